This design comes from an exercise in tuning for small area, a short achievable clock period and few clock cycles on the open sky130 flow, not from production work.
The RTL was checked by simulation tests, not by an equivalence proof against the original design.
The runs stand in the order in which they began. Some may have run side by side, so a run need not build on the results above it, and the first need not be the original design.
Some runs may be left out. An edit can pass the tests and still lose a function that they never use.
Power and IR drop assume default switching activity.

File: run.sh
#!/bin/bash
# synth_recipe.tcl (not shown) runs the flow's synth.tcl, then flattens the netlist and writes it again
# the make line also repeats each setting of config.mk as NAME=value (left out here)
make -C /OpenROAD-flow-scripts/flow DESIGN_CONFIG=/design/flow/config.mk WORK_HOME=/design/flow/orfs CLKGATE_MAP_FILE= SYNTH_SCRIPT=/design/flow/synth_recipe.tcl finish
File: config.mk
export PLATFORM = sky130hd
export DESIGN_NAME = ppu_top
export DESIGN_NICKNAME = ppu_top
export VERILOG_FILES = /design/flow/design.v
export SDC_FILE = /design/flow/constraint.sdc
export NUM_CORES = 4
export LEC_CHECK = 0
export CAP_MARGIN = 20
export CORE_MARGIN = 2
export CORE_UTILIZATION = 40
export SLEW_MARGIN = 20
File: constraint.sdc
create_clock -name core_clock -period 26.5 [get_ports {clk}]
set_input_delay 5.3000 -clock core_clock [delete_from_list [all_inputs] [get_ports {clk}]]
set_output_delay 5.3000 -clock core_clock [all_outputs]
set_load 0.01 [all_outputs]
File: design.v
`default_nettype none
package ppu_pkg;
  localparam int ROWS   = 16;                  
  localparam int SPIKES = 16;                  
  typedef logic [$clog2(ROWS)-1:0]     row_id_t;      
  typedef logic [SPIKES-1:0]           spike_pat_t;   
  typedef logic [$clog2(SPIKES+1)-1:0] popcnt_t;      
  typedef logic [ROWS-1:0]             row_mask_t;    
  typedef struct packed {
    row_id_t    addr;
    spike_pat_t pattern;
  } tile_write_t;
  typedef struct packed {
    row_id_t row_id;
    logic    last;                             
  } row_query_t;
  typedef struct packed {
    row_id_t   row_id;
    logic      last;
    row_mask_t subset_mask;                    
  } match_t;
  typedef struct packed {
    row_id_t    row_id;
    row_id_t    prefix_id;                     
    spike_pat_t residual;
    logic       last;
  } task_t;
  typedef enum logic [1:0] {
    SEQ_IDLE,                                  
    SEQ_ISSUE,                                 
    SEQ_DRAIN                                  
  } seq_state_t;
endpackage
`default_nettype wire
`timescale 1ns/1ps
`default_nettype none
module ppu_top
(
  input  logic        clk,
  input  logic        rst_n,
  input  logic        tile_wr_valid,           
  output logic        tile_wr_ready,
  input  logic [19:0] tile_wr,                 
  input  logic        tile_start,              
  output logic        busy,
  output logic        tile_done,
  output logic        task_valid,              
  input  logic        task_ready,
  output logic [24:0] task_data                
);
  localparam int ROWS = 16;
  logic        rdy_q;                          
  logic        busy_q;
  logic        done_q;
  logic        tv_q;                           
  logic        mv_q;                           
  logic [4:0]  p_q;                            
  logic [24:0] t_q;                            
  logic        we, start_acc, en, stall, take_last;
  assign we        = tile_wr_valid && rdy_q;
  assign start_acc = tile_start && rdy_q;
  assign en        = !tv_q || task_ready;
  assign stall     = tv_q && !task_ready;
  assign take_last = tv_q && task_ready && t_q[0];
  logic [15:0] pat [ROWS];
  always_ff @(posedge clk) begin
    for (int j = 0; j < ROWS; j++)
      if (we && (tile_wr[19:16] == j)) pat[j] <= tile_wr[15:0];
  end
  logic        wv_q;
  logic [3:0]  wa_q;
  logic [15:0] wd_q;
  logic [3:0]  wk;                             
  logic [4:0]  wcnt;
  always_ff @(posedge clk) begin
    if (!rst_n) wv_q <= 1'b0;
    else        wv_q <= we;
    wa_q <= tile_wr[19:16];
    wd_q <= tile_wr[15:0];
  end
  always_comb begin
    wcnt = '0;
    for (int b = 0; b < 16; b++) wcnt = wcnt + {4'd0, wd_q[b]};
  end
  assign wk = wcnt[3:0] - 4'd1;               
  logic [15:0] nz_q;                           
  logic [3:0]  pk_q [ROWS];                    
  always_ff @(posedge clk) begin
    if (!rst_n) nz_q <= '0;
    else if (wv_q) nz_q[wa_q] <= |wd_q;
  end
  always_ff @(posedge clk) begin
    for (int j = 0; j < ROWS; j++)
      if (wv_q && (wa_q == j)) pk_q[j] <= wk;
  end
  logic [15:0] qa;
  logic [15:0] hit_a;
  always_comb begin
    qa = pat[p_q[3:0]];
    for (int j = 0; j < ROWS; j++)
      hit_a[j] = ((pat[j] & ~qa) == 16'h0) && (p_q[3:0] != j);
  end
  logic [15:0] hit_q;
  logic [15:0] q_q;
  logic [3:0]  row_q;
  always_ff @(posedge clk) begin
    hit_q <= hit_a;
    q_q   <= qa;
    row_q <= p_q[3:0];
  end
  logic        nzr;
  logic [15:0] cand, a1, a2, best;
  logic        found;
  logic [3:0]  best_id;
  logic [15:0] pbest;
  logic [15:0] res;
  logic        g3, g2, g1, h3, h2, h1;
  logic        seen;
  always_comb begin
    nzr  = nz_q[row_q];
    cand = hit_q & nz_q & {16{nzr}};
    g3 = 1'b0; g2 = 1'b0; g1 = 1'b0;
    for (int j = 0; j < ROWS; j++) begin
      g3 = g3 | (cand[j] && pk_q[j][3:2] == 2'd3);
      g2 = g2 | (cand[j] && pk_q[j][3:2] >= 2'd2);
      g1 = g1 | (cand[j] && pk_q[j][3:2] >= 2'd1);
    end
    for (int j = 0; j < ROWS; j++)
      a1[j] = cand[j] && (pk_q[j][3:2] == 2'd3 || !g3)
                      && (pk_q[j][3:2] >= 2'd2 || !g2)
                      && (pk_q[j][3:2] >= 2'd1 || !g1);
    h3 = 1'b0; h2 = 1'b0; h1 = 1'b0;
    for (int j = 0; j < ROWS; j++) begin
      h3 = h3 | (a1[j] && pk_q[j][1:0] == 2'd3);
      h2 = h2 | (a1[j] && pk_q[j][1:0] >= 2'd2);
      h1 = h1 | (a1[j] && pk_q[j][1:0] >= 2'd1);
    end
    for (int j = 0; j < ROWS; j++)
      a2[j] = a1[j] && (pk_q[j][1:0] == 2'd3 || !h3)
                    && (pk_q[j][1:0] >= 2'd2 || !h2)
                    && (pk_q[j][1:0] >= 2'd1 || !h1);
    seen = 1'b0;
    for (int j = 0; j < ROWS; j++) begin
      best[j] = a2[j] && !seen;
      seen    = seen | a2[j];
    end
    found   = |cand;
    best_id = '0;
    pbest   = '0;
    for (int j = 0; j < ROWS; j++) begin
      if (best[j]) best_id = best_id | j[3:0];
      pbest = pbest | (pat[j] & {16{best[j]}});
    end
    res = q_q & ~pbest & {16{nzr}};            
  end
  always_ff @(posedge clk) begin
    if (en) t_q <= {row_q, found ? best_id : row_q, res, row_q == 4'd15};
  end
  always_ff @(posedge clk) begin
    if (!rst_n) begin
      rdy_q  <= 1'b1;
      busy_q <= 1'b0;
      done_q <= 1'b0;
      tv_q   <= 1'b0;
      mv_q   <= 1'b0;
      p_q    <= '0;
    end else begin
      done_q <= take_last;
      if (start_acc) begin
        rdy_q  <= 1'b0;
        busy_q <= 1'b1;
        p_q    <= 5'd1;
        mv_q   <= 1'b1;                        
      end else if (!busy_q) begin
        p_q    <= '0;
        mv_q   <= 1'b0;
      end else if (stall) begin
        p_q    <= {1'b0, t_q[24:21]} + 5'd1;   
        mv_q   <= 1'b0;
      end else begin
        if (!p_q[4]) p_q <= p_q + 5'd1;
        mv_q   <= !p_q[4];
      end
      if (take_last) begin
        busy_q <= 1'b0;
        rdy_q  <= 1'b1;
      end
      if (en) tv_q <= mv_q && busy_q;
    end
  end
  assign tile_wr_ready = rdy_q;
  assign busy          = busy_q;
  assign tile_done     = done_q;
  assign task_valid    = tv_q;
  assign task_data     = t_q;
endmodule
`default_nettype wire
==> results of run 1 <==
==> cells by family (layout without fill, tap and decap cells) <==
kind of cell             count (synthesis)  count (layout)  synth area share
buffers and inverters                  255             355            0.0477
AO/OA/AOI/OAI                          627             627             0.237
adder cells (fa/ha/maj)                 25              25            0.0184
flip-flops                             428             428             0.559
multiplexers                            28              28            0.0158
XOR/XNOR                                 9               9           0.00366
other                                    0               4                 0
AND/OR/NAND/NOR                        461             461             0.119
==> critical path, delay by kind of cell <==
kind	cells	cell delay, ns
and+or+nand+nor	3	1.43
buffers and inverters	1	0.53
==> metal layers <==
metal	GRT usage	part of all wire	vias to the layer above
li1	-	-	7527
met1	0.529	0.39	9626
met2	0.529	0.40	1728
met3	0.142	0.15	370
met4	0.190	0.062	14
met5	0	0.0011	-
==> stage by stage <==
step | setup WS [ns] | power, mW | cells | hold slack (ns) | instance area [sq um]
final | 19.45 | 1.75 | 2633 | 0.449 | 24900
after floorplan | 19.21 | 0.886 | 1833 | 0.329 | 21500
after global placement | 18.93 | 0.987 | 2536 | 0.441 | 23100
after CTS | 19.53 | 1.75 | 2629 | 0.447 | 24900
after global routing | 19.42 | 1.79 | 2629 | 0.474 | 24900
after detailed placement | 18.91 | 0.990 | 2537 | 0.437 | 23100
==> layout by cell type (no fill, tap or decap), drive strengths merged, types with 13 or more instances in the layout <==
cell type	count
mux2	17
a2111oi	20
ha	14
buf	73
dfxtp	83
nor3b	20
a21oi	33
a22oi	43
clkbuf	57
o2111ai	16
clkdlybuf4s50	52
a31oi	25
o22a	16
a211oi	34
nor4	14
o211ai	50
and2	33
clkinv	22
nor2	100
edfxtp	345
a221oi	121
o31a	17
a222oi	17
and4	22
nand3	32
nand4	55
o21ai	76
a22o	80
o22ai	14
o221a	14
and3	33
nand2	102
inv	140
or2	13
==> flip-flops by register name, indices dropped and copies added, names as in the netlist <==
| name | flops |
|---|---|
| row_q | 4 |
| hit_q | 16 |
| q_q | 16 |
| nz_q | 16 |
| mv_q | 1 |
| wv_q | 1 |
| tv_q | 1 |
| wa_q | 4 |
| p_q | 5 |
| wd_q | 16 |
| pk_q | 64 |
| busy_q | 1 |
| rdy_q | 1 |
| pat | 256 |
| done_q | 1 |
| t_q | 25 |
==> layout make-up <==
class,instances,area (sq um)
clock buffers,57,1330
multi-input cells,1150,8650
flip-flops and latches,428,12000
diodes,4,10.0
repair buffers,125,1070
fillers,4842,28600
inverters,138,518
well taps,696,871
clock inverters,35,468
==> path summary, 6_finish.rpt <==
| check | start | endpoint | slack (ns) |
|---|---|---|---|
| setup / recovery | tile_wr_valid | pat[12][3]$_DFFE_PP_ | 19.45 |
| hold / removal | p_q[1]$_SDFFE_PP0P_ | row_q[1]$_DFF_P_ | 0.45 |
| setup reg to reg | pk_q[11][3]$_DFFE_PP_ | t_q[10]$_DFFE_PN_ | 19.52 |
| hold reg to reg | p_q[1]$_SDFFE_PP0P_ | row_q[1]$_DFF_P_ | 0.45 |
==> where the power goes <==
part	total [mW]	internal, mW	switching (mW)	leakage [nW]
registers	0.794	0.780	0.0141	3.87
clock network	0.766	0.467	0.299	0.893
logic	0.191	0.0494	0.141	3.80
total	1.75	1.30	0.454	8.56
==> flow_metrics.tcl, run 1 <==
set metrics [dict create \
    drt_iter0_drc 3868 \
    ys_ff_latch 428 \
    p_per_area_mw_per_mm2 70.2 \
    synthMostInstantiatedCell "edfxtp_1" \
    setup-tns-final_ns 0 \
    seq_area_frac_synth 0.559 \
    cpPeakStageDelay_ns 0.85 \
    synth_edf_count 345 \
    wl_um 109000 \
    p_leak_nw 8.56 \
    hold_depth 0 \
    tritoncts "built" \
    yosysTopAreaCellShare 0.482 \
    hold_viol 0 \
    grt_pass1_wl_um 148000 \
    maxCapViolations 0 \
    syn_nets 1883 \
    antenna_left 0 \
    dieWidth_um 236 \
    cts_max_level 2 \
    fin_crit_sh 0.266 \
    overflow 0 \
    ioPinCount 54 \
    coreArea_sq_mm 0.0535 \
    worstPathMaxFanout 16 \
    reg2reg_depth 14 \
    crit_arrival_ns 7.28 \
    crit_path_start_kind "input pin" \
    dr.pass1.iters 6 \
    synth_top_cells_by_count "345 x edfxtp_1, 138 x inv_1, 114 x a221oi_1, 101 x nand2_1, 100 x nor2_1" \
    crit_chain "clkdlybuf4s50_1, nand2_1, or3_1, nor2_2" \
    start_util 0.402 \
    cts_resized 0 \
    grt_pass1_vias 17580 \
    finClkSkew_ns 0.0185 \
    cp.required_ns 26.72 \
    wire_per_inst_um 41.3 \
    synth_ff_type "edfxtp_1" \
    dp_hpwl_um 77600 \
    status "finished clean" \
    utilization 0.466 \
    path_class "in2reg" \
    final_layout_size_suffix_gt1_frac 0.144 \
    port_buffers 53 \
    maxSlewHeadroom 0.201 \
    track_usage 0.384 \
    worstSkewPairLatency_ns 0.61 \
    synth_area_leaders "edfxtp_1 48%, dfxtp_1 7.7%, a221oi_1 4.6%" \
    root_buffer "clkbuf_16" \
    setup_viol 0 \
    worst_pin_slew_ns 1.20 \
    grt_max_degree 38 \
    cts_hold_buf 0 \
    clk_path_buf_depth 3 \
    numCtsBuffers 49 \
    synth_cell_types 90 \
    avgSynthCellArea_sq_um 11.7 \
    antenna_found_initial 12 \
    min_period_ns 7.05 \
    synth_area_leader_cell "edfxtp_1" \
    die_area_sq_mm 0.0557 \
    routabilityCongestion 1.01 \
    synthArstFlopShare 0 \
    syn_area_sq_mm 0.0215 \
    min-delay-path-class "reg2reg" \
    postCtsSetupBuffers 0 \
    grt_setup_unrepaired "false" \
    cp_slowest_cell "nor2_2" \
    cts.clk_slew.worst_paths_ns 0.06 \
    avgViaCountPerCell 7.32 \
    die_h_um 236 \
    syn2layout_area_growth_pct 15.9 \
    cts_sinks 428 \
    worstSetupEndpointType "register" \
    drc 0 \
    nets 1942 \
    vias 19265 \
    yosys_warnings 3 \
    final_max_slew_viol_count 0 \
    num_rows 85 \
    peakVddDrop_v 0.0000439 \
    fmaxAchievable_mhz 142 \
    synthCells 1833 \
]
Testbench counts, summed over its fixed seeds: cycles 6,720.
==> inputs of run 2 (changes only) <==
--- a/design.v
+++ b/design.v
@@ -62,22 +62,25 @@
   assign en        = !tv_q || task_ready;
   assign stall     = tv_q && !task_ready;
   assign take_last = tv_q && task_ready && t_q[0];
-  logic [15:0] pat [ROWS];
-  always_ff @(posedge clk) begin
-    for (int j = 0; j < ROWS; j++)
-      if (we && (tile_wr[19:16] == j)) pat[j] <= tile_wr[15:0];
-  end
   logic        wv_q;
   logic [3:0]  wa_q;
   logic [15:0] wd_q;
   logic [3:0]  wk;                             
   logic [4:0]  wcnt;
+  logic [15:0] fw;                             
   always_ff @(posedge clk) begin
     if (!rst_n) wv_q <= 1'b0;
     else        wv_q <= we;
     wa_q <= tile_wr[19:16];
     wd_q <= tile_wr[15:0];
   end
+  always_comb
+    for (int j = 0; j < ROWS; j++) fw[j] = wv_q && (wa_q == j);
+  logic [15:0] pat [ROWS];
+  always_ff @(posedge clk) begin
+    for (int j = 0; j < ROWS; j++)
+      if (fw[j]) pat[j] <= wd_q;
+  end
   always_comb begin
     wcnt = '0;
     for (int b = 0; b < 16; b++) wcnt = wcnt + {4'd0, wd_q[b]};
@@ -91,14 +94,16 @@
   end
   always_ff @(posedge clk) begin
     for (int j = 0; j < ROWS; j++)
-      if (wv_q && (wa_q == j)) pk_q[j] <= wk;
+      if (fw[j]) pk_q[j] <= wk;
   end
   logic [15:0] qa;
   logic [15:0] hit_a;
+  logic        hit_w;
   always_comb begin
-    qa = pat[p_q[3:0]];
-    for (int j = 0; j < ROWS; j++)
-      hit_a[j] = ((pat[j] & ~qa) == 16'h0) && (p_q[3:0] != j);
+    qa = fw[p_q[3:0]] ? wd_q : pat[p_q[3:0]];
+    hit_w = ((wd_q & ~qa) == 16'h0);
+    for (int j = 0; j < ROWS; j++)
+      hit_a[j] = (fw[j] ? hit_w : ((pat[j] & ~qa) == 16'h0)) && (p_q[3:0] != j);
   end
   logic [15:0] hit_q;
   logic [15:0] q_q;
==> flow_metrics.tcl, run 2 <==
set metrics [dict create \
    synthMostInstantiatedCell "edfxtp_1" \
    num_rows 83 \
    start_util 0.407 \
    crit_arrival_ns 7.28 \
    final_max_slew_viol_count 0 \
    peakVddDrop_v 0.0000476 \
    worst_pin_slew_ns 1.20 \
    drt_iter0_drc 4175 \
    final_layout_size_suffix_gt1_frac 0.109 \
    grt_pass1_wl_um 128000 \
    wl_um 91800 \
    antenna_found_initial 2 \
    syn_area_sq_mm 0.0209 \
    antenna_left 0 \
    yosysTopAreaCellShare 0.495 \
    routabilityCongestion 1.01 \
    antenna_cells 0 \
    yosys_warnings 3 \
    cts_sinks 428 \
    avgViaCountPerCell 7.07 \
    overflow 0 \
    maxCapViolations 0 \
    synthCells 1796 \
    worstSetupEndpointType "register" \
    synth_area_leaders "edfxtp_1 49%, dfxtp_1 7.9%, a22oi_1 6.3%" \
    dp_hpwl_um 63500 \
    dieWidth_um 233 \
    tritoncts "built" \
    syn2layout_area_growth_pct 14.9 \
    regMostFlops "pat" \
    cts_resized 0 \
    synthArstFlopShare 0 \
    p_per_area_mw_per_mm2 66.2 \
    synth_edf_count 345 \
    root_buffer "clkbuf_16" \
    setup_viol 0 \
    port_buffers 53 \
    grt_pass1_vias 17261 \
    drc 0 \
    final_common_cell "edfxtp_1" \
    ioPinCount 54 \
    worstSkewPairLatency_ns 0.61 \
    die_area_sq_mm 0.0542 \
    cts_max_level 2 \
    fin_crit_sh 0.262 \
    synth_ff_type "edfxtp_1" \
    wire_per_inst_um 35.5 \
    min-delay-path-class "reg2reg" \
    avgSynthCellArea_sq_um 11.7 \
    synth_area_leader_cell "edfxtp_1" \
    p_leak_nw 8.28 \
    numCtsBuffers 47 \
    die_h_um 233 \
    seq_area_frac_synth 0.574 \
    critPathTopFamily "simple AND/OR/NAND/NOR gates" \
    coreArea_sq_mm 0.0515 \
    cpPeakStageDelay_ns 0.98 \
    worstPathMaxFanout 22 \
    synth_cell_types 87 \
    ys_ff_latch 428 \
    n_fill_cell 4763 \
    path_buf_inv 2 \
    crit_path_start_kind "register" \
    dr.pass1.iters 12 \
    fmaxAchievable_mhz 144 \
    path_class "reg2reg" \
    maxSlewHeadroom 0.199 \
    utilization 0.467 \
    mostFrequentLayoutCells "345 x edfxtp_1, 175 x a22oi_1, 119 x inv_1" \
    crit_chain "o211ai_1, o2111ai_1, nor4_4, o211ai_1, a2111oi_2, a22oi_1, nand4_2, o31ai_1, a21oi_1, or2_1, o21ai_2, buf_4, nor4b_4, buf_4, a221oi_1, and3_1" \
    synth_top_cells_by_count "345 x edfxtp_1, 176 x a22oi_1, 120 x inv_1, 107 x nand3_1, 105 x nand2_1" \
    largest_reg_flops 256 \
    syn_nets 1846 \
    postCtsSetupBuffers 0 \
    status "finished clean" \
    cp_slowest_cell "nor4_4" \
    cp.required_ns 26.84 \
    vias 18313 \
    total_power_mw 1.59 \
    nets 1923 \
    clk_path_buf_depth 3 \
    cts_hold_buf 0 \
    largestRegisters "pat x256, pk_q x64, t_q x25" \
    holdWs_ns 0.450 \
    grt_max_degree 38 \
    cts.clk_slew.worst_paths_ns 0.06 \
    track_usage 0.335 \
    min_period_ns 6.93 \
    grt_setup_unrepaired "false" \
    finClkSkew_ns 0.0292 \
    hold_viol 0 \
    setup-tns-final_ns 0 \
]
-- run 2: cell types whose count changed in the layout (fill, tap and decap cells not counted), sizes merged, moves of 18 or more --
| cell | delta |
|---|---|
| a21oi | +21 |
| nand3 | +75 |
| o21ai | -54 |
| inv | -18 |
| a222oi | +43 |
| a22o | -66 |
| nand4 | -18 |
| a221oi | -62 |
| a22oi | +134 |
| o211ai | -22 |
| and4 | -21 |
-- run 2: per-stage QoR --
step                setup WS, ns  area (sq um)  cells
floorplan                  19.75         20900   1796
global placement           19.54         22500   2503
detailed placement         19.59         22500   2503
CTS                        19.50         24000   2589
global route               19.44         24100   2590
finish                     19.57         24100   2590
-- run 2: routing by layer --
layer	GRT usage	up-vias	wire, um
met3	0.0944	364	12300
met2	0.486	1678	38600
met1	0.451	8864	35100
met5	0	-	22
met4	0.183	4	5800
li1	-	7403	-
-- run 2: worst paths after layout --
kind / start / endpoint / slack (ns) / cells after the start
setup / recovery: pk_q[0][3]$_DFFE_PP_ / t_q[13]$_DFFE_PN_ / 19.57 / 16
hold / removal: mv_q$_SDFF_PN0_ / tv_q$_SDFFE_PN0N_ / 0.45 / 2
setup reg to reg: pk_q[0][3]$_DFFE_PP_ / t_q[13]$_DFFE_PN_ / 19.57 / 16
hold reg to reg: mv_q$_SDFF_PN0_ / tv_q$_SDFFE_PN0N_ / 0.45 / 2
-- run 2: kinds of logic (layout without fill, tap and decap cells) --
group / after synthesis / count (layout) / share of synthesized area
mux: 17 / 17 / 0.0107
flops: 428 / 428 / 0.574
xor+xnor: 13 / 13 / 0.00544
compound gates: 583 / 583 / 0.223
simple gates: 504 / 504 / 0.125
fa+ha+maj: 25 / 25 / 0.0189
buf+inv: 226 / 340 / 0.0428
-- run 2: worst reg2reg max path, delay by kind of cell, from the launching register on --
| kind | cells | cell delay, ns |
|---|---|---|
| and+or+nand+nor | 5 | 3.17 |
| AOI/OAI and AO/OA | 9 | 2.36 |
| buffers and inverters | 2 | 0.70 |
| DFF | 1 | 0.45 |
-- run 2: power breakdown --
group | switching [mW] | internal (mW) | leakage, nW
Clock | 0.275 | 0.370 | 0.735
Sequential | 0.0121 | 0.775 | 3.87
Combinational | 0.114 | 0.0464 | 3.68
-- run 2: cell type report --
| cell class | count | area, sq um | area share |
|---|---|---|---|
| clock buffers | 59 | 1270 | 0.0529 |
| clock inverters | 27 | 220 | 0.00915 |
| inverters | 121 | 454 | 0.0189 |
| multi-input cells | 1142 | 8090 | 0.336 |
| flip-flops and latches | 428 | 12000 | 0.500 |
| well taps | 680 | 851 | 0.0354 |
| repair buffers | 133 | 1150 | 0.0478 |
Testbench counts for the RTL of run 2, summed over its fixed seeds: cycles 6,720.
==> inputs of run 3 (changes only) <==
==> flow/run.sh (new file) <==
#!/bin/bash
# Standard layout; timing repair aimed at 20.7 ns of slack at the design's
# period, and a clock tree without dummy balancing loads
set -euo pipefail
bash standard.sh SETUP_SLACK_MARGIN=20.7 \
  "CTS_ARGS=-sink_clustering_enable -repair_clock_nets -dont_use_dummy_load -sink_clustering_size 20 -sink_clustering_max_diameter 60" \
  > standard.log 2>&1
==> standard.sh (new file) <==
#!/bin/bash
# synth_recipe.tcl (not shown) runs the flow's synth.tcl, then flattens the netlist and writes it again
# the make line also repeats each setting of config.mk as NAME=value (left out here)
make -C /OpenROAD-flow-scripts/flow DESIGN_CONFIG=/design/flow/config.mk WORK_HOME=/design/flow/orfs CLKGATE_MAP_FILE= SYNTH_SCRIPT=/design/flow/synth_recipe.tcl "${@:-finish}"
removed: run.sh
==> flow_metrics.tcl, run 3 <==
set metrics [dict create \
    cpPeakStageDelay_ns 0.43 \
    grt_pass1_vias 17130 \
    routabilityCongestion 1.02 \
    maxCapViolations 0 \
    overflow 0 \
    synth_edf_count 345 \
    synthCells 1796 \
    die_area_sq_mm 0.0542 \
    crit_path_start_kind "register" \
    synthArstFlopShare 0 \
    vias 18140 \
    regMostFlops "pat" \
    fin_crit_sh 0.245 \
    peakVddDrop_v 0.0000494 \
    crit_arrival_ns 1.18 \
    worstSkewPairLatency_ns 0.59 \
    status "finished clean" \
    dp_slack_ns 19.62 \
    synth_compound_area_frac 0.223 \
    drt_iter0_drc 3910 \
    finClkSkew_ns 0.0513 \
    track_usage 0.338 \
    min_period_ns 6.48 \
    syn_area_sq_mm 0.0209 \
    cts_max_level 2 \
    num_rows 83 \
    synth_xor_area_frac 0.00544 \
    avgSynthCellArea_sq_um 11.7 \
    drc 0 \
    synth_area_leader_cell "edfxtp_1" \
    synth_area_leaders "edfxtp_1 49%, dfxtp_1 7.9%, a22oi_1 6.3%" \
    clk_path_buf_depth 3 \
    largest_reg_flops 256 \
    cts.clk_slew.worst_paths_ns 0.08 \
    path_buf_inv 1 \
    yosysTopAreaCellShare 0.495 \
    die_h_um 233 \
    dp_hpwl_um 62300 \
    path_class "reg2out" \
    place_area_sq_mm 0.0225 \
    synthAdderAreaFrac 0.0189 \
    grt_setup_unrepaired "true" \
    hold_viol 0 \
    tritoncts "built" \
    cts_hold_buf 0 \
    n_fill_cell 4699 \
    cts_sinks 428 \
    p_per_area_mw_per_mm2 61.6 \
    root_buffer "clkbuf_16" \
    synthMostInstantiatedCell "edfxtp_1" \
    multi_input_area_sq_mm 0.00821 \
    reg2reg_from "nz_q[0]$_SDFFE_PN0P_" \
    ys_ff_latch 428 \
    wl_um 92500 \
    synth.area.mux_share 0.0107 \
    setup_viol 0 \
    crit_cells 1 \
    critPathTopFamily "flip-flops" \
    worst_pin_slew_ns 1.25 \
    dr.pass1.iters 19 \
    setup-tns-final_ns 0 \
    synth_top_cells_by_count "345 x edfxtp_1, 176 x a22oi_1, 120 x inv_1, 107 x nand3_1, 105 x nand2_1" \
    regArea_sq_mm 0.0120 \
    seq_area_frac_synth 0.574 \
    cp.required_ns 21.20 \
    crit_chain "buf_2" \
    final_max_slew_viol_count 0 \
    worstPathMaxFanout 1 \
    r2r-end "t_q[18]$_DFFE_PN_" \
    synth_comb_area_leader "compound AO/OA/AOI/OAI gates" \
    start_util 0.407 \
    largestRegisters "pat x256, pk_q x64, t_q x25" \
    avgViaCountPerCell 7.07 \
    final_common_cell "edfxtp_1" \
    utilization 0.462 \
    antenna_left 0 \
    nets 1935 \
    p_leak_nw 8.26 \
    numCtsBuffers 41 \
    fmaxAchievable_mhz 154 \
    final_layout_size_suffix_gt1_frac 0.132 \
    syn_nets 1846 \
    coreArea_sq_mm 0.0515 \
    port_buffers 53 \
    maxSlewHeadroom 0.169 \
    syn2layout_area_growth_pct 13.6 \
    cp_slowest_cell "edfxtp_1" \
    yosys_warnings 3 \
    reg2reg_depth 16 \
    startpoint "t_q[7]$_DFFE_PN_" \
    wire_per_inst_um 36.1 \
    synthSimpleGateAreaFrac 0.125 \
    endpoint "task_data[7]" \
    worstSetupEndpointType "primary output" \
    synth_cell_types 87 \
    fin_ws_ns 20.02 \
    antenna_found_initial 3 \
    synth_ff_type "edfxtp_1" \
    fin_area_sq_mm 0.0238 \
    min-delay-path-class "reg2reg" \
    dieWidth_um 233 \
    mostFrequentLayoutCells "345 x edfxtp_1, 175 x a22oi_1, 119 x inv_1" \
    ioPinCount 54 \
    grt_max_degree 36 \
    grt_pass1_wl_um 129000 \
    rrSetupSlack_ns 20.92 \
]
[run 3: cell counts after synthesis]
Identical to the previous run, type by type.
[run 3: final cells by class]
cell class,count,area share
repair inverters,1,0.000316
flip-flops and latches,428,0.506
inverters,121,0.0192
clock buffers,41,0.0431
well taps,680,0.0358
multi-input cells,1143,0.345
diodes,1,0.000105
repair buffers,149,0.0504
[run 3: repair_timing]
item                                    CTS  global route
endpoints found under the hold margin     0             0
pin swaps                                 0             3
endpoints found under the setup margin   97            60
gates resized for setup                 137            30
setup buffers                            13             7
gates cloned                              2             0
[run 3: power by group]
part	total, mW	switching, mW	internal [mW]
sequential	0.786	0.0106	0.776
combinational	0.162	0.118	0.0440
clock	0.516	0.244	0.271
[run 3: how the worst min path moves through the flow]
stage,slack [ns],endpoint,depth (start not counted),start
after floorplan,0.37,row_q[3]$_DFF_P_,0,p_q[3]$_SDFFE_PP0P_
after global placement,0.46,tv_q$_SDFFE_PN0N_,2,mv_q$_SDFF_PN0_
after detailed placement,0.46,tv_q$_SDFFE_PN0N_,2,mv_q$_SDFF_PN0_
after CTS,0.46,tv_q$_SDFFE_PN0N_,2,mv_q$_SDFF_PN0_
after global routing,0.49,tv_q$_SDFFE_PN0N_,2,mv_q$_SDFF_PN0_
final,0.46,tv_q$_SDFFE_PN0N_,2,mv_q$_SDFF_PN0_
[run 3: logic make-up after synthesis]
logic type               count (synthesis)
AND/OR/NAND/NOR                        504
buffers and inverters                  226
multiplexers                            17
adder cells (fa/ha/maj)                 25
AO/OA/AOI/OAI                          583
flip-flops                             428
XOR/XNOR                                13
[run 3: per-stage QoR]
stage / cells / total power, mW / hold slack (ns)
6_report: 2564 / 1.46 / 0.458
4_1_cts: 2556 / 1.46 / 0.465
3_3_place_gp: 2500 / 0.956 / 0.459
3_5_place_dp: 2500 / 0.958 / 0.457
5_1_grt: 2563 / 1.50 / 0.493
2_1_floorplan: 1796 / 0.877 / 0.371
[run 3: layer usage]
| metal | vias up | global-route usage | part of all wire |
|---|---|---|---|
| li1 | 7389 | - | - |
| met1 | 8837 | 0.447 | 0.39 |
| met2 | 1544 | 0.503 | 0.43 |
| met3 | 368 | 0.100 | 0.13 |
| met4 | 2 | 0.171 | 0.061 |
| met5 | - | 0 | 0.00017 |
==> inputs of run 4 (changes only) <==
==> flow/run.sh (replaced) <==
#!/bin/bash
# Standard layout, with timing repair aimed at a slack of 20.7 ns at the design's period
set -euo pipefail
bash standard.sh SETUP_SLACK_MARGIN=20.7 > standard.log 2>&1
==> flow_metrics.tcl, run 4 <==
set metrics [dict create \
    numCtsBuffers 46 \
    num_rows 83 \
    start_util 0.407 \
    port_buffers 53 \
    synth_ff_type "edfxtp_1" \
    wl_met2_um 39700 \
    cp_slowest_cell "edfxtp_1" \
    ioPinCount 54 \
    syn2layout_area_growth_pct 15.5 \
    wire_per_inst_um 35.6 \
    path_buf_inv 1 \
    synthMostInstantiatedCell "edfxtp_1" \
    min_period_ns 6.49 \
    synth_edf_count 345 \
    wl_met3_um 12100 \
    largestRegisters "pat x256, pk_q x64, t_q x25" \
    n_fill_cell 4679 \
    grt_pass1_wl_um 129000 \
    fin_crit_sh 0.245 \
    yosys_warnings 3 \
    multi_input_area_sq_mm 0.00820 \
    drc 0 \
    hold_viol 0 \
    p_per_area_mw_per_mm2 65.8 \
    syn_area_sq_mm 0.0209 \
    syn_nets 1846 \
    peakVddDrop_v 0.0000515 \
    dp_hpwl_um 62300 \
    die_area_sq_mm 0.0542 \
    fmaxAchievable_mhz 154 \
    finClkSkew_ns 0.0289 \
    overflow 0 \
    worstSetupEndpointType "primary output" \
    synth_top_cells_by_count "345 x edfxtp_1, 176 x a22oi_1, 120 x inv_1, 107 x nand3_1, 105 x nand2_1" \
    synth_compound_area_frac 0.223 \
    crit_path_start_kind "register" \
    place_area_sq_mm 0.0225 \
    largest_reg_flops 256 \
    die_h_um 233 \
    root_buffer "clkbuf_16" \
    ys_ff_latch 428 \
    final_layout_size_suffix_gt1_frac 0.141 \
    cts_max_level 2 \
    cts_hold_buf 0 \
    crit_arrival_ns 1.19 \
    final_common_cell "edfxtp_1" \
    dr.pass1.iters 8 \
    maxCapViolations 0 \
    grt_max_degree 36 \
    synth_comb_area_leader "compound AO/OA/AOI/OAI gates" \
    drt_iter0_drc 3902 \
    track_usage 0.338 \
    worstSkewPairLatency_ns 0.61 \
    synth.area.mux_share 0.0107 \
    tritoncts "built" \
    path_class "reg2out" \
    worstPathMaxFanout 2 \
    maxSlewHeadroom 0.185 \
    fin_area_sq_mm 0.0242 \
    antenna_left 0 \
    critPathTopFamily "flip-flops" \
    p_leak_nw 8.45 \
    clk_path_buf_depth 3 \
    cp.required_ns 21.20 \
    synthCells 1796 \
    min-delay-path-class "reg2reg" \
    vias 18465 \
    avgSynthCellArea_sq_um 11.7 \
    synth_area_leader_cell "edfxtp_1" \
    setup_viol 0 \
    dieWidth_um 233 \
    status "finished clean" \
    yosysTopAreaCellShare 0.495 \
    top_layer_used "met5" \
    wl_um 92800 \
    coreArea_sq_mm 0.0515 \
    mostFrequentLayoutCells "345 x edfxtp_1, 175 x a22oi_1, 119 x inv_1" \
    synthArstFlopShare 0 \
    synthSimpleGateAreaFrac 0.125 \
    grt_pass1_vias 17173 \
    routabilityCongestion 1.02 \
    nets 1938 \
    worst_pin_slew_ns 1.22 \
    avgViaCountPerCell 7.09 \
    regArea_sq_mm 0.0120 \
    synth_cell_types 87 \
    antenna_found_initial 2 \
    cpPeakStageDelay_ns 0.44 \
    cts.clk_slew.worst_paths_ns 0.06 \
    grt_setup_unrepaired "true" \
    synthAdderAreaFrac 0.0189 \
    synth_xor_area_frac 0.00544 \
    final_max_slew_viol_count 0 \
    crit_chain "buf_6" \
    synth_area_leaders "edfxtp_1 49%, dfxtp_1 7.9%, a22oi_1 6.3%" \
    wl_met1_um 35300 \
    setup-tns-final_ns 0 \
    cts_sinks 428 \
    regMostFlops "pat" \
    seq_area_frac_synth 0.574 \
]
[run 4: changes by cell type in the layout (fill, tap and decap cells not counted), moves of 2 or more]
cell and change:
clkbuf_1 +12, clkinv_2 +9, clkbuf_16 +7, clkbuf_8 +5, clkinv_4 +4, a211oi_1 +3
a211oi_2 -3, buf_12 -3, clkbuf_2 -2, clkinv_1 +2, dlygate4sd2_1 +2
[run 4: path summary, 6_finish.rpt]
path	cells after the start	start	to	slack (ns)
hold reg to reg	2	mv_q$_SDFF_PN0_	tv_q$_SDFFE_PN0N_	0.46
setup / recovery	1	t_q[21]$_DFFE_PN_	task_data[21]	20.01
setup reg to reg	16	row_q[3]$_DFF_P_	t_q[3]$_DFFE_PN_	20.75
hold / removal	2	mv_q$_SDFF_PN0_	tv_q$_SDFFE_PN0N_	0.46
[run 4: through the flow]
stage / std cells / setup slack (ns) / util / total power, mW / hold slack [ns]
2_1_floorplan: 1796 / 20.58 / - / 0.877 / 0.371
3_3_place_gp: 2500 / 19.59 / 0.437 / 0.956 / 0.459
3_5_place_dp: 2500 / 19.62 / 0.437 / 0.958 / 0.457
4_1_cts: 2596 / 19.98 / 0.466 / 1.59 / 0.462
5_1_grt: 2605 / 19.98 / 0.469 / 1.63 / 0.490
6_report: 2606 / 20.01 / 0.469 / 1.59 / 0.464
[run 4: layout make-up]
| type | count | area share |
|---|---|---|
| clock buffer | 65 | 0.0544 |
| clock inverter | 20 | 0.00662 |
| multi-input combinational | 1143 | 0.339 |
| inverter | 121 | 0.0189 |
| timing repair buffer | 147 | 0.0478 |
| timing repair inverter | 1 | 0.000310 |
| tap | 680 | 0.0352 |
| antenna | 1 | 0.000103 |
| sequential | 428 | 0.498 |
[run 4: logic make-up after synthesis]
family                   after synthesis
AO/OA/AOI/OAI                        583
buffers and inverters                226
flip-flops                           428
AND/OR/NAND/NOR                      504
multiplexers                          17
adder cells (fa/ha/maj)               25
XOR/XNOR                              13
[run 4: report_power, final]
part / internal, mW / switching, mW
logic: 0.0438 / 0.117
registers: 0.776 / 0.0107
clock network: 0.359 / 0.284
total: 1.18 / 0.412
[run 4: per-layer routing]
metal  GRT usage  vias up
met1       0.450     9064
met3      0.0989      354
met4       0.167        2
li1            -     7435
met2       0.504     1610
met5           0        -
[run 4: worst reg2reg max path: cells and delay by family (launching register included)]
family / cells / cell delay (ns)
AOI/OAI and AO/OA: 7 / 1.71
buffers and inverters: 3 / 0.89
and+or+nand+nor: 5 / 2.04
muxes: 1 / 0.38
DFF: 1 / 0.51
[run 4: what timing repair did]
action / in CTS / in global routing
gates cloned: 2 / 0
endpoints found under the setup margin: 97 / 61
setup buffers: 9 / 9
pin swaps: 0 / 3
gates resized for setup: 138 / 20
==> inputs of run 5 (changes only) <==
--- a/design.v
+++ b/design.v
@@ -62,24 +62,21 @@
   assign en        = !tv_q || task_ready;
   assign stall     = tv_q && !task_ready;
   assign take_last = tv_q && task_ready && t_q[0];
+  logic [15:0] pat [ROWS];
+  always_ff @(posedge clk) begin
+    for (int j = 0; j < ROWS; j++)
+      if (we && (tile_wr[19:16] == j)) pat[j] <= tile_wr[15:0];
+  end
   logic        wv_q;
   logic [3:0]  wa_q;
   logic [15:0] wd_q;
   logic [3:0]  wk;                             
   logic [4:0]  wcnt;
-  logic [15:0] fw;                             
   always_ff @(posedge clk) begin
     if (!rst_n) wv_q <= 1'b0;
     else        wv_q <= we;
     wa_q <= tile_wr[19:16];
     wd_q <= tile_wr[15:0];
-  end
-  always_comb
-    for (int j = 0; j < ROWS; j++) fw[j] = wv_q && (wa_q == j);
-  logic [15:0] pat [ROWS];
-  always_ff @(posedge clk) begin
-    for (int j = 0; j < ROWS; j++)
-      if (fw[j]) pat[j] <= wd_q;
   end
   always_comb begin
     wcnt = '0;
@@ -94,16 +91,14 @@
   end
   always_ff @(posedge clk) begin
     for (int j = 0; j < ROWS; j++)
-      if (fw[j]) pk_q[j] <= wk;
+      if (wv_q && (wa_q == j)) pk_q[j] <= wk;
   end
   logic [15:0] qa;
   logic [15:0] hit_a;
-  logic        hit_w;
   always_comb begin
-    qa = fw[p_q[3:0]] ? wd_q : pat[p_q[3:0]];
-    hit_w = ((wd_q & ~qa) == 16'h0);
+    qa = pat[p_q[3:0]];
     for (int j = 0; j < ROWS; j++)
-      hit_a[j] = (fw[j] ? hit_w : ((pat[j] & ~qa) == 16'h0)) && (p_q[3:0] != j);
+      hit_a[j] = ((pat[j] & ~qa) == 16'h0) && (p_q[3:0] != j);
   end
   logic [15:0] hit_q;
   logic [15:0] q_q;
==> flow/run.sh (replaced) <==
#!/bin/bash
# Standard layout; timing repair aimed at 20.7 ns of slack at the design's
# period, and a clock tree without dummy balancing loads
set -euo pipefail
bash standard.sh SETUP_SLACK_MARGIN=20.7 \
  "CTS_ARGS=-sink_clustering_enable -repair_clock_nets -dont_use_dummy_load -sink_clustering_size 20 -sink_clustering_max_diameter 60" \
  > standard.log 2>&1
==> flow_metrics.tcl, run 5 <==
set metrics [dict create \
    syn_nets 1883 \
    cp.required_ns 21.20 \
    cts_max_level 2 \
    reg2reg_from "nz_q[0]$_SDFFE_PN0P_" \
    final_max_slew_viol_count 0 \
    multi_input_area_sq_mm 0.00907 \
    internal_power_mw 1.09 \
    cts_sinks 428 \
    holdWs_ns 0.447 \
    status "finished clean" \
    regMostFlops "pat" \
    synthArstFlopShare 0 \
    path_buf_inv 1 \
    dp_hpwl_um 72600 \
    port_buffers 53 \
    synth_area_leaders "edfxtp_1 48%, dfxtp_1 7.7%, a221oi_1 4.6%" \
    p_leak_nw 8.72 \
    worstSkewPairLatency_ns 0.58 \
    track_usage 0.353 \
    seq_area_frac_synth 0.559 \
    wire_per_inst_um 38.6 \
    fin_crit_sh 0.249 \
    routabilityCongestion 1.03 \
    final_common_cell "edfxtp_1" \
    synthMostInstantiatedCell "edfxtp_1" \
    synthCells 1833 \
    path_class "reg2out" \
    cts.clk_slew.worst_paths_ns 0.07 \
    synth_area_leader_cell "edfxtp_1" \
    coreArea_sq_mm 0.0535 \
    yosysTopAreaCellShare 0.482 \
    grt_pass1_wl_um 138000 \
    clk_path_buf_depth 3 \
    num_rows 85 \
    antenna_found_initial 5 \
    avgSynthCellArea_sq_um 11.7 \
    n_fill_cell 4791 \
    p_switching_uw 404 \
    setup-tns-final_ns 0 \
    drt_iter0_drc 3673 \
    vias 19028 \
    final_layout_size_suffix_gt1_frac 0.191 \
    dieWidth_um 236 \
    p_comb_frac 0.137 \
    overflow 0 \
    worstPathMaxFanout 1 \
    fmaxAchievable_mhz 151 \
    cts_hold_buf 0 \
    crit_arrival_ns 1.30 \
    sw_frac_of_total 0.271 \
    maxCapViolations 0 \
    antenna_left 0 \
    drc 0 \
    nets 1992 \
    dp_slack_ns 18.60 \
    synth_ff_type "edfxtp_1" \
    r2r-end "t_q[3]$_DFFE_PN_" \
    worstSetupEndpointType "primary output" \
    p_per_area_mw_per_mm2 58.9 \
    peakVddDrop_v 0.0000693 \
    die_h_um 236 \
    wl_um 102000 \
    syn2layout_area_growth_pct 17.8 \
    grt_pass1_vias 17360 \
    cpPeakStageDelay_ns 0.52 \
    ioPinCount 54 \
    min-delay-path-class "reg2reg" \
    grt_setup_unrepaired "true" \
    yosys_warnings 3 \
    crit_path_start_kind "register" \
    regArea_sq_mm 0.0120 \
    hold_start "p_q[1]$_SDFFE_PP0P_" \
    maxSlewHeadroom 0.116 \
    start_util 0.402 \
    cp_slowest_cell "edfxtp_1" \
    finClkSkew_ns 0.0458 \
    dr.pass1.iters 6 \
    rrSetupSlack_ns 20.75 \
    hold_depth 0 \
    largestRegisters "pat x256, pk_q x64, t_q x25" \
    numCtsBuffers 38 \
    min_period_ns 6.60 \
    synth_edf_count 345 \
    ys_ff_latch 428 \
    whs_endpoint "row_q[1]$_DFF_P_" \
    die_area_sq_mm 0.0557 \
    power_frac_seq 0.531 \
    hold_viol 0 \
    synth_cell_types 90 \
    largest_reg_flops 256 \
    total_power_mw 1.49 \
    fin_ws_ns 19.90 \
    avgViaCountPerCell 7.21 \
    mostFrequentLayoutCells "345 x edfxtp_1, 137 x inv_1, 114 x a221oi_1" \
    clkPwrFrac 0.332 \
    syn_area_sq_mm 0.0215 \
    root_buffer "clkbuf_16" \
    tritoncts "built" \
    setup_viol 0 \
    critPathTopFamily "flip-flops" \
    worst_pin_slew_ns 1.33 \
    synth_top_cells_by_count "345 x edfxtp_1, 138 x inv_1, 114 x a221oi_1, 101 x nand2_1, 100 x nor2_1" \
    reg2reg_depth 16 \
    grt_max_degree 37 \
    crit_chain "buf_2" \
]
==> run 5: worst max path at each step <==
| stage | from | endpoint | slack, ns | depth (start not counted) |
|---|---|---|---|---|
| 6_report | t_q[7]$_DFFE_PN_ | task_data[7] | 19.90 | 1 |
| 5_1_grt | t_q[7]$_DFFE_PN_ | task_data[7] | 19.87 | 1 |
| 4_1_cts | t_q[7]$_DFFE_PN_ | task_data[7] | 19.90 | 1 |
| 3_5_place_dp | tile_wr[19] | pat[13][1]$_DFFE_PP_ | 18.60 | 3 |
| 3_3_place_gp | tile_wr[18] | pat[13][1]$_DFFE_PP_ | 18.63 | 3 |
| 2_1_floorplan | tile_wr_valid | pat[0][0]$_DFFE_PP_ | 19.87 | 3 |
==> run 5: repair_timing <==
item,in CTS,in global routing
endpoints found under the setup margin,629,312
setup buffers,57,11
cloned,9,1
pin swaps,23,10
gates resized for setup,251,48
==> run 5: power by group through the flow <==
| stage | registers [mW] | logic, mW | clock network, mW |
|---|---|---|---|
| 2_1_floorplan | 0.801 | 0.0870 | 0 |
| 3_3_place_gp | 0.808 | 0.182 | 0 |
| 3_5_place_dp | 0.808 | 0.185 | 0 |
| 4_1_cts | 0.793 | 0.190 | 0.498 |
| 5_1_grt | 0.794 | 0.212 | 0.521 |
| 6_report | 0.794 | 0.204 | 0.496 |
==> run 5: kinds of logic (layout without fill, tap and decap cells) <==
family,after synthesis,count (layout),synth area share
AOI/OAI and AO/OA,627,628,0.237
and+or+nand+nor,461,462,0.119
DFF,428,428,0.559
buffers and inverters,255,360,0.0477
muxes,28,28,0.0158
adders and majority gates,25,25,0.0184
xor gates and xnor gates,9,9,0.00366
other,0,2,0
==> run 5: final cells by class <==
type / instances / share of cell area
multi-input cells: 1152 / 0.358
repair inverters: 1 / 0.000296
diodes: 2 / 0.000197
clock buffers: 38 / 0.0375
well taps: 696 / 0.0343
inverters: 138 / 0.0206
repair buffers: 183 / 0.0745
flip-flops and latches: 428 / 0.475
==> run 5: metal layers <==
metal  routed length (um)  part of all wire  vias to the layer above  track usage
li1                     -                 -                     7594            -
met1                41900              0.41                     9594        0.511
met2                40200              0.40                     1614        0.479
met3                15600              0.15                      222        0.140
met4                 4060             0.040                        4        0.111
met5                   24           0.00024                        -            0
==> run 5: worst register-to-register path: cells and delay by family (launching register included) <==
kind | cells | cell delay, ns
DFF | 1 | 0.46
AOI/OAI and AO/OA | 7 | 2.29
buffers and inverters | 3 | 0.77
and+or+nand+nor | 6 | 2.06
==> run 5: stage by stage <==
step / cell area [sq um] / util / instances
CTS: 25000 / 0.468 / 2624
global placement: 23100 / 0.432 / 2520
floorplan: 21700 / - / 1833
detailed placement: 23100 / 0.432 / 2520
finish: 25400 / 0.474 / 2638
global route: 25300 / 0.474 / 2636
Testbench counts for the RTL of run 5, summed over its fixed seeds: cycles 6,720.
==> inputs of run 6 (changes only) <==
--- a/design.v
+++ b/design.v
@@ -62,22 +62,25 @@
   assign en        = !tv_q || task_ready;
   assign stall     = tv_q && !task_ready;
   assign take_last = tv_q && task_ready && t_q[0];
-  logic [15:0] pat [ROWS];
-  always_ff @(posedge clk) begin
-    for (int j = 0; j < ROWS; j++)
-      if (we && (tile_wr[19:16] == j)) pat[j] <= tile_wr[15:0];
-  end
   logic        wv_q;
   logic [3:0]  wa_q;
   logic [15:0] wd_q;
   logic [3:0]  wk;                             
   logic [4:0]  wcnt;
+  logic [15:0] fw;                             
   always_ff @(posedge clk) begin
     if (!rst_n) wv_q <= 1'b0;
     else        wv_q <= we;
     wa_q <= tile_wr[19:16];
     wd_q <= tile_wr[15:0];
   end
+  always_comb
+    for (int j = 0; j < ROWS; j++) fw[j] = wv_q && (wa_q == j);
+  logic [15:0] pat [ROWS];
+  always_ff @(posedge clk) begin
+    for (int j = 0; j < ROWS; j++)
+      if (fw[j]) pat[j] <= wd_q;
+  end
   always_comb begin
     wcnt = '0;
     for (int b = 0; b < 16; b++) wcnt = wcnt + {4'd0, wd_q[b]};
@@ -91,14 +94,16 @@
   end
   always_ff @(posedge clk) begin
     for (int j = 0; j < ROWS; j++)
-      if (wv_q && (wa_q == j)) pk_q[j] <= wk;
+      if (fw[j]) pk_q[j] <= wk;
   end
   logic [15:0] qa;
   logic [15:0] hit_a;
+  logic        hit_w;
   always_comb begin
-    qa = pat[p_q[3:0]];
-    for (int j = 0; j < ROWS; j++)
-      hit_a[j] = ((pat[j] & ~qa) == 16'h0) && (p_q[3:0] != j);
+    qa = fw[p_q[3:0]] ? wd_q : pat[p_q[3:0]];
+    hit_w = ((wd_q & ~qa) == 16'h0);
+    for (int j = 0; j < ROWS; j++)
+      hit_a[j] = (fw[j] ? hit_w : ((pat[j] & ~qa) == 16'h0)) && (p_q[3:0] != j);
   end
   logic [15:0] hit_q;
   logic [15:0] q_q;
==> flow/run.sh (replaced) <==
#!/bin/bash
# Standard layout; timing repair aimed at 20.7 ns of slack at the design's
# period, and a clock tree of fewer, larger sink clusters without dummy loads
set -euo pipefail
bash standard.sh SETUP_SLACK_MARGIN=20.7 \
  "CTS_ARGS=-sink_clustering_enable -repair_clock_nets -dont_use_dummy_load -sink_clustering_size 28 -sink_clustering_max_diameter 100" \
  > standard.log 2>&1
--- a/config.mk
+++ b/config.mk
@@ -7,5 +7,5 @@
 export LEC_CHECK = 0
 export CAP_MARGIN = 20
 export CORE_MARGIN = 2
-export CORE_UTILIZATION = 40
+export CORE_UTILIZATION = 50
 export SLEW_MARGIN = 20
==> flow_metrics.tcl, run 6 <==
set metrics [dict create \
    antenna_found_initial 1 \
    ys_ff_latch 428 \
    cp.required_ns 21.20 \
    dp_hpwl_um 60300 \
    drc 0 \
    worstPathMaxFanout 1 \
    cts_sinks 428 \
    syn_area_sq_mm 0.0209 \
    worst_pin_slew_ns 1.09 \
    final_layout_size_suffix_gt1_frac 0.124 \
    fmaxAchievable_mhz 152 \
    fin_area_sq_mm 0.0231 \
    drt_iter0_drc 4082 \
    p_switching_uw 332 \
    place_area_sq_mm 0.0224 \
    root_buffer "clkbuf_16" \
    crit_arrival_ns 1.26 \
    dr.pass1.iters 13 \
    regMostFlops "pat" \
    dp_slack_ns 19.66 \
    wl_um 89500 \
    synthMostInstantiatedCell "edfxtp_1" \
    yosys_warnings 3 \
    grt_pass1_vias 17083 \
    critPathTopFamily "flip-flops" \
    grt_max_degree 36 \
    path_class "reg2out" \
    synth_top_cells_by_count "345 x edfxtp_1, 176 x a22oi_1, 120 x inv_1, 107 x nand3_1, 105 x nand2_1" \
    port_buffers 53 \
    setup-tns-final_ns 0 \
    hold_viol 0 \
    p_per_area_mw_per_mm2 55.4 \
    sw_frac_of_total 0.259 \
    status "finished clean" \
    final_common_cell "edfxtp_1" \
    clkPwrFrac 0.261 \
    largestRegisters "pat x256, pk_q x64, t_q x25" \
    synth_area_leaders "edfxtp_1 49%, dfxtp_1 7.9%, a22oi_1 6.3%" \
    setup_viol 0 \
    die_area_sq_mm 0.0435 \
    synth_ff_type "edfxtp_1" \
    synth_area_leader_cell "edfxtp_1" \
    syn_nets 1846 \
    min-delay-path-class "reg2reg" \
    antenna_left 0 \
    crit_cells 1 \
    coreArea_sq_mm 0.0411 \
    grt_pass1_wl_um 125000 \
    p_comb_frac 0.127 \
    synth_cell_types 87 \
    tritoncts "built" \
    dieWidth_um 209 \
    largest_reg_flops 256 \
    hold_depth 2 \
    worstSetupEndpointType "primary output" \
    track_usage 0.403 \
    seq_area_frac_synth 0.574 \
    avgSynthCellArea_sq_um 11.7 \
    wire_per_inst_um 37.2 \
    synthArstFlopShare 0 \
    crit_path_start_kind "register" \
    fin_ws_ns 19.94 \
    overflow 0 \
    cts_hold_buf 0 \
    yosysTopAreaCellShare 0.495 \
    cp_slowest_cell "edfxtp_1" \
    grt_setup_unrepaired "true" \
    regArea_sq_mm 0.0120 \
    path_buf_inv 1 \
    num_rows 74 \
    routabilityCongestion 1.07 \
    synthCells 1796 \
    nets 1924 \
    fin_crit_sh 0.248 \
    worstSkewPairLatency_ns 0.59 \
    peakVddDrop_v 0.0000642 \
    cts_max_level 1 \
    p_leak_nw 8.04 \
    clk_path_buf_depth 3 \
    die_h_um 209 \
    avgViaCountPerCell 7.65 \
    n_fill_cell 3521 \
    syn2layout_area_growth_pct 10.5 \
    final_max_slew_viol_count 0 \
    min_period_ns 6.56 \
    power_frac_seq 0.612 \
    cpPeakStageDelay_ns 0.49 \
    mostFrequentLayoutCells "345 x edfxtp_1, 175 x a22oi_1, 117 x inv_1" \
    ioPinCount 54 \
    maxCapViolations 0 \
    finClkSkew_ns 0.0606 \
    synth_edf_count 345 \
    numCtsBuffers 19 \
    cts.clk_slew.worst_paths_ns 0.10 \
    maxSlewHeadroom 0.273 \
    reg2reg_depth 17 \
    multi_input_area_sq_mm 0.00822 \
    total_power_mw 1.28 \
    internal_power_uw 951 \
    vias 18398 \
    crit_chain "buf_2" \
    start_util 0.509 \
]
run 6: final cells by class:
| type | instances | area share |
|---|---|---|
| Inverter | 121 | 0.0198 |
| Timing Repair Buffer | 159 | 0.0549 |
| Tap cell | 532 | 0.0288 |
| Sequential cell | 428 | 0.520 |
| Timing Repair inverter | 2 | 0.000649 |
| Multi-Input combinational cell | 1143 | 0.355 |
| Clock buffer | 19 | 0.0205 |
| Antenna cell | 1 | 0.000108 |
run 6: cell families after synthesis:
kind of cell,Yosys count,synth area share
compound gates,583,0.223
simple gates,504,0.125
flops,428,0.574
buf+inv,226,0.0428
fa+ha+maj,25,0.0189
mux,17,0.0107
xor+xnor,13,0.00544
run 6: worst paths after layout:
check                   startpoint           endpoint  slack (ns)
setup / recovery  t_q[7]$_DFFE_PN_       task_data[7]       19.94
hold / removal     mv_q$_SDFF_PN0_  tv_q$_SDFFE_PN0N_        0.44
setup reg to reg  row_q[2]$_DFF_P_   t_q[6]$_DFFE_PN_       20.89
hold reg to reg    mv_q$_SDFF_PN0_  tv_q$_SDFFE_PN0N_        0.44
run 6: through the flow:
step                utilization  hold slack (ns)  std cells
floorplan                     -            0.371       1796
global placement          0.544            0.443       2357
detailed placement        0.544            0.446       2357
CTS                       0.559            0.451       2397
global route              0.563            0.466       2404
finish                    0.563            0.445       2405
run 6: per-layer routing:
layer / global-route usage / vias up / routed length [um]
met5: 0.00779 / - / 0
met4: 0.202 / 0 / 6220
li1: - / 7361 / -
met3: 0.136 / 415 / 13400
met2: 0.593 / 1802 / 37400
met1: 0.533 / 8820 / 32400
run 6: power groups by stage:
| stage | clock network (mW) | logic (mW) | registers (mW) |
|---|---|---|---|
| 2_1_floorplan | 0 | 0.0782 | 0.799 |
| 3_3_place_gp | 0 | 0.154 | 0.800 |
| 3_5_place_dp | 0 | 0.153 | 0.800 |
| 4_1_cts | 0.338 | 0.155 | 0.785 |
| 5_1_grt | 0.359 | 0.170 | 0.786 |
| 6_report | 0.335 | 0.163 | 0.785 |
run 6: what timing repair did:
action / in CTS / in global routing
setup buffers: 18 / 7
pin swaps: 2 / 4
gates cloned: 3 / 0
hold endpoints to repair: 0 / 0
resized for setup: 142 / 17
endpoints found under the setup margin: 97 / 64
Testbench counts for the RTL of run 6, summed over its fixed seeds: cycles 6,720.
==> inputs of run 7 (changes only) <==
==> flow/run.sh (replaced) <==
#!/bin/bash
# Standard layout; timing repair aimed at 20.7 ns of slack at the design's
# period, and a clock tree of fewer, larger sink clusters without dummy loads
set -euo pipefail
bash standard.sh SETUP_SLACK_MARGIN=20.7 \
  "CTS_ARGS=-sink_clustering_enable -repair_clock_nets -dont_use_dummy_load -sink_clustering_size 24 -sink_clustering_max_diameter 90" \
  > standard.log 2>&1
--- a/config.mk
+++ b/config.mk
@@ -7,5 +7,6 @@
 export LEC_CHECK = 0
 export CAP_MARGIN = 20
 export CORE_MARGIN = 2
-export CORE_UTILIZATION = 50
+export CORE_UTILIZATION = 40
+export GPL_TIMING_DRIVEN = 0
 export SLEW_MARGIN = 20
==> flow_metrics.tcl, run 7 <==
set metrics [dict create \
    status "finished clean" \
    ys_ff_latch 428 \
    seq_area_frac_synth 0.574 \
    yosysTopAreaCellShare 0.495 \
    setup-tns-final_ns 0 \
    numCtsBuffers 25 \
    cts_max_level 1 \
    synthCells 1796 \
    antenna_found_initial 5 \
    ioPinCount 54 \
    synthArstFlopShare 0 \
    tritoncts "built" \
    n_fill_cell 4730 \
    synth_top_cells_by_count "345 x edfxtp_1, 176 x a22oi_1, 120 x inv_1, 107 x nand3_1, 105 x nand2_1" \
    maxSlewHeadroom 0.122 \
    crit_path_start_kind "register" \
    antenna_left 0 \
    clk_path_buf_depth 3 \
    regArea_sq_mm 0.0120 \
    crit_cells 1 \
    reg2reg_from "p_q[3]$_SDFFE_PP0P_" \
    p_per_area_mw_per_mm2 56.9 \
    fin_area_sq_mm 0.0239 \
    worstSetupEndpointType "primary output" \
    cts_hold_buf 0 \
    hold_viol 0 \
    routabilityCongestion 1.11 \
    finClkSkew_ns 0.0642 \
    min-delay-path-class "reg2reg" \
    syn_nets 1846 \
    grt_max_degree 25 \
    wire_per_inst_um 43.8 \
    final_layout_size_suffix_gt1_frac 0.132 \
    worstPathMaxFanout 1 \
    dpl.cell_count 2546 \
    root_buffer "clkbuf_16" \
    avgViaCountPerCell 7.39 \
    multi_input_area_sq_mm 0.00826 \
    regMostFlops "pat" \
    p_leak_nw 8.20 \
    fin_crit_sh 0.245 \
    dp_hpwl_um 79800 \
    reg2reg_depth 15 \
    drc 0 \
    syn2layout_area_growth_pct 14.0 \
    track_usage 0.419 \
    final_max_slew_viol_count 0 \
    maxCapViolations 0 \
    avgSynthCellArea_sq_um 11.7 \
    cp_slowest_cell "edfxtp_1" \
    largest_reg_flops 256 \
    coreArea_sq_mm 0.0515 \
    dr.pass1.iters 13 \
    fin_cells 2613 \
    crit_chain "buf_2" \
    largestRegisters "pat x256, pk_q x64, t_q x25" \
    grt_pass1_vias 17800 \
    num_rows 83 \
    r2r-end "hit_q[7]$_DFF_P_" \
    peakVddDrop_v 0.0000581 \
    synth_ff_type "edfxtp_1" \
    setup_viol 0 \
    path_buf_inv 1 \
    holdWs_ns 0.434 \
    worstSkewPairLatency_ns 0.62 \
    synth_cell_types 87 \
    drt_iter0_drc 4087 \
    nets 1981 \
    wl_um 115000 \
    dieWidth_um 233 \
    die_area_sq_mm 0.0542 \
    yosys_warnings 3 \
    place_area_sq_mm 0.0228 \
    vias 19319 \
    startpoint "t_q[18]$_DFFE_PN_" \
    cpPeakStageDelay_ns 0.44 \
    synthMostInstantiatedCell "edfxtp_1" \
    syn_area_sq_mm 0.0209 \
    cts.clk_slew.worst_paths_ns 0.10 \
    rrSetupSlack_ns 20.45 \
    endpoint "task_data[18]" \
    synth_area_leaders "edfxtp_1 49%, dfxtp_1 7.9%, a22oi_1 6.3%" \
    synth_edf_count 345 \
    cts_sinks 428 \
    critPathTopFamily "flip-flops" \
    cp.required_ns 21.20 \
    grt_setup_unrepaired "true" \
    crit_arrival_ns 1.18 \
    mostFrequentLayoutCells "345 x edfxtp_1, 176 x a22oi_1, 108 x inv_1" \
    worst_pin_slew_ns 1.32 \
    path_class "reg2out" \
    fmaxAchievable_mhz 154 \
    die_h_um 233 \
    synth_area_leader_cell "edfxtp_1" \
    port_buffers 53 \
    overflow 0 \
    grt_pass1_wl_um 153000 \
    min_period_ns 6.48 \
    final_common_cell "edfxtp_1" \
    start_util 0.407 \
]
[run 7: cell counts after synthesis]
No cell type changed its count.
[run 7: final cells by class]
cell class	count	area share
clock buffer	25	0.0262
sequential	428	0.504
antenna	4	0.000419
timing repair buffer	108	0.0469
buffer	105	0.0218
multi-input combinational	1142	0.346
inverter	121	0.0190
tap	680	0.0356
[run 7: worst min-delay path by stage]
stage,cells past startpoint,start,to,slack (ns)
4_1_cts,0,row_q[3]$_DFF_P_,t_q[24]$_DFFE_PN_,0.43
3_3_place_gp,0,row_q[3]$_DFF_P_,t_q[24]$_DFFE_PN_,0.41
3_5_place_dp,0,row_q[3]$_DFF_P_,t_q[24]$_DFFE_PN_,0.41
6_report,0,row_q[3]$_DFF_P_,t_q[24]$_DFFE_PN_,0.43
2_1_floorplan,0,p_q[3]$_SDFFE_PP0P_,row_q[3]$_DFF_P_,0.37
5_1_grt,0,row_q[3]$_DFF_P_,t_q[24]$_DFFE_PN_,0.45
[run 7: through the flow]
stage | utilization | power [mW] | worst slack, ns
after global placement | 0.434 | 0.960 | 19.24
after CTS | 0.457 | 1.35 | 20.01
after detailed placement | 0.442 | 0.972 | 19.65
after floorplan | - | 0.877 | 20.58
after global routing | 0.463 | 1.39 | 20.01
final | 0.463 | 1.36 | 20.02
[run 7: where the power goes]
group / switching [mW] / total [mW] / internal, mW
Combinational: 0.125 / 0.174 / 0.0493
Sequential: 0.0179 / 0.792 / 0.774
Clock: 0.225 / 0.393 / 0.168
[run 7: repair_timing]
| item | CTS | global route |
|---|---|---|
| cloned | 3 | 0 |
| resized for setup | 163 | 49 |
| hold endpoints to repair | 0 | 0 |
| setup endpoints to repair | 95 | 56 |
| pin swaps | 7 | 7 |
| setup buffers | 17 | 17 |
[run 7: kinds of logic after synthesis]
family / count (synthesis) / synth area share
compound gates: 583 / 0.223
xor+xnor: 13 / 0.00544
fa+ha+maj: 25 / 0.0189
buf+inv: 226 / 0.0428
flops: 428 / 0.574
mux: 17 / 0.0107
simple gates: 504 / 0.125
[run 7: per-layer routing]
metal	vias up	part of all wire	track usage
met5	-	0.0022	0.0129
met2	1778	0.41	0.600
met1	9595	0.37	0.534
met4	10	0.078	0.261
li1	7495	-	-
met3	441	0.14	0.154
==> inputs of run 8 (changes only) <==
--- a/config.mk
+++ b/config.mk
@@ -8,5 +8,4 @@
 export CAP_MARGIN = 20
 export CORE_MARGIN = 2
 export CORE_UTILIZATION = 40
-export GPL_TIMING_DRIVEN = 0
 export SLEW_MARGIN = 20
==> flow_metrics.tcl, run 8 <==
set metrics [dict create \
    worstSkewPairLatency_ns 0.61 \
    root_buffer "clkbuf_16" \
    n_fill_cell 4739 \
    crit_arrival_ns 1.19 \
    path_buf_inv 1 \
    p_leak_nw 8.02 \
    fin_crit_sh 0.245 \
    syn2layout_area_growth_pct 11.3 \
    largest_reg_flops 256 \
    final_max_slew_viol_count 0 \
    p_comb_frac 0.122 \
    crit_chain "buf_2" \
    sw_frac_of_total 0.261 \
    final_layout_size_suffix_gt1_frac 0.121 \
    wl_um 91800 \
    grt_max_degree 36 \
    fin_ws_ns 20.01 \
    place_area_sq_mm 0.0225 \
    cpPeakStageDelay_ns 0.43 \
    min-delay-path-class "reg2reg" \
    largestRegisters "pat x256, pk_q x64, t_q x25" \
    die_h_um 233 \
    clk_path_buf_depth 3 \
    synthArstFlopShare 0 \
    yosys_warnings 3 \
    tritoncts "built" \
    antenna_left 0 \
    path_class "reg2out" \
    clkPwrFrac 0.285 \
    syn_area_sq_mm 0.0209 \
    crit_path_start_kind "register" \
    hold_viol 0 \
    critPathTopFamily "flip-flops" \
    antenna_found_initial 2 \
    worst_pin_slew_ns 1.22 \
    track_usage 0.334 \
    port_buffers 53 \
    p_per_area_mw_per_mm2 56.9 \
    setup_viol 0 \
    syn_nets 1846 \
    fin_area_sq_mm 0.0233 \
    synthMostInstantiatedCell "edfxtp_1" \
    utilization 0.452 \
    num_rows 83 \
    maxSlewHeadroom 0.184 \
    dieWidth_um 233 \
    power_frac_seq 0.593 \
    grt_setup_unrepaired "true" \
    yosysTopAreaCellShare 0.495 \
    die_area_sq_mm 0.0542 \
    rrSetupSlack_ns 20.81 \
    nets 1916 \
    synthCells 1796 \
    ioPinCount 54 \
    grt_pass1_wl_um 128000 \
    start_util 0.407 \
    internal_power_uw 980 \
    final_common_cell "edfxtp_1" \
    maxCapViolations 0 \
    overflow 0 \
    grt_pass1_vias 16848 \
    dp_slack_ns 19.62 \
    vias 18147 \
    synth_area_leaders "edfxtp_1 49%, dfxtp_1 7.9%, a22oi_1 6.3%" \
    synth_top_cells_by_count "345 x edfxtp_1, 176 x a22oi_1, 120 x inv_1, 107 x nand3_1, 105 x nand2_1" \
    avgViaCountPerCell 7.13 \
    drc 0 \
    peakVddDrop_v 0.0000509 \
    cts_max_level 1 \
    cp.required_ns 21.20 \
    ys_ff_latch 428 \
    dp_hpwl_um 62300 \
    cp_slowest_cell "edfxtp_1" \
    regMostFlops "pat" \
    status "finished clean" \
    routabilityCongestion 1.02 \
    worstPathMaxFanout 1 \
    p_switching_uw 346 \
    min_period_ns 6.49 \
    avgSynthCellArea_sq_um 11.7 \
    cts_sinks 428 \
    cts_hold_buf 0 \
    synth_area_leader_cell "edfxtp_1" \
    seq_area_frac_synth 0.574 \
    setup-tns-final_ns 0 \
    fmaxAchievable_mhz 154 \
    drt_iter0_drc 3686 \
    dr.pass1.iters 14 \
    numCtsBuffers 24 \
    mostFrequentLayoutCells "345 x edfxtp_1, 175 x a22oi_1, 119 x inv_1" \
    synth_cell_types 87 \
    synth_ff_type "edfxtp_1" \
    coreArea_sq_mm 0.0515 \
    cts.clk_slew.worst_paths_ns 0.10 \
    wire_per_inst_um 36.1 \
    synth_edf_count 345 \
    finClkSkew_ns 0.0583 \
    worstSetupEndpointType "primary output" \
]
-- run 8: cell counts after synthesis --
Identical to the previous run, type by type.
-- run 8: metrics by stage --
stage / cells / hold WS, ns / power (mW)
after floorplan: 1796 / 0.371 / 0.877
after global placement: 2500 / 0.459 / 0.956
after detailed placement: 2500 / 0.457 / 0.958
after CTS: 2537 / 0.465 / 1.32
after global routing: 2544 / 0.493 / 1.36
final: 2545 / 0.463 / 1.33
-- run 8: worst paths after layout --
kind | startpoint | endpoint | depth (start not counted)
max | t_q[7]$_DFFE_PN_ | task_data[7] | 1
min reg2reg | mv_q$_SDFF_PN0_ | tv_q$_SDFFE_PN0N_ | 2
max reg2reg | row_q[3]$_DFF_P_ | t_q[3]$_DFFE_PN_ | 16
min | mv_q$_SDFF_PN0_ | tv_q$_SDFFE_PN0N_ | 2
-- run 8: repair_timing --
action,in CTS,in global routing
setup endpoints to repair,97,58
setup buffers,11,7
cloned,2,0
gates resized for setup,138,24
hold endpoints to repair,0,0
pin swaps,0,3
-- run 8: cells by family after synthesis --
| kind of cell | share of synthesized area |
|---|---|
| AOI/OAI and AO/OA | 0.223 |
| and+or+nand+nor | 0.125 |
| DFF | 0.574 |
| buffers and inverters | 0.0428 |
| adders and majority gates | 0.0189 |
| muxes | 0.0107 |
| xor gates and xnor gates | 0.00544 |
-- run 8: area by class of cell --
class | count | area (sq um) | area share
flip-flops and latches | 428 | 12000 | 0.516
multi-input cells | 1143 | 8200 | 0.352
repair buffers | 147 | 1150 | 0.0495
well taps | 680 | 851 | 0.0365
clock buffers | 24 | 601 | 0.0258
inverters | 121 | 458 | 0.0197
repair inverters | 1 | 7.51 | 0.000322
diodes | 1 | 2.50 | 0.000107
-- run 8: metal layers --
| metal | vias to the layer above | routed length (um) | global-route usage |
|---|---|---|---|
| li1 | 7349 | - | - |
| met1 | 8958 | 35300 | 0.448 |
| met2 | 1528 | 39700 | 0.505 |
| met3 | 310 | 11700 | 0.0961 |
| met4 | 2 | 5080 | 0.140 |
| met5 | - | 13 | 0 |
-- run 8: power by group through the flow --
stage | logic (mW) | clock network, mW | registers (mW)
2_1_floorplan | 0.0782 | 0 | 0.799
5_1_grt | 0.170 | 0.404 | 0.787
3_3_place_gp | 0.156 | 0 | 0.801
4_1_cts | 0.157 | 0.382 | 0.785
3_5_place_dp | 0.157 | 0 | 0.801
6_report | 0.162 | 0.378 | 0.786
==> inputs of run 9 (changes only) <==
==> flow/run.sh (replaced) <==
#!/bin/bash
# Standard layout; timing repair aimed at 20.7 ns of slack at the design's
# period, a clock tree of fewer, larger sink clusters without dummy loads, and
# plain buf_2 port buffers (timing repair resizes them where needed)
set -euo pipefail
bash standard.sh SETUP_SLACK_MARGIN=20.7 \
  "CTS_ARGS=-sink_clustering_enable -repair_clock_nets -dont_use_dummy_load -sink_clustering_size 24 -sink_clustering_max_diameter 90" \
  "BUFFER_PORTS_ARGS=-buffer_cell sky130_fd_sc_hd__buf_2" \
  > standard.log 2>&1
==> flow_metrics.tcl, run 9 <==
set metrics [dict create \
    status "finished clean" \
    synth_ff_type "edfxtp_1" \
    place_area_sq_mm 0.0223 \
    syn_nets 1846 \
    final_common_cell "edfxtp_1" \
    nets 1921 \
    cp.required_ns 21.20 \
    p_per_area_mw_per_mm2 56.7 \
    synth_edf_count 345 \
    maxCapViolations 0 \
    cts_hold_buf 0 \
    synthMostInstantiatedCell "edfxtp_1" \
    yosysTopAreaCellShare 0.495 \
    ioPinCount 54 \
    critPathTopFamily "flip-flops" \
    avgViaCountPerCell 7.11 \
    path_buf_inv 1 \
    coreArea_sq_mm 0.0515 \
    antenna_left 0 \
    die_area_sq_mm 0.0542 \
    synth_area_leader_cell "edfxtp_1" \
    numCtsBuffers 24 \
    min-delay-path-class "reg2reg" \
    finClkSkew_ns 0.0387 \
    clk_path_buf_depth 3 \
    setup_viol 0 \
    grt_max_degree 36 \
    cp_slowest_cell "edfxtp_1" \
    synth_area_leaders "edfxtp_1 49%, dfxtp_1 7.9%, a22oi_1 6.3%" \
    seq_area_frac_synth 0.574 \
    wl_met2_um 38900 \
    cts.clk_slew.worst_paths_ns 0.10 \
    mostFrequentLayoutCells "345 x edfxtp_1, 175 x a22oi_1, 119 x inv_1" \
    synth_top_cells_by_count "345 x edfxtp_1, 176 x a22oi_1, 120 x inv_1, 107 x nand3_1, 105 x nand2_1" \
    fin_crit_sh 0.247 \
    yosys_warnings 3 \
    worstPathMaxFanout 2 \
    min_period_ns 6.55 \
    wl_um 91600 \
    worst_pin_slew_ns 1.19 \
    root_buffer "clkbuf_16" \
    grt_pass1_wl_um 128000 \
    peakVddDrop_v 0.0000487 \
    overflow 0 \
    dieWidth_um 233 \
    synthArstFlopShare 0 \
    vias 18134 \
    total_power_mw 1.32 \
    largestRegisters "pat x256, pk_q x64, t_q x25" \
    grt_pass1_vias 17041 \
    final_layout_size_suffix_gt1_frac 0.135 \
    syn2layout_area_growth_pct 11.2 \
    regMostFlops "pat" \
    routabilityCongestion 1.02 \
    antenna_found_initial 3 \
    drt_iter0_drc 3530 \
    die_h_um 233 \
    tritoncts "built" \
    syn_area_sq_mm 0.0209 \
    ys_ff_latch 428 \
    final_max_slew_viol_count 0 \
    grt_setup_unrepaired "true" \
    largest_reg_flops 256 \
    worstSetupEndpointType "primary output" \
    track_usage 0.332 \
    crit_chain "buf_2" \
    maxSlewHeadroom 0.203 \
    dp_hpwl_um 62900 \
    cts_max_level 1 \
    path_class "reg2out" \
    fmaxAchievable_mhz 153 \
    dr.pass1.iters 13 \
    top_layer_used "met5" \
    fin_area_sq_mm 0.0233 \
    port_buffers 53 \
    wire_per_inst_um 35.9 \
    wl_met3_um 11700 \
    holdWs_ns 0.464 \
    cts_sinks 428 \
    fin_ws_ns 19.95 \
    setup-tns-final_ns 0 \
    drc 0 \
    worstSkewPairLatency_ns 0.59 \
    dp_slack_ns 20.01 \
    crit_arrival_ns 1.25 \
    avgSynthCellArea_sq_um 11.7 \
    synth_cell_types 87 \
    cpPeakStageDelay_ns 0.49 \
    num_rows 83 \
    wl_met1_um 35100 \
    hold_viol 0 \
    p_leak_nw 8.06 \
    synthCells 1796 \
    crit_path_start_kind "register" \
    start_util 0.407 \
]
==> run 9: cell counts after synthesis <==
Identical to the previous run, type by type.
==> run 9: worst paths after layout <==
check,start,end,slack (ns),depth (start not counted)
max,t_q[21]$_DFFE_PN_,task_data[21],19.95,1
min,mv_q$_SDFF_PN0_,tv_q$_SDFFE_PN0N_,0.46,2
max reg2reg,row_q[2]$_DFF_P_,t_q[14]$_DFFE_PN_,20.82,18
min reg2reg,mv_q$_SDFF_PN0_,tv_q$_SDFFE_PN0N_,0.46,2
==> run 9: stage by stage <==
step	std cells	utilization
floorplan	1796	-
global placement	2501	0.432
detailed placement	2502	0.432
CTS	2541	0.449
global route	2549	0.452
finish	2550	0.452
==> run 9: area by class of cell <==
| type | count | area [sq um] |
|---|---|---|
| Antenna cell | 1 | 2.50 |
| Clock buffer | 24 | 601 |
| Fill cell | 4789 | 28200 |
| Inverter | 121 | 454 |
| Multi-Input combinational cell | 1143 | 8230 |
| Sequential cell | 428 | 12000 |
| Tap cell | 680 | 851 |
| Timing Repair Buffer | 153 | 1110 |
==> run 9: what timing repair did <==
| action | in CTS | in global routing |
|---|---|---|
| gates cloned | 1 | 0 |
| setup endpoints to repair | 49 | 66 |
| resized for setup | 27 | 18 |
| setup buffers | 14 | 8 |
| pin swaps | 2 | 3 |
==> run 9: cells by family (layout without fill, tap and decap cells) <==
| group | count (synthesis) | in the layout | share of synthesized area |
|---|---|---|---|
| AO/OA/AOI/OAI | 583 | 583 | 0.223 |
| flip-flops | 428 | 428 | 0.574 |
| AND/OR/NAND/NOR | 504 | 505 | 0.125 |
| XOR/XNOR | 13 | 13 | 0.00544 |
| multiplexers | 17 | 17 | 0.0107 |
| other | 0 | 1 | 0 |
| adder cells (fa/ha/maj) | 25 | 25 | 0.0189 |
| buffers and inverters | 226 | 298 | 0.0428 |
==> run 9: report_power, final <==
part / leakage, nW / switching (mW) / internal (mW)
clock network: 0.296 / 0.212 / 0.161
registers: 3.87 / 0.0109 / 0.775
logic: 3.90 / 0.118 / 0.0441
==> run 9: layer usage <==
metal / up-vias / GRT usage
met5: - / 0
met4: 4 / 0.159
met3: 328 / 0.0814
met2: 1583 / 0.501
met1: 8870 / 0.449
li1: 7349 / -
==> inputs of run 10 (changes only) <==
--- a/config.mk
+++ b/config.mk
@@ -5,7 +5,7 @@
 export SDC_FILE = /design/flow/constraint.sdc
 export NUM_CORES = 4
 export LEC_CHECK = 0
-export CAP_MARGIN = 20
+export CAP_MARGIN = 10
 export CORE_MARGIN = 2
 export CORE_UTILIZATION = 40
-export SLEW_MARGIN = 20
+export SLEW_MARGIN = 10
==> flow_metrics.tcl, run 10 <==
set metrics [dict create \
    num_rows 83 \
    crit_chain "buf_2" \
    maxCapViolations 0 \
    worst_pin_slew_ns 1.45 \
    peakVddDrop_v 0.0000485 \
    numCtsBuffers 23 \
    n_fill_cell 4782 \
    ioPinCount 54 \
    synth_edf_count 345 \
    cts_hold_buf 0 \
    final_layout_size_suffix_gt1_frac 0.132 \
    worstPathMaxFanout 2 \
    fin_ws_ns 19.97 \
    crit_arrival_ns 1.23 \
    syn_area_sq_mm 0.0209 \
    synthArstFlopShare 0 \
    min_period_ns 6.53 \
    reg2reg_depth 17 \
    antenna_cells 0 \
    seq_area_frac_synth 0.574 \
    regMostFlops "pat" \
    regArea_sq_mm 0.0120 \
    start_util 0.407 \
    min-delay-path-class "reg2reg" \
    cpPeakStageDelay_ns 0.48 \
    synthMostInstantiatedCell "edfxtp_1" \
    root_buffer "clkbuf_16" \
    avgViaCountPerCell 7.16 \
    final_max_slew_viol_count 0 \
    grt_max_degree 36 \
    maxSlewHeadroom 0.0324 \
    dr.pass1.iters 11 \
    cts.clk_slew.worst_paths_ns 0.09 \
    r2r-end "t_q[8]$_DFFE_PN_" \
    die_area_sq_mm 0.0542 \
    synth_area_leader_cell "edfxtp_1" \
    status "finished clean" \
    setup_viol 0 \
    synth_cell_types 87 \
    setup-tns-final_ns 0 \
    cts_sinks 428 \
    dp_hpwl_um 62800 \
    largest_reg_flops 256 \
    track_usage 0.333 \
    largestRegisters "pat x256, pk_q x64, t_q x25" \
    cts_max_level 1 \
    worstSkewPairLatency_ns 0.60 \
    grt_pass1_vias 17088 \
    fin_crit_sh 0.247 \
    dp_slack_ns 20.02 \
    drc 0 \
    p_leak_nw 8.04 \
    synth_ff_type "edfxtp_1" \
    vias 18206 \
    crit_path_start_kind "register" \
    avgSynthCellArea_sq_um 11.7 \
    routabilityCongestion 1.02 \
    syn_nets 1846 \
    nets 1916 \
    reg2reg_from "row_q[2]$_DFF_P_" \
    hold_viol 0 \
    synth_top_cells_by_count "345 x edfxtp_1, 176 x a22oi_1, 120 x inv_1, 107 x nand3_1, 105 x nand2_1" \
    synthCells 1796 \
    grt_setup_unrepaired "true" \
    rrSetupSlack_ns 20.95 \
    p_per_area_mw_per_mm2 56.7 \
    yosysTopAreaCellShare 0.495 \
    mostFrequentLayoutCells "345 x edfxtp_1, 175 x a22oi_1, 120 x inv_1" \
    cp_slowest_cell "edfxtp_1" \
    ys_ff_latch 428 \
    die_h_um 233 \
    syn2layout_area_growth_pct 10.9 \
    wl_um 91300 \
    yosys_warnings 3 \
    grt_pass1_wl_um 128000 \
    antenna_left 0 \
    port_buffers 53 \
    whs_endpoint "tv_q$_SDFFE_PN0N_" \
    finClkSkew_ns 0.0745 \
    fmaxAchievable_mhz 153 \
    clk_path_buf_depth 3 \
    final_common_cell "edfxtp_1" \
    path_buf_inv 1 \
    wire_per_inst_um 35.9 \
    hold_depth 2 \
    coreArea_sq_mm 0.0515 \
    tritoncts "built" \
    drt_iter0_drc 3471 \
    critPathTopFamily "flip-flops" \
    dieWidth_um 233 \
    worstSetupEndpointType "primary output" \
    hold_start "mv_q$_SDFF_PN0_" \
    antenna_found_initial 6 \
    cp.required_ns 21.20 \
    synth_area_leaders "edfxtp_1 49%, dfxtp_1 7.9%, a22oi_1 6.3%" \
    crit_cells 1 \
    overflow 0 \
    multi_input_area_sq_mm 0.00822 \
    path_class "reg2out" \
]
-- run 10: cell counts after synthesis --
No cell type changed its count.
-- run 10: metrics by stage --
stage | util | hold slack (ns) | power (mW) | instances | area, sq um
after global placement | 0.432 | 0.445 | 0.954 | 2501 | 22300
final | 0.451 | 0.471 | 1.32 | 2544 | 23200
after global routing | 0.451 | 0.488 | 1.35 | 2544 | 23200
after floorplan | - | 0.371 | 0.877 | 1796 | 21000
after detailed placement | 0.432 | 0.453 | 0.955 | 2501 | 22300
after CTS | 0.447 | 0.470 | 1.31 | 2539 | 23000
-- run 10: what timing repair did --
action,CTS,global route
pin swaps,2,2
endpoints found under the hold margin,0,0
gates cloned,1,0
resized for setup,24,22
endpoints found under the setup margin,49,66
setup buffers,14,5
-- run 10: routing by layer --
layer  vias to the layer above  track usage  wire, um  share of wire
met2                      1607        0.500     39100           0.43
met4                         6        0.161      5580          0.061
met3                       342       0.0819     11500           0.13
li1                       7349            -         -              -
met5                         -            0        52        0.00057
met1                      8902        0.451     35000           0.38
-- run 10: final cells by class --
cell class	count	area share
Sequential cell	428	0.518
Multi-Input combinational cell	1143	0.354
Timing Repair Buffer	149	0.0466
Tap cell	680	0.0366
Clock buffer	23	0.0248
Inverter	121	0.0196
-- run 10: cells by family after synthesis --
logic type / Yosys count / synth area share
compound gates: 583 / 0.223
xor+xnor: 13 / 0.00544
fa+ha+maj: 25 / 0.0189
buf+inv: 226 / 0.0428
flops: 428 / 0.574
mux: 17 / 0.0107
simple gates: 504 / 0.125
-- run 10: report_power, final --
group	internal, mW	switching, mW	leakage (nW)
clock network	0.155	0.213	0.283
logic	0.0441	0.119	3.88
registers	0.775	0.0108	3.87
-- run 10: worst max-delay path by stage --
| stage | from | end | slack, ns |
|---|---|---|---|
| final | t_q[21]$_DFFE_PN_ | task_data[21] | 19.97 |
| after detailed placement | task_ready | p_q[0]$_SDFFE_PN0P_ | 20.02 |
| after global placement | task_ready | p_q[0]$_SDFFE_PN0P_ | 19.99 |
| after floorplan | task_ready | t_q[0]$_DFFE_PN_ | 20.58 |
| after global routing | t_q[21]$_DFFE_PN_ | task_data[21] | 19.96 |
| after CTS | t_q[21]$_DFFE_PN_ | task_data[21] | 19.97 |
==> inputs of run 11 (changes only) <==
==> flow/run.sh (replaced) <==
#!/bin/bash
# Standard layout; timing repair aimed at 20.7 ns of slack at the design's
# period, and a clock tree of fewer, larger sink clusters without dummy loads
set -euo pipefail
bash standard.sh SETUP_SLACK_MARGIN=20.7 \
  "CTS_ARGS=-sink_clustering_enable -repair_clock_nets -dont_use_dummy_load -sink_clustering_size 24 -sink_clustering_max_diameter 90" \
  > standard.log 2>&1
==> flow_metrics.tcl, run 11 <==
set metrics [dict create \
    critPathTopFamily "flip-flops" \
    yosys_warnings 3 \
    worst_pin_slew_ns 1.22 \
    setup_viol 0 \
    grt_setup_unrepaired "true" \
    cp.required_ns 21.20 \
    final_common_cell "edfxtp_1" \
    synth_area_leaders "edfxtp_1 49%, dfxtp_1 7.9%, a22oi_1 6.3%" \
    drt_iter0_drc 3686 \
    avgViaCountPerCell 7.13 \
    wl_met1_um 35300 \
    cts_max_level 1 \
    synth_top_cells_by_count "345 x edfxtp_1, 176 x a22oi_1, 120 x inv_1, 107 x nand3_1, 105 x nand2_1" \
    synthArstFlopShare 0 \
    mostFrequentLayoutCells "345 x edfxtp_1, 175 x a22oi_1, 119 x inv_1" \
    cts.clk_slew.worst_paths_ns 0.10 \
    syn2layout_area_growth_pct 11.3 \
    avgSynthCellArea_sq_um 11.7 \
    synthCells 1796 \
    grt_pass1_vias 16848 \
    crit_arrival_ns 1.19 \
    track_usage 0.334 \
    largestRegisters "pat x256, pk_q x64, t_q x25" \
    n_fill_cell 4739 \
    nets 1916 \
    setup-tns-final_ns 0 \
    synth_cell_types 87 \
    regArea_sq_mm 0.0120 \
    numCtsBuffers 24 \
    grt_pass1_wl_um 128000 \
    synthMostInstantiatedCell "edfxtp_1" \
    start_util 0.407 \
    die_area_sq_mm 0.0542 \
    wire_per_inst_um 36.1 \
    syn_nets 1846 \
    cts_sinks 428 \
    maxSlewHeadroom 0.184 \
    hold_depth 2 \
    wl_met2_um 39700 \
    min-delay-path-class "reg2reg" \
    vias 18147 \
    hold_viol 0 \
    fmaxAchievable_mhz 154 \
    top_layer_used "met5" \
    status "finished clean" \
    synth_area_leader_cell "edfxtp_1" \
    maxCapViolations 0 \
    num_rows 83 \
    coreArea_sq_mm 0.0515 \
    dp_hpwl_um 62300 \
    ys_ff_latch 428 \
    multi_input_area_sq_mm 0.00820 \
    peakVddDrop_v 0.0000509 \
    path_class "reg2out" \
    largest_reg_flops 256 \
    final_layout_size_suffix_gt1_frac 0.121 \
    ioPinCount 54 \
    worstPathMaxFanout 1 \
    crit_path_start_kind "register" \
    holdWs_ns 0.463 \
    synth_edf_count 345 \
    worstSkewPairLatency_ns 0.61 \
    reg2reg_depth 16 \
    seq_area_frac_synth 0.574 \
    die_h_um 233 \
    yosysTopAreaCellShare 0.495 \
    wl_um 91800 \
    drc 0 \
    min_period_ns 6.49 \
    cp_slowest_cell "edfxtp_1" \
    port_buffers 53 \
    worstSetupEndpointType "primary output" \
    finClkSkew_ns 0.0583 \
    root_buffer "clkbuf_16" \
    tritoncts "built" \
    final_max_slew_viol_count 0 \
    synth_ff_type "edfxtp_1" \
    routabilityCongestion 1.02 \
    crit_cells 1 \
    cts_hold_buf 0 \
    grt_max_degree 36 \
    dr.pass1.iters 14 \
    antenna_left 0 \
    p_leak_nw 8.02 \
    antenna_found_initial 2 \
    clk_path_buf_depth 3 \
    path_buf_inv 1 \
    p_per_area_mw_per_mm2 56.9 \
    cpPeakStageDelay_ns 0.43 \
    overflow 0 \
    wl_met3_um 11700 \
    regMostFlops "pat" \
    dieWidth_um 233 \
    crit_chain "buf_2" \
    fin_crit_sh 0.245 \
    syn_area_sq_mm 0.0209 \
]
==> run 11: final timing paths <==
| check | endpoint | slack, ns | startpoint |
|---|---|---|---|
| setup reg to reg | t_q[3]$_DFFE_PN_ | 20.81 | row_q[3]$_DFF_P_ |
| setup / recovery | task_data[7] | 20.01 | t_q[7]$_DFFE_PN_ |
| hold / removal | tv_q$_SDFFE_PN0N_ | 0.46 | mv_q$_SDFF_PN0_ |
| hold reg to reg | tv_q$_SDFFE_PN0N_ | 0.46 | mv_q$_SDFF_PN0_ |
==> run 11: logic make-up (layout without fill, tap and decap cells) <==
group	count (synthesis)	count (layout)	share of synthesized area
AO/OA/AOI/OAI	583	583	0.223
adder cells (fa/ha/maj)	25	25	0.0189
XOR/XNOR	13	13	0.00544
flip-flops	428	428	0.574
other	0	1	0
buffers and inverters	226	293	0.0428
AND/OR/NAND/NOR	504	505	0.125
multiplexers	17	17	0.0107
==> run 11: layout make-up <==
type                    instances  area share
diodes                          1    0.000107
clock buffers                  24      0.0258
inverters                     121      0.0197
multi-input cells            1143       0.352
flip-flops and latches        428       0.516
well taps                     680      0.0365
repair buffers                147      0.0495
repair inverters                1    0.000322
==> run 11: per-layer routing <==
metal / track usage / vias to the layer above
li1: - / 7349
met3: 0.0961 / 310
met1: 0.448 / 8958
met2: 0.505 / 1528
met4: 0.140 / 2
met5: 0 / -
==> run 11: where the power goes <==
| part | total [mW] | internal, mW | switching (mW) | leakage, nW |
|---|---|---|---|---|
| sequential | 0.786 | 0.775 | 0.0107 | 3.87 |
| clock | 0.378 | 0.161 | 0.217 | 0.296 |
| combinational | 0.162 | 0.0438 | 0.118 | 3.85 |
==> run 11: worst reg2reg max path, cell delays in order (launching register included) <==
cell and delay (ns):
dfxtp_1 0.52, mux2_2 0.38, a31oi_1 0.26, a31oi_4 0.26, buf_6 0.27, inv_2 0.31, a2111o_1 0.28, o2bb2a_1 0.22
nand4_1 0.13, nor4_2 0.37, buf_4 0.30, a21o_1 0.24, and2_1 0.97, nand2_1 0.37, o211ai_1 0.34, a221oi_1 0.08
and3_1 0.19
==> run 11: what timing repair did <==
| item | 4_1_cts | 5_1_grt |
|---|---|---|
| gates resized for setup | 138 | 24 |
| pin swaps | 0 | 3 |
| cloned | 2 | 0 |
| setup buffers | 11 | 7 |
| setup endpoints to repair | 97 | 58 |
==> run 11: per-stage QoR <==
stage / utilization / std cells / instance area [sq um] / setup WS (ns) / power [mW]
2_1_floorplan: - / 1796 / 21000 / 20.58 / 0.877
3_3_place_gp: 0.437 / 2500 / 22500 / 19.59 / 0.956
3_5_place_dp: 0.437 / 2500 / 22500 / 19.62 / 0.958
4_1_cts: 0.449 / 2537 / 23100 / 19.98 / 1.32
5_1_grt: 0.452 / 2544 / 23300 / 19.97 / 1.36
6_report: 0.452 / 2545 / 23300 / 20.01 / 1.33
==> inputs of run 12 (changes only) <==
==> flow/run.sh (replaced) <==
#!/bin/bash
# Standard layout; timing repair aimed at 19.8 ns of slack at the design's
# period, and a clock tree of fewer, larger sink clusters without dummy loads
set -euo pipefail
bash standard.sh SETUP_SLACK_MARGIN=19.8 \
  "CTS_ARGS=-sink_clustering_enable -repair_clock_nets -dont_use_dummy_load -sink_clustering_size 24 -sink_clustering_max_diameter 90" \
  > standard.log 2>&1
--- a/config.mk
+++ b/config.mk
@@ -5,7 +5,7 @@
 export SDC_FILE = /design/flow/constraint.sdc
 export NUM_CORES = 4
 export LEC_CHECK = 0
-export CAP_MARGIN = 10
+export CAP_MARGIN = 20
 export CORE_MARGIN = 2
 export CORE_UTILIZATION = 40
-export SLEW_MARGIN = 10
+export SLEW_MARGIN = 20
==> flow_metrics.tcl, run 12 <==
set metrics [dict create \
    avgViaCountPerCell 7.15 \
    cp_slowest_cell "edfxtp_1" \
    peakVddDrop_v 0.0000462 \
    syn_area_sq_mm 0.0209 \
    final_max_slew_viol_count 0 \
    yosysTopAreaCellShare 0.495 \
    largest_reg_flops 256 \
    hold_depth 2 \
    crit_cells 1 \
    min_period_ns 6.65 \
    cts.clk_slew.worst_paths_ns 0.09 \
    setup-tns-final_ns 0 \
    total_power_mw 1.32 \
    avgSynthCellArea_sq_um 11.7 \
    ys_ff_latch 428 \
    setup_viol 0 \
    p_leak_nw 7.92 \
    path_class "reg2out" \
    utilization 0.448 \
    synth_ff_type "edfxtp_1" \
    wl_um 91000 \
    regMostFlops "pat" \
    grt_pass1_vias 16835 \
    wire_per_inst_um 36.0 \
    syn_nets 1846 \
    track_usage 0.330 \
    hold_viol 0 \
    synth_edf_count 345 \
    dr.pass1.iters 9 \
    status "finished clean" \
    crit_chain "dlygate4sd2_1" \
    nets 1895 \
    cp.required_ns 21.20 \
    num_rows 83 \
    overflow 0 \
    ioPinCount 54 \
    fin_area_sq_mm 0.0231 \
    cpPeakStageDelay_ns 0.45 \
    finClkSkew_ns 0.0335 \
    cts_hold_buf 0 \
    largestRegisters "pat x256, pk_q x64, t_q x25" \
    clk_path_buf_depth 3 \
    synthMostInstantiatedCell "edfxtp_1" \
    crit_arrival_ns 1.35 \
    cts_sinks 428 \
    maxCapViolations 0 \
    crit_path_start_kind "register" \
    synth_area_leader_cell "edfxtp_1" \
    die_h_um 233 \
    coreArea_sq_mm 0.0515 \
    p_per_area_mw_per_mm2 57.0 \
    path_buf_inv 1 \
    mostFrequentLayoutCells "345 x edfxtp_1, 175 x a22oi_1, 115 x inv_1" \
    synth_cell_types 87 \
    min-delay-path-class "reg2reg" \
    synthArstFlopShare 0 \
    fmaxAchievable_mhz 150 \
    antenna_left 0 \
    yosys_warnings 3 \
    drt_iter0_drc 3812 \
    cts_max_level 1 \
    worstSetupEndpointType "primary output" \
    final_common_cell "edfxtp_1" \
    tritoncts "built" \
    worst_pin_slew_ns 1.33 \
    worstSkewPairLatency_ns 0.59 \
    dieWidth_um 233 \
    synthCells 1796 \
    dpl.cell_count 2493 \
    worstPathMaxFanout 2 \
    die_area_sq_mm 0.0542 \
    synth_top_cells_by_count "345 x edfxtp_1, 176 x a22oi_1, 120 x inv_1, 107 x nand3_1, 105 x nand2_1" \
    critPathTopFamily "flip-flops" \
    start_util 0.407 \
    routabilityCongestion 1.03 \
    final_layout_size_suffix_gt1_frac 0.0906 \
    grt_pass1_wl_um 126000 \
    numCtsBuffers 23 \
    synth_area_leaders "edfxtp_1 49%, dfxtp_1 7.9%, a22oi_1 6.3%" \
    syn2layout_area_growth_pct 10.3 \
    fin_cells 2524 \
    port_buffers 53 \
    place_area_sq_mm 0.0225 \
    vias 18046 \
    fin_crit_sh 0.251 \
    drc 0 \
    seq_area_frac_synth 0.574 \
    antenna_found_initial 1 \
    root_buffer "clkbuf_16" \
    grt_max_degree 38 \
    maxSlewHeadroom 0.114 \
    reg2reg_depth 16 \
    grt_setup_unrepaired "false" \
    dp_hpwl_um 62200 \
]
[run 12: per-layer routing]
metal,vias to the layer above,routed length [um],track usage
met4,2,5140,0.152
met2,1565,38900,0.494
met1,8854,35300,0.446
met5,-,12,0
met3,320,11600,0.0870
li1,7305,-,-
[run 12: path summary, 6_finish.rpt]
check                           slack (ns)           endpoint                  from
worst max-delay path                 19.85      task_data[22]     t_q[22]$_DFFE_PN_
worst min-delay path                  0.46  tv_q$_SDFFE_PN0N_       mv_q$_SDFF_PN0_
worst max register to register       19.94  t_q[15]$_DFFE_PN_  pk_q[5][3]$_DFFE_PP_
worst min register to register        0.46  tv_q$_SDFFE_PN0N_       mv_q$_SDFF_PN0_
[run 12: repair_timing]
item | in CTS | in global routing
setup buffers | 4 | 3
endpoints found under the setup margin | 30 | 10
pin swaps | 0 | 1
resized for setup | 33 | 1
[run 12: cell type report]
cell class              instances  area, sq um
fillers                      4793        28400
flip-flops and latches        428        12000
repair buffers                129         1080
clock buffers                  23          576
multi-input cells            1142         8100
diodes                          1         2.50
inverters                     121          454
well taps                     680          851
[run 12: kinds of logic after synthesis]
group | after synthesis | share of synthesized area
adders and majority gates | 25 | 0.0189
xor gates and xnor gates | 13 | 0.00544
DFF | 428 | 0.574
buffers and inverters | 226 | 0.0428
AOI/OAI and AO/OA | 583 | 0.223
muxes | 17 | 0.0107
and+or+nand+nor | 504 | 0.125
[run 12: stage by stage]
stage | hold slack [ns] | worst slack, ns
after floorplan | 0.371 | 20.21
after global placement | 0.439 | 19.53
after detailed placement | 0.448 | 19.61
after CTS | 0.456 | 19.70
after global routing | 0.485 | 19.81
final | 0.461 | 19.85
[run 12: where the power goes]
group          switching [mW]  total [mW]  internal [mW]
sequential             0.0111       0.786          0.775
clock                   0.216       0.371          0.155
combinational           0.116       0.160         0.0440
total                   0.343        1.32          0.973
==> inputs of run 13 (changes only) <==
==> flow/run.sh (replaced) <==
#!/bin/bash
# Standard layout; timing repair aimed at 20.0 ns of slack at the design's
# period, and a clock tree of fewer, larger sink clusters without dummy loads
set -euo pipefail
bash standard.sh SETUP_SLACK_MARGIN=20.0 \
  "CTS_ARGS=-sink_clustering_enable -repair_clock_nets -dont_use_dummy_load -sink_clustering_size 24 -sink_clustering_max_diameter 90" \
  > standard.log 2>&1
==> flow_metrics.tcl, run 13 <==
set metrics [dict create \
    synth_cell_types 87 \
    grt_max_degree 38 \
    port_buffers 53 \
    fin_crit_sh 0.247 \
    routabilityCongestion 1.03 \
    ioPinCount 54 \
    drt_iter0_drc 3730 \
    cts_hold_buf 0 \
    grt_pass1_vias 16856 \
    wire_per_inst_um 36.0 \
    wl_met2_um 38700 \
    seq_area_frac_synth 0.574 \
    synth_edf_count 345 \
    cts.clk_slew.worst_paths_ns 0.10 \
    cpPeakStageDelay_ns 0.47 \
    synth_area_leader_cell "edfxtp_1" \
    die_h_um 233 \
    final_layout_size_suffix_gt1_frac 0.109 \
    yosysTopAreaCellShare 0.495 \
    largestRegisters "pat x256, pk_q x64, t_q x25" \
    coreArea_sq_mm 0.0515 \
    dp_slack_ns 19.61 \
    avgViaCountPerCell 7.18 \
    track_usage 0.330 \
    start_util 0.407 \
    setup_viol 0 \
    root_buffer "clkbuf_16" \
    dr.pass1.iters 14 \
    nets 1899 \
    wl_um 91100 \
    clk_path_buf_depth 3 \
    final_max_slew_viol_count 0 \
    path_buf_inv 1 \
    dpl.cell_count 2493 \
    min_period_ns 6.53 \
    synth_top_cells_by_count "345 x edfxtp_1, 176 x a22oi_1, 120 x inv_1, 107 x nand3_1, 105 x nand2_1" \
    worstPathMaxFanout 1 \
    cts_sinks 428 \
    fin_ws_ns 19.97 \
    regMostFlops "pat" \
    peakVddDrop_v 0.0000464 \
    setup-tns-final_ns 0 \
    path_class "reg2out" \
    num_rows 83 \
    p_leak_nw 7.86 \
    cp_slowest_cell "edfxtp_1" \
    yosys_warnings 3 \
    largest_reg_flops 256 \
    tritoncts "built" \
    dieWidth_um 233 \
    hold_viol 0 \
    synth_area_leaders "edfxtp_1 49%, dfxtp_1 7.9%, a22oi_1 6.3%" \
    syn_nets 1846 \
    overflow 0 \
    utilization 0.447 \
    cts_max_level 1 \
    fmaxAchievable_mhz 153 \
    top_layer_used "met5" \
    synthCells 1796 \
    maxCapViolations 0 \
    dp_hpwl_um 62200 \
    worst_pin_slew_ns 1.31 \
    cp.required_ns 21.20 \
    worstSetupEndpointType "primary output" \
    synth_ff_type "edfxtp_1" \
    worstSkewPairLatency_ns 0.59 \
    p_per_area_mw_per_mm2 57.3 \
    grt_setup_unrepaired "true" \
    crit_path_start_kind "register" \
    crit_arrival_ns 1.23 \
    finClkSkew_ns 0.0328 \
    wl_met3_um 11400 \
    wl_met1_um 35400 \
    fin_cells 2528 \
    final_common_cell "edfxtp_1" \
    die_area_sq_mm 0.0542 \
    ys_ff_latch 428 \
    syn2layout_area_growth_pct 9.99 \
    vias 18141 \
    avgSynthCellArea_sq_um 11.7 \
    mostFrequentLayoutCells "345 x edfxtp_1, 175 x a22oi_1, 115 x inv_1" \
    maxSlewHeadroom 0.127 \
    critPathTopFamily "flip-flops" \
    antenna_left 0 \
    status "finished clean" \
    drc 0 \
    syn_area_sq_mm 0.0209 \
    min-delay-path-class "reg2reg" \
    synthMostInstantiatedCell "edfxtp_1" \
    synthArstFlopShare 0 \
    crit_chain "buf_2" \
    antenna_found_initial 1 \
    numCtsBuffers 23 \
    grt_pass1_wl_um 126000 \
]
run 13: path summary, 6_finish.rpt:
path | end | start | slack, ns | cells after the start
max | task_data[16] | t_q[16]$_DFFE_PN_ | 19.97 | 1
min reg2reg | tv_q$_SDFFE_PN0N_ | mv_q$_SDFF_PN0_ | 0.46 | 2
min | tv_q$_SDFFE_PN0N_ | mv_q$_SDFF_PN0_ | 0.46 | 2
max reg2reg | t_q[15]$_DFFE_PN_ | row_q[3]$_DFF_P_ | 20.02 | 17
run 13: worst min-delay path: cells and delay by family, from the launching register on:
kind            cells  cell delay (ns)
flops               1             0.31
compound gates      1             0.06
simple gates        1             0.05
run 13: stage by stage:
step	hold slack, ns	power (mW)	instance area [sq um]
global placement	0.439	0.957	22500
global route	0.483	1.35	23000
CTS	0.455	1.32	23000
floorplan	0.371	0.877	20900
finish	0.458	1.32	23000
detailed placement	0.448	0.959	22500
run 13: metal layers:
layer  track usage  up-vias
met5             0        -
met4         0.154        2
met3        0.0871      374
met2         0.493     1594
met1         0.447     8868
li1              -     7303
run 13: final cells by class:
| cell class | instances | area [sq um] |
|---|---|---|
| sequential | 428 | 12000 |
| fill | 4793 | 28500 |
| clock buffer | 23 | 576 |
| multi-input combinational | 1142 | 8120 |
| tap | 680 | 851 |
| antenna | 1 | 2.50 |
| inverter | 121 | 454 |
| timing repair buffer | 133 | 1000 |
run 13: cell families (layout without fill, tap and decap cells):
group,after synthesis,after routing,share of synthesized area
other cells,0,1,0
simple gates,504,504,0.125
mux,17,17,0.0107
flops,428,428,0.574
buf+inv,226,277,0.0428
fa+ha+maj,25,25,0.0189
compound gates,583,583,0.223
xor+xnor,13,13,0.00544
run 13: timing repair:
item                       CTS  global route
gates resized for setup    115             3
setup endpoints to repair   40            16
setup buffers               10             1
gates cloned                 0             0
pin swaps                    1             0
run 13: power by group:
group / internal (mW) / switching, mW / leakage, nW
Sequential: 0.775 / 0.0109 / 3.87
Combinational: 0.0441 / 0.117 / 3.71
Clock: 0.155 / 0.217 / 0.283
==> inputs of run 14 (changes only) <==
==> flow/run.sh (replaced) <==
#!/bin/bash
# Standard layout; timing repair aimed at 20.2 ns of slack at the design's
# period, and a clock tree of fewer, larger sink clusters without dummy loads
set -euo pipefail
bash standard.sh SETUP_SLACK_MARGIN=20.2 \
  "CTS_ARGS=-sink_clustering_enable -repair_clock_nets -dont_use_dummy_load -sink_clustering_size 24 -sink_clustering_max_diameter 90" \
  > standard.log 2>&1
==> flow_metrics.tcl, run 14 <==
set metrics [dict create \
    status "finished clean" \
    crit_arrival_ns 1.24 \
    path_class "reg2out" \
    routabilityCongestion 1.03 \
    total_power_mw 1.32 \
    overflow 0 \
    finClkSkew_ns 0.0321 \
    yosys_warnings 3 \
    maxSlewHeadroom 0.130 \
    final_layout_size_suffix_gt1_frac 0.112 \
    final_max_slew_viol_count 0 \
    worstPathMaxFanout 1 \
    dp_slack_ns 19.61 \
    root_buffer "clkbuf_16" \
    syn_area_sq_mm 0.0209 \
    syn2layout_area_growth_pct 10.2 \
    synth_edf_count 345 \
    tritoncts "built" \
    min-delay-path-class "reg2reg" \
    cp.required_ns 21.20 \
    wl_um 91200 \
    grt_setup_unrepaired "true" \
    avgSynthCellArea_sq_um 11.7 \
    synthArstFlopShare 0 \
    nets 1902 \
    avgViaCountPerCell 7.15 \
    start_util 0.407 \
    dr.pass1.iters 11 \
    cts_hold_buf 0 \
    peakVddDrop_v 0.0000465 \
    cts_sinks 428 \
    antenna_found_initial 1 \
    regMostFlops "pat" \
    mostFrequentLayoutCells "345 x edfxtp_1, 175 x a22oi_1, 115 x inv_1" \
    wire_per_inst_um 36.0 \
    port_buffers 53 \
    antenna_left 0 \
    setup-tns-final_ns 0 \
    seq_area_frac_synth 0.574 \
    path_buf_inv 1 \
    ioPinCount 54 \
    fin_ws_ns 19.96 \
    synth_area_leaders "edfxtp_1 49%, dfxtp_1 7.9%, a22oi_1 6.3%" \
    cp_slowest_cell "edfxtp_1" \
    crit_cells 1 \
    hold_depth 2 \
    maxCapViolations 0 \
    worst_pin_slew_ns 1.31 \
    n_fill_cell 4792 \
    synthCells 1796 \
    worstSetupEndpointType "primary output" \
    die_h_um 233 \
    vias 18107 \
    grt_pass1_vias 16856 \
    largestRegisters "pat x256, pk_q x64, t_q x25" \
    drc 0 \
    final_common_cell "edfxtp_1" \
    cpPeakStageDelay_ns 0.47 \
    hold_viol 0 \
    holdWs_ns 0.459 \
    dieWidth_um 233 \
    ys_ff_latch 428 \
    crit_path_start_kind "register" \
    reg2reg_depth 16 \
    clk_path_buf_depth 3 \
    p_leak_nw 7.89 \
    drt_iter0_drc 3694 \
    synth_cell_types 87 \
    utilization 0.448 \
    synth_top_cells_by_count "345 x edfxtp_1, 176 x a22oi_1, 120 x inv_1, 107 x nand3_1, 105 x nand2_1" \
    min_period_ns 6.54 \
    grt_pass1_wl_um 126000 \
    cts_max_level 1 \
    synth_area_leader_cell "edfxtp_1" \
    cts.clk_slew.worst_paths_ns 0.10 \
    fmaxAchievable_mhz 153 \
    coreArea_sq_mm 0.0515 \
    critPathTopFamily "flip-flops" \
    synth_ff_type "edfxtp_1" \
    crit_chain "buf_2" \
    worstSkewPairLatency_ns 0.59 \
    largest_reg_flops 256 \
    grt_max_degree 38 \
    p_per_area_mw_per_mm2 57.1 \
    synthMostInstantiatedCell "edfxtp_1" \
    num_rows 83 \
    yosysTopAreaCellShare 0.495 \
    setup_viol 0 \
    track_usage 0.330 \
    numCtsBuffers 23 \
    dp_hpwl_um 62200 \
    fin_crit_sh 0.247 \
    die_area_sq_mm 0.0542 \
    syn_nets 1846 \
]
[run 14: cell counts after synthesis]
Identical to the previous run, type by type.
[run 14: repair_timing]
item,in CTS,in global routing
setup endpoints to repair,48,48
pin swaps,1,1
setup buffers,10,4
hold endpoints to repair,0,0
resized for setup,127,5
[run 14: area by class of cell]
cell class | count | area [sq um] | share of cell area
tap | 680 | 851 | 0.0369
multi-input combinational | 1142 | 8120 | 0.352
clock buffer | 23 | 576 | 0.0249
sequential | 428 | 12000 | 0.521
inverter | 121 | 454 | 0.0197
timing repair buffer | 136 | 1040 | 0.0452
antenna | 1 | 2.50 | 0.000108
[run 14: cells by family after synthesis]
group	count (synthesis)	synth area share
fa+ha+maj	25	0.0189
buf+inv	226	0.0428
compound gates	583	0.223
xor+xnor	13	0.00544
flops	428	0.574
mux	17	0.0107
simple gates	504	0.125
[run 14: path summary, 6_finish.rpt]
| kind | slack, ns | from | endpoint |
|---|---|---|---|
| hold / removal | 0.46 | mv_q$_SDFF_PN0_ | tv_q$_SDFFE_PN0N_ |
| hold reg to reg | 0.46 | mv_q$_SDFF_PN0_ | tv_q$_SDFFE_PN0N_ |
| setup / recovery | 19.96 | t_q[16]$_DFFE_PN_ | task_data[16] |
| setup reg to reg | 20.30 | row_q[2]$_DFF_P_ | t_q[17]$_DFFE_PN_ |
[run 14: where the power goes]
part           leakage (nW)  internal (mW)  total (mW)  switching [mW]
combinational          3.73         0.0445       0.163           0.118
sequential             3.87          0.775       0.786          0.0109
clock                 0.283          0.155       0.370           0.215
total                  7.89          0.974        1.32           0.345
[run 14: metrics by stage]
| stage | instance area [sq um] | instances |
|---|---|---|
| after global routing | 23100 | 2530 |
| after floorplan | 20900 | 1796 |
| after detailed placement | 22500 | 2493 |
| after CTS | 23000 | 2526 |
| after global placement | 22500 | 2493 |
| final | 23100 | 2531 |
[run 14: routing by layer]
layer	vias up	GRT usage	share of wire
li1	7310	-	-
met1	8873	0.447	0.39
met2	1566	0.493	0.43
met3	356	0.0871	0.12
met4	2	0.154	0.059
met5	-	0	0.00013

[afterwards: timing with drivers on the ports]
The flow's constraints put no driver on any port. The routed layouts listed below were extracted and timed again, unchanged, in two steps.
Step 1 (the two cells are an assumption about what drives the block):
set clk [get_ports {clk}]
set_driving_cell -lib_cell sky130_fd_sc_hd__clkbuf_16 $clk
set_driving_cell -lib_cell sky130_fd_sc_hd__buf_2 [delete_from_list [all_inputs] $clk]
Step 2, shift: input delay + t, output delay - t, t = (earliest + latest rising clock arrival at the registers) / 2. This alone moves slack from input paths to output paths.
a / b / c = ideal / step 1 / step 2; a / b = the first two.
| run | t (ns) | setup WS [ns] | hold slack, ns | latest minus earliest clock arrival (ns) | worst register clock-pin slew, ns |
|---|---|---|---|---|---|
| run 1 | 0.667 | 19.447 / 19.482 / 18.815 | 0.449 / 0.449 / 0.449 | 0.020 / 0.020 | 0.07 / 0.07 |
| run 2 | 0.650 | 19.568 / 19.510 / 19.567 | 0.450 / 0.450 / 0.450 | 0.034 / 0.034 | 0.07 / 0.07 |
| run 3 | 0.629 | 20.017 / 19.956 / 20.151 | 0.458 / 0.458 / 0.458 | 0.052 / 0.052 | 0.08 / 0.08 |
| run 4 | 0.659 | 20.009 / 19.948 / 20.111 | 0.464 / 0.464 / 0.464 | 0.029 / 0.029 | 0.07 / 0.07 |
| run 5 | 0.621 | 19.899 / 19.835 / 19.633 | 0.447 / 0.447 / 0.447 | 0.046 / 0.046 | 0.08 / 0.08 |
| run 6 | 0.621 | 19.939 / 19.878 / 20.122 | 0.445 / 0.445 / 0.445 | 0.062 / 0.063 | 0.12 / 0.12 |
| run 7 | 0.644 | 20.019 / 19.959 / 20.118 | 0.434 / 0.434 / 0.434 | 0.066 / 0.066 | 0.10 / 0.10 |
| run 8 | 0.641 | 20.009 / 19.948 / 20.148 | 0.463 / 0.463 / 0.463 | 0.060 / 0.061 | 0.10 / 0.10 |
| run 9 | 0.633 | 19.946 / 19.887 / 20.203 | 0.464 / 0.464 / 0.464 | 0.038 / 0.039 | 0.10 / 0.10 |
| run 10 | 0.629 | 19.966 / 19.904 / 20.187 | 0.471 / 0.471 / 0.471 | 0.074 / 0.074 | 0.11 / 0.11 |
| run 11 | 0.641 | 20.009 / 19.948 / 20.148 | 0.463 / 0.463 / 0.463 | 0.060 / 0.061 | 0.10 / 0.10 |
| run 12 | 0.637 | 19.846 / 19.783 / 19.645 | 0.461 / 0.461 / 0.461 | 0.033 / 0.033 | 0.10 / 0.10 |
| run 13 | 0.641 | 19.967 / 19.903 / 19.661 | 0.458 / 0.458 / 0.458 | 0.035 / 0.035 | 0.10 / 0.10 |
| run 14 | 0.637 | 19.963 / 19.900 / 19.790 | 0.459 / 0.459 / 0.459 | 0.033 / 0.033 | 0.10 / 0.10 |
After both steps every run listed still meets setup and hold. For run 1, which loses most, drivers alone change the setup slack by +0.035 ns; drivers and shift together by -0.632 ns.
